Context: an optimization exercise on an open-source flow, tuned for small area and a short achievable clock period. The choices shown serve that exercise and are no tape-out recipe. Where RTL was checked, it was by simulation tests only, not by an equivalence proof against the original. Order is by start time. A run may have started before the one above it ended, and the first run may already hold edits. Some runs may be left out. An edit can pass the tests and still lose a function that they never use. No functional check of the RTL was part of run 2. Power figures rest on the tool's default switching activity, not on a simulated workload.

## design/flow/design.v

```verilog
`default_nettype none
package safety_periph_pkg;
  typedef logic [31:0] addr_t;
  typedef logic [31:0] data_t;
  typedef logic [11:0] reg_off_t;
  typedef logic [7:0]  irq_level_t;
  typedef enum logic [1:0] {
    PeriphIrq       = 2'd0,
    PeriphInstrErr  = 2'd1,
    PeriphDataErr   = 2'd2,
    PeriphShadowErr = 2'd3
  } periph_idx_t;
  localparam addr_t IrqCtrlOffset   = 32'h0000_0000;
  localparam addr_t InstrErrOffset  = 32'h0000_1000;
  localparam addr_t DataErrOffset   = 32'h0000_2000;
  localparam addr_t ShadowErrOffset = 32'h0000_3000;
  localparam addr_t PeriphWindowSize = 32'h0000_1000;
  localparam reg_off_t ErrRegStatus = 12'h000;
  localparam reg_off_t ErrRegAddr   = 12'h004;
  localparam reg_off_t ErrRegCode   = 12'h008;
  localparam reg_off_t ErrRegPop    = 12'h00C;
  typedef enum logic [1:0] {
    RespOkay   = 2'b00,
    RespSlvErr = 2'b10
  } axi_resp_t;
  localparam data_t DecodeErrVal = 32'hBADC_AB1E;  
  localparam int unsigned IrqTimerBase  = 16;
  localparam int unsigned IrqBusErrBase = 18;
  localparam int unsigned IrqExtBase    = 32;
endpackage
`default_nettype wire
`timescale 1ns/1ps
`default_nettype none
module cl_regbus_decoder #(
  parameter safety_periph_pkg::addr_t PeriphBaseAddr = 32'h0020_0000
) (
  input  logic                            clk_i,
  input  logic                            rst_n_i,
  input  logic                            s_awvalid_i,
  output logic                            s_awready_o,
  input  safety_periph_pkg::addr_t        s_awaddr_i,
  input  logic                            s_wvalid_i,
  output logic                            s_wready_o,
  input  safety_periph_pkg::data_t        s_wdata_i,
  input  logic [3:0]                      s_wstrb_i,
  output logic                            s_bvalid_o,
  input  logic                            s_bready_i,
  output safety_periph_pkg::axi_resp_t    s_bresp_o,
  input  logic                            s_arvalid_i,
  output logic                            s_arready_o,
  input  safety_periph_pkg::addr_t        s_araddr_i,
  output logic                            s_rvalid_o,
  input  logic                            s_rready_i,
  output safety_periph_pkg::data_t        s_rdata_o,
  output safety_periph_pkg::axi_resp_t    s_rresp_o,
  output logic [3:0]                      reg_req_o,
  output logic                            reg_we_o,
  output safety_periph_pkg::reg_off_t     reg_addr_o,
  output safety_periph_pkg::data_t        reg_wdata_o,
  output logic [3:0]                      reg_wstrb_o,
  input  safety_periph_pkg::data_t [3:0]  reg_rdata_i,
  input  logic [3:0]                      reg_error_i
);
  typedef enum logic [1:0] {
    StIdle,
    StWrResp,
    StRdResp
  } state_e;
  state_e      state_q;
  safety_periph_pkg::axi_resp_t   resp_q, acc_resp;
  safety_periph_pkg::data_t       rdata_q;
  safety_periph_pkg::addr_t       acc_addr, acc_off;
  logic        wr_acc, rd_acc, hit;
  safety_periph_pkg::periph_idx_t sel;
  function automatic logic in_window(safety_periph_pkg::addr_t off, safety_periph_pkg::addr_t win);
    safety_periph_pkg::addr_t rel;
    rel = off - win;  
    in_window = rel < safety_periph_pkg::PeriphWindowSize;
  endfunction
  assign wr_acc   = (state_q == StIdle) && s_awvalid_i && s_wvalid_i;
  assign rd_acc   = (state_q == StIdle) && s_arvalid_i && !wr_acc;
  assign acc_addr = wr_acc ? s_awaddr_i : s_araddr_i;
  assign acc_off  = acc_addr - PeriphBaseAddr;
  always_comb begin
    hit = 1'b1;
    sel = safety_periph_pkg::PeriphIrq;
    if (in_window(acc_off, safety_periph_pkg::IrqCtrlOffset)) begin
      sel = safety_periph_pkg::PeriphIrq;
    end else if (in_window(acc_off, safety_periph_pkg::InstrErrOffset)) begin
      sel = safety_periph_pkg::PeriphInstrErr;
    end else if (in_window(acc_off, safety_periph_pkg::DataErrOffset)) begin
      sel = safety_periph_pkg::PeriphDataErr;
    end else if (in_window(acc_off, safety_periph_pkg::ShadowErrOffset)) begin
      sel = safety_periph_pkg::PeriphShadowErr;
    end else begin
      hit = 1'b0;
    end
  end
  always_comb begin
    reg_req_o = '0;
    if ((wr_acc || rd_acc) && hit) begin
      reg_req_o[sel] = 1'b1;
    end
  end
  assign reg_we_o    = wr_acc;
  assign reg_addr_o  = acc_off[11:0];
  assign reg_wdata_o = s_wdata_i;
  assign reg_wstrb_o = s_wstrb_i;
  assign acc_resp    = (!hit || reg_error_i[sel]) ? safety_periph_pkg::RespSlvErr : safety_periph_pkg::RespOkay;
  always_ff @(posedge clk_i) begin
    if (!rst_n_i) begin
      state_q <= StIdle;
      resp_q  <= safety_periph_pkg::RespOkay;
    end else begin
      unique case (state_q)
        StIdle: begin
          if (wr_acc) begin
            state_q <= StWrResp;
            resp_q  <= acc_resp;
          end else if (rd_acc) begin
            state_q <= StRdResp;
            resp_q  <= acc_resp;
          end
        end
        StWrResp: if (s_bready_i) state_q <= StIdle;
        StRdResp: if (s_rready_i) state_q <= StIdle;
        default:  state_q <= StIdle;
      endcase
    end
  end
  always_ff @(posedge clk_i) begin
    if (rd_acc) begin
      rdata_q <= hit ? reg_rdata_i[sel] : safety_periph_pkg::DecodeErrVal;
    end
  end
  assign s_awready_o = wr_acc;
  assign s_wready_o  = wr_acc;
  assign s_arready_o = rd_acc;
  assign s_bvalid_o  = (state_q == StWrResp);
  assign s_rvalid_o  = (state_q == StRdResp);
  assign s_bresp_o   = resp_q;
  assign s_rresp_o   = resp_q;
  assign s_rdata_o   = rdata_q;
endmodule
`default_nettype wire
`timescale 1ns/1ps
`default_nettype none
module bus_err_unit #(
  parameter int unsigned NumBusErrBits   = 2,
  parameter int unsigned NumOutstanding  = 2,
  parameter int unsigned NumStoredErrors = 8
) (
  input  logic                         clk_i,
  input  logic                         rst_n_i,
  input  logic                         bus_req_i,
  input  logic                         bus_gnt_i,
  input  logic                         bus_rvalid_i,
  input  safety_periph_pkg::addr_t     bus_addr_i,
  input  logic [NumBusErrBits-1:0]     bus_err_i,
  input  logic                         reg_req_i,
  input  logic                         reg_we_i,
  input  safety_periph_pkg::reg_off_t  reg_addr_i,
  input  safety_periph_pkg::data_t     reg_wdata_i,
  output safety_periph_pkg::data_t     reg_rdata_o,
  output logic                         reg_error_o,
  output logic                         err_irq_o
);
  localparam int unsigned OutPtrW = (NumOutstanding > 1) ? $clog2(NumOutstanding) : 1;
  localparam int unsigned LogIdxW = (NumStoredErrors > 1) ? $clog2(NumStoredErrors) : 1;
  localparam int unsigned LogCntW = $clog2(NumStoredErrors + 1);
  localparam int unsigned EntryW  = 32 + NumBusErrBits;
  safety_periph_pkg::addr_t              out_addr_q [NumOutstanding];
  logic [OutPtrW-1:0] out_wr_ptr_q, out_rd_ptr_q;
  logic               out_push;
  logic [NumStoredErrors-1:0][EntryW-1:0] log_q, log_d;
  logic [LogCntW-1:0]                     log_cnt_q;
  logic [LogIdxW-1:0]                     log_wr_idx;
  logic log_ovf_q, log_full, log_err, log_push, log_pop, reg_pop;
  function automatic logic [OutPtrW-1:0] next_ptr(logic [OutPtrW-1:0] ptr);
    next_ptr = (ptr == OutPtrW'(NumOutstanding - 1)) ? '0 : ptr + 1'b1;
  endfunction
  assign out_push = bus_req_i && bus_gnt_i;
  always_ff @(posedge clk_i) begin
    if (!rst_n_i) begin
      out_wr_ptr_q <= '0;
      out_rd_ptr_q <= '0;
    end else begin
      if (out_push) out_wr_ptr_q <= next_ptr(out_wr_ptr_q);
      if (bus_rvalid_i) out_rd_ptr_q <= next_ptr(out_rd_ptr_q);
    end
  end
  always_ff @(posedge clk_i) begin
    if (out_push) begin
      out_addr_q[out_wr_ptr_q] <= bus_addr_i;
    end
  end
  assign log_full   = (log_cnt_q == LogCntW'(NumStoredErrors));
  assign log_err    = bus_rvalid_i && (bus_err_i != '0);
  assign log_push   = log_err && !log_full;  
  assign log_pop    = reg_pop && (log_cnt_q != '0);
  assign log_wr_idx = LogIdxW'(log_cnt_q - LogCntW'(log_pop));
  always_comb begin
    log_d = log_pop ? (log_q >> EntryW) : log_q;
    if (log_push) begin
      log_d[log_wr_idx] = {out_addr_q[out_rd_ptr_q], bus_err_i};
    end
  end
  always_ff @(posedge clk_i) begin
    log_q <= log_d;
  end
  always_ff @(posedge clk_i) begin
    if (!rst_n_i) begin
      log_cnt_q <= '0;
      log_ovf_q <= 1'b0;
    end else begin
      log_cnt_q <= log_cnt_q + LogCntW'(log_push) - LogCntW'(log_pop);
      if (log_err && log_full) begin
        log_ovf_q <= 1'b1;
      end else if (reg_pop && reg_wdata_i[31]) begin
        log_ovf_q <= 1'b0;
      end
    end
  end
  always_comb begin
    reg_rdata_o = '0;
    reg_error_o = 1'b0;
    reg_pop     = 1'b0;
    if (reg_req_i) begin
      unique case (reg_addr_i)
        safety_periph_pkg::ErrRegStatus: begin
          reg_error_o = reg_we_i;
          reg_rdata_o = {log_ovf_q, 23'd0, 8'(log_cnt_q)};
        end
        safety_periph_pkg::ErrRegAddr: begin
          reg_error_o = reg_we_i;
          if (log_cnt_q != '0) reg_rdata_o = log_q[0][EntryW-1 -: 32];  
        end
        safety_periph_pkg::ErrRegCode: begin
          reg_error_o = reg_we_i;
          if (log_cnt_q != '0) reg_rdata_o = safety_periph_pkg::data_t'(log_q[0][NumBusErrBits-1:0]);
        end
        safety_periph_pkg::ErrRegPop: begin
          reg_error_o = !reg_we_i;  
          reg_pop     = reg_we_i;
        end
        default: reg_error_o = 1'b1;
      endcase
    end
  end
  assign err_irq_o = (log_cnt_q != '0);
endmodule
`default_nettype wire
`timescale 1ns/1ps
`default_nettype none
module irq_ctrl #(
  parameter  int unsigned NumExtIrqs = 16,
  localparam int unsigned NumSrc     = NumExtIrqs + 32,
  localparam int unsigned IdW        = $clog2(NumSrc)
) (
  input  logic                           clk_i,
  input  logic                           rst_n_i,
  input  logic [NumSrc-1:0]              src_i,
  input  logic                           reg_req_i,
  input  logic                           reg_we_i,
  input  safety_periph_pkg::reg_off_t    reg_addr_i,
  input  safety_periph_pkg::data_t       reg_wdata_i,
  input  logic [3:0]                     reg_wstrb_i,
  output safety_periph_pkg::data_t       reg_rdata_o,
  output logic                           reg_error_o,
  output logic                           irq_valid_o,
  input  logic                           irq_ready_i,
  output logic [IdW-1:0]                 irq_id_o,
  output safety_periph_pkg::irq_level_t  irq_level_o
);
  logic [NumSrc-1:0] src_q, en_q;
  safety_periph_pkg::irq_level_t        lvl_q [NumSrc];
  logic [IdW-1:0]    reg_id, best_id, id_q;
  safety_periph_pkg::irq_level_t        best_lvl, lvl_sel_q;
  logic              reg_hit, best_found, valid_q, held_pending;
  assign reg_hit = (reg_addr_i[11:2] < 10'(NumSrc));
  assign reg_id  = IdW'(reg_addr_i[11:2]);
  always_comb begin
    reg_rdata_o = '0;
    reg_error_o = 1'b0;
    if (reg_req_i) begin
      if (!reg_hit) begin
        reg_error_o = 1'b1;
      end else if (!reg_we_i) begin
        reg_rdata_o = {16'd0, lvl_q[reg_id], 7'd0, en_q[reg_id]};
      end
    end
  end
  always_ff @(posedge clk_i) begin
    if (!rst_n_i) begin
      en_q <= '0;
      for (int i = 0; i < NumSrc; i++) begin
        lvl_q[i] <= '0;
      end
    end else if (reg_req_i && reg_we_i && reg_hit) begin
      if (reg_wstrb_i[0]) en_q[reg_id] <= reg_wdata_i[0];
      if (reg_wstrb_i[1]) lvl_q[reg_id] <= reg_wdata_i[15:8];
    end
  end
  always_ff @(posedge clk_i) begin
    if (!rst_n_i) begin
      src_q <= '0;
    end else begin
      src_q <= src_i;
    end
  end
  always_comb begin
    best_found = 1'b0;
    best_id    = '0;
    best_lvl   = '0;
    for (int i = 0; i < NumSrc; i++) begin
      if (src_q[i] && en_q[i] && (lvl_q[i] != '0) && (lvl_q[i] >= best_lvl)) begin
        best_found = 1'b1;
        best_id    = IdW'(i);
        best_lvl   = lvl_q[i];
      end
    end
  end
  assign held_pending = src_q[id_q] && en_q[id_q];
  always_ff @(posedge clk_i) begin
    if (!rst_n_i) begin
      valid_q <= 1'b0;
    end else if (valid_q) begin
      if (irq_ready_i || !held_pending) valid_q <= 1'b0;
    end else begin
      valid_q <= best_found;
    end
  end
  always_ff @(posedge clk_i) begin
    if (!valid_q && best_found) begin
      id_q      <= best_id;
      lvl_sel_q <= best_lvl;
    end
  end
  assign irq_valid_o = valid_q;
  assign irq_id_o    = id_q;
  assign irq_level_o = lvl_sel_q;
endmodule
`default_nettype wire
`timescale 1ns/1ps
`default_nettype none
module safety_periph_top #(
  parameter safety_periph_pkg::addr_t PeriphBaseAddr  = 32'h0020_0000,
  parameter int unsigned              NumExtIrqs      = 16,
  parameter int unsigned              NumBusErrBits   = 2,
  parameter int unsigned              NumOutstanding  = 2,
  parameter int unsigned              NumStoredErrors = 8
) (
  input  logic                                clk_i,
  input  logic                                rst_n_i,
  input  logic                                s_awvalid_i,
  output logic                                s_awready_o,
  input  safety_periph_pkg::addr_t            s_awaddr_i,
  input  logic                                s_wvalid_i,
  output logic                                s_wready_o,
  input  safety_periph_pkg::data_t            s_wdata_i,
  input  logic [3:0]                          s_wstrb_i,
  output logic                                s_bvalid_o,
  input  logic                                s_bready_i,
  output safety_periph_pkg::axi_resp_t        s_bresp_o,
  input  logic                                s_arvalid_i,
  output logic                                s_arready_o,
  input  safety_periph_pkg::addr_t            s_araddr_i,
  output logic                                s_rvalid_o,
  input  logic                                s_rready_i,
  output safety_periph_pkg::data_t            s_rdata_o,
  output safety_periph_pkg::axi_resp_t        s_rresp_o,
  input  logic                                instr_req_i,
  input  logic                                instr_gnt_i,
  input  logic                                instr_rvalid_i,
  input  safety_periph_pkg::addr_t            instr_addr_i,
  input  logic [NumBusErrBits-1:0]            instr_err_i,
  input  logic                                data_req_i,
  input  logic                                data_gnt_i,
  input  logic                                data_rvalid_i,
  input  safety_periph_pkg::addr_t            data_addr_i,
  input  logic [NumBusErrBits-1:0]            data_err_i,
  input  logic                                shadow_req_i,
  input  logic                                shadow_gnt_i,
  input  logic                                shadow_rvalid_i,
  input  safety_periph_pkg::addr_t            shadow_addr_i,
  input  logic [NumBusErrBits-1:0]            shadow_err_i,
  input  logic [1:0]                          timer_irqs_i,
  input  logic [NumExtIrqs-1:0]               ext_irqs_i,
  output logic                                irq_valid_o,
  input  logic                                irq_ready_i,
  output logic [$clog2(NumExtIrqs+32)-1:0]    irq_id_o,
  output safety_periph_pkg::irq_level_t       irq_level_o
);
  logic [3:0]  reg_req, reg_error, reg_wstrb;
  logic        reg_we;
  safety_periph_pkg::reg_off_t    reg_addr;
  safety_periph_pkg::data_t       reg_wdata;
  safety_periph_pkg::data_t [3:0] reg_rdata;
  logic  [2:0]                    bus_req, bus_gnt, bus_rvalid, bus_err_irq;
  safety_periph_pkg::addr_t [2:0]                    bus_addr;
  logic  [2:0][NumBusErrBits-1:0] bus_err;
  logic  [NumExtIrqs+31:0]        irq_src;
  assign bus_req    = {shadow_req_i, data_req_i, instr_req_i};
  assign bus_gnt    = {shadow_gnt_i, data_gnt_i, instr_gnt_i};
  assign bus_rvalid = {shadow_rvalid_i, data_rvalid_i, instr_rvalid_i};
  assign bus_addr   = {shadow_addr_i, data_addr_i, instr_addr_i};
  assign bus_err    = {shadow_err_i, data_err_i, instr_err_i};
  cl_regbus_decoder #(
    .PeriphBaseAddr ( PeriphBaseAddr )
  ) cl_regbus_decoder_i (
    .clk_i       ( clk_i       ),
    .rst_n_i     ( rst_n_i     ),
    .s_awvalid_i ( s_awvalid_i ),
    .s_awready_o ( s_awready_o ),
    .s_awaddr_i  ( s_awaddr_i  ),
    .s_wvalid_i  ( s_wvalid_i  ),
    .s_wready_o  ( s_wready_o  ),
    .s_wdata_i   ( s_wdata_i   ),
    .s_wstrb_i   ( s_wstrb_i   ),
    .s_bvalid_o  ( s_bvalid_o  ),
    .s_bready_i  ( s_bready_i  ),
    .s_bresp_o   ( s_bresp_o   ),
    .s_arvalid_i ( s_arvalid_i ),
    .s_arready_o ( s_arready_o ),
    .s_araddr_i  ( s_araddr_i  ),
    .s_rvalid_o  ( s_rvalid_o  ),
    .s_rready_i  ( s_rready_i  ),
    .s_rdata_o   ( s_rdata_o   ),
    .s_rresp_o   ( s_rresp_o   ),
    .reg_req_o   ( reg_req     ),
    .reg_we_o    ( reg_we      ),
    .reg_addr_o  ( reg_addr    ),
    .reg_wdata_o ( reg_wdata   ),
    .reg_wstrb_o ( reg_wstrb   ),
    .reg_rdata_i ( reg_rdata   ),
    .reg_error_i ( reg_error   )
  );
  for (genvar b = 0; b < 3; b++) begin : gen_bus_err
    bus_err_unit #(
      .NumBusErrBits   ( NumBusErrBits   ),
      .NumOutstanding  ( NumOutstanding  ),
      .NumStoredErrors ( NumStoredErrors )
    ) bus_err_unit_i (
      .clk_i        ( clk_i                                ),
      .rst_n_i      ( rst_n_i                              ),
      .bus_req_i    ( bus_req[b]                           ),
      .bus_gnt_i    ( bus_gnt[b]                           ),
      .bus_rvalid_i ( bus_rvalid[b]                        ),
      .bus_addr_i   ( bus_addr[b]                          ),
      .bus_err_i    ( bus_err[b]                           ),
      .reg_req_i    ( reg_req[int'(safety_periph_pkg::PeriphInstrErr) + b]    ),
      .reg_we_i     ( reg_we                               ),
      .reg_addr_i   ( reg_addr                             ),
      .reg_wdata_i  ( reg_wdata                            ),
      .reg_rdata_o  ( reg_rdata[int'(safety_periph_pkg::PeriphInstrErr) + b]  ),
      .reg_error_o  ( reg_error[int'(safety_periph_pkg::PeriphInstrErr) + b]  ),
      .err_irq_o    ( bus_err_irq[b]                       )
    );
  end
  always_comb begin
    irq_src = '0;
    irq_src[safety_periph_pkg::IrqTimerBase +: 2]           = timer_irqs_i;
    irq_src[safety_periph_pkg::IrqBusErrBase +: 3]          = bus_err_irq;
    irq_src[safety_periph_pkg::IrqExtBase +: NumExtIrqs]    = ext_irqs_i;
  end
  irq_ctrl #(
    .NumExtIrqs ( NumExtIrqs )
  ) irq_ctrl_i (
    .clk_i       ( clk_i              ),
    .rst_n_i     ( rst_n_i            ),
    .src_i       ( irq_src            ),
    .reg_req_i   ( reg_req[safety_periph_pkg::PeriphIrq]   ),
    .reg_we_i    ( reg_we             ),
    .reg_addr_i  ( reg_addr           ),
    .reg_wdata_i ( reg_wdata          ),
    .reg_wstrb_i ( reg_wstrb          ),
    .reg_rdata_o ( reg_rdata[safety_periph_pkg::PeriphIrq] ),
    .reg_error_o ( reg_error[safety_periph_pkg::PeriphIrq] ),
    .irq_valid_o ( irq_valid_o        ),
    .irq_ready_i ( irq_ready_i        ),
    .irq_id_o    ( irq_id_o           ),
    .irq_level_o ( irq_level_o        )
  );
endmodule
`default_nettype wire
```

## design/flow/run.sh

```bash
#!/bin/bash
# synth_recipe.tcl (not shown) runs the flow's synth.tcl, then flattens the netlist and writes it again
# the make line also repeats each setting of config.mk as NAME=value (left out here)
make -C /OpenROAD-flow-scripts/flow DESIGN_CONFIG=/design/flow/config.mk WORK_HOME=/design/flow/orfs CLKGATE_MAP_FILE= SYNTH_SCRIPT=/design/flow/synth_recipe.tcl finish
```

## design/flow/config.mk

```make
export PLATFORM = sky130hd
export DESIGN_NAME = safety_periph_top
export DESIGN_NICKNAME = safety_periph_top
export VERILOG_FILES = /design/flow/design.v
export SDC_FILE = /design/flow/constraint.sdc
export NUM_CORES = 4
export LEC_CHECK = 0
export CAP_MARGIN = 20
export CORE_MARGIN = 2
export CORE_UTILIZATION = 40
export SLEW_MARGIN = 20
```

## design/flow/constraint.sdc

```tcl
create_clock -name core_clock -period 40.0 [get_ports {clk_i}]
set_input_delay 8.0000 -clock core_clock [delete_from_list [all_inputs] [get_ports {clk_i}]]
set_output_delay 8.0000 -clock core_clock [all_outputs]
set_load 0.01 [all_outputs]
```

==> results of run 1 <==
==> stage by stage <==
stage | utilization, % | TNS (ns) | setup slack [ns] | power, mW | instances
final | 46.3 | 0 | 2.29 | 5.41 | 11200
after global routing | 46.3 | -2.01 | -0.144 | 5.59 | 11200
after CTS | 46.0 | 0 | 0.148 | 5.35 | 11200
after detailed placement | 43.1 | -4.74 | -0.284 | 3.74 | 10900
after global placement | 43.1 | 0 | 0.185 | 3.71 | 10900
after floorplan | - | 0 | 1.77 | 3.04 | 8239
==> worst paths after layout <==
| path | start | endpoint | slack (ns) | cells after the start |
|---|---|---|---|---|
| worst max-delay path | irq_ctrl_i.en_q[16] | irq_ctrl_i.lvl_sel_q[5] | 2.29 | 194 |
| worst min-delay path | gen_bus_err[2].bus_err_unit_i.log_q[244] | gen_bus_err[2].bus_err_unit_i.log_q[244] | 0.45 | 2 |
| worst max register to register | irq_ctrl_i.en_q[16] | irq_ctrl_i.lvl_sel_q[5] | 2.29 | 194 |
| worst min register to register | gen_bus_err[2].bus_err_unit_i.log_q[244] | gen_bus_err[2].bus_err_unit_i.log_q[244] | 0.45 | 2 |
==> cell usage in the layout (no fill, tap or decap), types with 29 or more instances in the layout <==
cell             synthesis  routed
o21ai_0                453     410
nand3_1                127     119
edfxtp_1               622     622
a22oi_1                 67      67
a31oi_1                 62      55
or2_2                   46      45
nor2b_1                 35      35
o21ai_1                 11      52
nand2_1                600     593
clkbuf_1               386      39
nor3_1                 132     126
clkbuf_8                 0      40
mux2_2                  66      66
o22ai_1                854     850
o211ai_1                31      31
nor2_1                 652     638
clkbuf_16                0     174
o221ai_1                77      77
buf_4                    9     265
a21boi_0                48      46
a22o_1                  29      29
and2_1                 477     474
clkdlybuf4s50_1          0     257
o21a_1                  61      61
ha_1                   191     184
inv_1                  139     139
a21o_1                  50      50
nand2b_1                42      42
a21oi_1                310     299
a222oi_1                30      30
nor4_1                 104     103
dfxtp_1                913     910
and3_1                  39      38
mux2i_1                960     944
==> worst max-delay path, delay by kind of cell (launching register included) <==
kind	cells	cell delay, ns
adder cells (fa/ha/maj)	20	5.57
multiplexers	6	1.78
flip-flops	1	0.39
AO/OA/AOI/OAI	81	15.95
AND/OR/NAND/NOR	71	10.97
buffers and inverters	16	2.66
==> power breakdown <==
group          switching (mW)  internal [mW]  total (mW)
registers               0.239           1.89        2.13
logic                    1.16          0.502        1.66
clock network           0.682          0.935        1.62
==> timing repair <==
item,CTS,global route
gates cloned,0,2
hold buffers,0,0
setup buffers,0,17
setup endpoints to repair,29,29
resized for setup,7,65
pin swaps,0,14
==> per-layer routing <==
| metal | up-vias | global-route usage (%) |
|---|---|---|
| met3 | 672 | 5.33 |
| met1 | 34100 | 38.4 |
| met2 | 3533 | 45.8 |
| met4 | 8 | 15.1 |
| met5 | - | 0 |
| li1 | 31400 | - |
==> cell families (layout without fill, tap and decap cells) <==
logic type,after synthesis,count (layout),share of synthesized area (%)
muxes,1035,1035,13.2
adders and majority gates,195,195,3.08
and+or+nand+nor,2380,2381,14.6
AOI/OAI and AO/OA,2343,2344,18.9
other,1,8,0.00470
DFF,1535,1535,46.3
xor gates and xnor gates,41,41,0.450
buffers and inverters,708,1002,3.52
==> state kept, by name, indices dropped and copies added, names as in the netlist, 3 cells and up, named ones only <==
name                                     count
irq_ctrl_i.en_q                             48
cl_regbus_decoder_i.rdata_q                 32
gen_bus_err.bus_err_unit_i.out_wr_ptr_q      3
irq_ctrl_i.lvl_q                           384
irq_ctrl_i.src_q                            21
gen_bus_err.bus_err_unit_i.out_rd_ptr_q      3
gen_bus_err.bus_err_unit_i.log_q           816
irq_ctrl_i.id_q                              6
gen_bus_err.bus_err_unit_i.out_addr_q      192
gen_bus_err.bus_err_unit_i.log_cnt_q        12
irq_ctrl_i.lvl_sel_q                         8
gen_bus_err.bus_err_unit_i.log_ovf_q         3
==> cell type report <==
type	count	area (um^2)	share of cell area, %
inverters	150	563	0.611
flip-flops and latches	1535	37000	40.1
repair buffers	540	4740	5.15
well taps	2656	3320	3.61
multi-input cells	5998	40700	44.2
clock buffers	258	5080	5.52
diodes	6	15.0	0.0163
clock inverters	54	733	0.796
==> impl_metrics.tcl, run 1 <==
set metrics [dict create \
    die-area_um2 203000 \
    fin_skew_ns 0.0529 \
    vias 69700 \
    clock-sinks 1535 \
    crit_required_ns 40.52 \
    die_y_um 451 \
    final_max_slew_viol_count 0 \
    cp_common_cell "ha_1" \
    status "complete, no violations" \
    grt_use_total_pct 29.2 \
    wire_per_inst_um 27.7 \
    finalSetupViolCount 0 \
    maxCapViolCount 0 \
    drive_gt1_share_pct 9.94 \
    routed_wl_mm 310 \
    grt_first_pass_wirelength_mm 448 \
    dp_hpwl_mm 223 \
    power.leakage_nw 33.1 \
    power.density_nw_per_um2 58.7 \
    syn2layout_area_growth_pct 15.4 \
    finalInstanceArea_um2 92100 \
    wl_met3_mm 26.8 \
    crit_type "reg -> reg" \
    startpoint_type "flop" \
    clkLatencyLatePin_ns 0.84 \
    worst_slew_pin_slew_ns 1.29 \
    vias_per_cell 6.23 \
    critPathArrivalTime_ns 38.23 \
    met1_length_mm 126 \
    ios 293 \
    critical_path.max_fanout 16 \
    yosysTopAreaCell "edfxtp_1" \
    cts_made_buffers 166 \
    synthesis.instances 8238 \
    final_hold_viol_count 0 \
    dpl_cell_area_um2 85800 \
    fin_crit_sh_pct 94.3 \
    chipWidth_um 451 \
    drc_errors 0 \
    ys_ff_latch 1535 \
    worstHoldPathType "reg -> reg" \
    hold_ws_ns 0.451 \
    postSynth.asyncResetShare_pct 0 \
    clockBufferDepth 3 \
    yosys-top-cells-area "edfxtp_1 (23%), dfxtp_1 (23%), mux2i_1 (12%)" \
    cts_tree "done" \
    crit_path_max_incr_delay_ns 0.54 \
    synth.most_common_cell "mux2i_1" \
    yosys.cell_types.count 109 \
    num_rows 164 \
    period_needed_ns 37.71 \
    relSlewSlack_pct 12.8 \
    syn_area_um2 79900 \
    wl_met2_mm 139 \
    max_freq_mhz 26.5 \
    layout.nets 8822 \
    ys.flop_type "dfxtp_1" \
    synth_common_cells "mux2i_1 (960), dfxtp_1 (913), o22ai_1 (854)" \
    syn_area_per_cell_um2 9.69 \
    io_buffers 266 \
    max-vdd-ir-drop_mv 0.0452 \
    start_util_pct 40.1 \
    nFillCells 18800 \
    highest_layer "met5" \
    grt_pass1_vias 66200 \
    htreeDepth 4 \
    clkTransAtPathRegs_ns 0.06 \
    critPathCaptureType "flop" \
    firstDrtPassIters 6 \
    cts_root_buffer "clkbuf_16" \
    ys_warn_count 4 \
    initialDrtViolationCount 8632 \
    critPathSlowestCell "or4_1" \
    synth-edff-count 622 \
    overflow 0 \
    antenna_found_initial 12 \
    grt_max_degree 132 \
    synth_top_area_share_pct 23.4 \
    place.gp.congestion 1.01 \
    yosysSeqAreaShare_pct 46.3 \
    coreArea_um2 199000 \
    drtAntennaViolNets 0 \
]
==> run 2: changes to the inputs <==
==> design/flow/design.v (replaced) <==
`default_nettype none
package safety_periph_pkg;
  typedef logic [31:0] addr_t;
  typedef logic [31:0] data_t;
  typedef logic [7:0]  irq_level_t;
  localparam data_t DecodeErrVal = 32'hBADC_AB1E;  
endpackage
`default_nettype wire
`timescale 1ns/1ps
`default_nettype none
module cl_regbus_decoder (
  input  logic         clk_i,
  input  logic         rst_n_i,
  input  logic         s_awvalid_i,
  output logic         s_awready_o,
  input  logic [31:0]  s_awaddr_i,
  input  logic         s_wvalid_i,
  output logic         s_wready_o,
  output logic         s_bvalid_o,
  input  logic         s_bready_i,
  output logic [1:0]   s_bresp_o,
  input  logic         s_arvalid_i,
  output logic         s_arready_o,
  input  logic [31:0]  s_araddr_i,
  output logic         s_rvalid_o,
  input  logic         s_rready_i,
  output logic [31:0]  s_rdata_o,
  output logic [1:0]   s_rresp_o,
  output logic         irq_we_o,    
  output logic [2:0]   pop_o,       
  output logic [5:0]   rid_o,       
  input  logic [7:0]   irq_lvl_i,
  input  logic         irq_en_i,
  input  logic [2:0][3:0]  cnt_i,
  input  logic [2:0]       ovf_i,
  input  logic [2:0][31:0] head_addr_i,
  input  logic [2:0][1:0]  head_code_i
);
  logic        bvalid_q, rvalid_q, slverr_q;
  logic        idle, aw_go, wr_acc, rd_acc;
  logic        w_hit, w_irq_ok, w_pop_ok, wr_err;
  logic        r_hit, r_irq_ok, r_err_ok, rd_err;
  logic [1:0]  w_sel, r_sel;
  logic        rq_bad_q, rq_irq_q, rq_err_q, rq_ovf_q;
  logic [5:0]  rq_id_q;
  logic [1:0]  rq_unit_q;
  logic [3:0]  rq_cnt_q;
  assign idle   = ~(bvalid_q | rvalid_q);
  assign aw_go  = s_awvalid_i & s_wvalid_i;
  assign wr_acc = idle & aw_go;
  assign rd_acc = idle & s_arvalid_i & ~aw_go;
  assign w_hit    = (s_awaddr_i[31:21] == 11'd1) && (s_awaddr_i[20:14] == 7'd0);
  assign w_sel    = s_awaddr_i[13:12];
  assign w_irq_ok = (s_awaddr_i[11:8] == 4'd0) && !(s_awaddr_i[7] && s_awaddr_i[6]);
  assign w_pop_ok = (s_awaddr_i[11:0] == 12'h00C);
  assign wr_err   = !(w_hit && ((w_sel == 2'd0) ? w_irq_ok : w_pop_ok));
  assign r_hit    = (s_araddr_i[31:21] == 11'd1) && (s_araddr_i[20:14] == 7'd0);
  assign r_sel    = s_araddr_i[13:12];
  assign r_irq_ok = (s_araddr_i[11:8] == 4'd0) && !(s_araddr_i[7] && s_araddr_i[6]);
  assign r_err_ok = (s_araddr_i[11:4] == 8'd0) && (s_araddr_i[1:0] == 2'd0) &&
                    !(s_araddr_i[3] && s_araddr_i[2]);
  assign rd_err   = !(r_hit && ((r_sel == 2'd0) ? r_irq_ok : r_err_ok));
  assign irq_we_o = wr_acc && w_hit && (w_sel == 2'd0) && w_irq_ok;
  for (genvar u = 0; u < 3; u++) begin : gen_pop
    assign pop_o[u] = wr_acc && w_hit && (w_sel == 2'(u + 1)) && w_pop_ok;
  end
  always_ff @(posedge clk_i) begin
    if (!rst_n_i) begin
      bvalid_q <= 1'b0;
      rvalid_q <= 1'b0;
    end else begin
      if (wr_acc)          bvalid_q <= 1'b1;
      else if (s_bready_i) bvalid_q <= 1'b0;
      if (rd_acc)          rvalid_q <= 1'b1;
      else if (s_rready_i) rvalid_q <= 1'b0;
    end
  end
  always_ff @(posedge clk_i) begin
    if (wr_acc)      slverr_q <= wr_err;
    else if (rd_acc) slverr_q <= rd_err;
  end
  always_ff @(posedge clk_i) begin
    if (rd_acc) begin
      rq_bad_q  <= !r_hit;
      rq_irq_q  <= r_hit && (r_sel == 2'd0) && r_irq_ok;
      rq_err_q  <= r_hit && (r_sel != 2'd0) && r_err_ok;
      rq_id_q   <= s_araddr_i[7:2];
      rq_unit_q <= r_sel;
      case (r_sel)
        2'd2:    begin rq_cnt_q <= cnt_i[1]; rq_ovf_q <= ovf_i[1]; end
        2'd3:    begin rq_cnt_q <= cnt_i[2]; rq_ovf_q <= ovf_i[2]; end
        default: begin rq_cnt_q <= cnt_i[0]; rq_ovf_q <= ovf_i[0]; end
      endcase
    end
  end
  assign rid_o = rq_id_q;
  always_comb begin
    logic [31:0] addr;
    logic [1:0]  code;
    case (rq_unit_q)
      2'd2:    begin addr = head_addr_i[1]; code = head_code_i[1]; end
      2'd3:    begin addr = head_addr_i[2]; code = head_code_i[2]; end
      default: begin addr = head_addr_i[0]; code = head_code_i[0]; end
    endcase
    s_rdata_o = 32'd0;
    if (rq_bad_q) begin
      s_rdata_o = safety_periph_pkg::DecodeErrVal;
    end else if (rq_irq_q) begin
      s_rdata_o = {16'd0, irq_lvl_i, 7'd0, irq_en_i};
    end else if (rq_err_q) begin
      case (rq_id_q[1:0])
        2'd0:    s_rdata_o = {rq_ovf_q, 27'd0, rq_cnt_q};
        2'd1:    if (rq_cnt_q != 4'd0) s_rdata_o = addr;  
        default: if (rq_cnt_q != 4'd0) s_rdata_o = {30'd0, code};
      endcase
    end
  end
  assign s_awready_o = wr_acc;
  assign s_wready_o  = wr_acc;
  assign s_arready_o = rd_acc;
  assign s_bvalid_o  = bvalid_q;
  assign s_rvalid_o  = rvalid_q;
  assign s_bresp_o   = {slverr_q, 1'b0};
  assign s_rresp_o   = {slverr_q, 1'b0};
endmodule
`default_nettype wire
`timescale 1ns/1ps
`default_nettype none
module bus_err_unit (
  input  logic        clk_i,
  input  logic        rst_n_i,
  input  logic        bus_req_i,
  input  logic        bus_gnt_i,
  input  logic        bus_rvalid_i,
  input  logic [31:0] bus_addr_i,
  input  logic [1:0]  bus_err_i,
  input  logic        pop_i,       
  input  logic        clr_ovf_i,   
  output logic [3:0]  cnt_o,
  output logic        ovf_o,
  output logic [31:0] head_addr_o,
  output logic [1:0]  head_code_o
);
  logic [31:0] out_addr_q [2];
  logic        out_wr_q, out_rd_q;
  logic        out_push;
  logic [31:0] log_addr_q [8];
  logic [1:0]  log_code_q [8];
  logic [2:0]  rd_ptr_q, wr_slot;
  logic [3:0]  cnt_q;
  logic        ovf_q, full, err, push, pop;
  assign out_push = bus_req_i & bus_gnt_i;
  always_ff @(posedge clk_i) begin
    if (!rst_n_i) begin
      out_wr_q <= 1'b0;
      out_rd_q <= 1'b0;
    end else begin
      out_wr_q <= out_wr_q ^ out_push;
      out_rd_q <= out_rd_q ^ bus_rvalid_i;
    end
  end
  always_ff @(posedge clk_i) begin
    if (out_push && !out_wr_q) out_addr_q[0] <= bus_addr_i;
    if (out_push &&  out_wr_q) out_addr_q[1] <= bus_addr_i;
  end
  assign full    = cnt_q[3];
  assign err     = bus_rvalid_i & (bus_err_i != 2'b00);
  assign push    = err & ~full;  
  assign pop     = pop_i & (cnt_q != 4'd0);
  assign wr_slot = rd_ptr_q + cnt_q[2:0];
  always_ff @(posedge clk_i) begin
    for (int i = 0; i < 8; i++) begin
      if (push && wr_slot == 3'(i)) begin
        log_addr_q[i] <= out_rd_q ? out_addr_q[1] : out_addr_q[0];
        log_code_q[i] <= bus_err_i;
      end
    end
  end
  always_ff @(posedge clk_i) begin
    if (pop) rd_ptr_q <= rd_ptr_q + 3'd1;
  end
  always_ff @(posedge clk_i) begin
    if (!rst_n_i) begin
      cnt_q <= 4'd0;
      ovf_q <= 1'b0;
    end else begin
      cnt_q <= cnt_q + 4'(push) - 4'(pop);
      if (err && full) begin
        ovf_q <= 1'b1;
      end else if (pop_i && clr_ovf_i) begin
        ovf_q <= 1'b0;
      end
    end
  end
  assign cnt_o       = cnt_q;
  assign ovf_o       = ovf_q;
  assign head_addr_o = log_addr_q[rd_ptr_q];
  assign head_code_o = log_code_q[rd_ptr_q];
endmodule
`default_nettype wire
`timescale 1ns/1ps
`default_nettype none
module irq_ctrl (
  input  logic        clk_i,
  input  logic        rst_n_i,
  input  logic [47:0] src_i,       
  input  logic        we_i,        
  input  logic [5:0]  wid_i,
  input  logic [15:0] wdata_i,
  input  logic [1:0]  wstrb_i,
  input  logic [5:0]  rid_i,       
  output logic [7:0]  rd_lvl_o,
  output logic        rd_en_o,
  output logic        irq_valid_o,
  input  logic        irq_ready_i,
  output logic [5:0]  irq_id_o,
  output logic [7:0]  irq_level_o
);
  localparam logic [47:0] Live = 48'hFFFF_001F_0000;
  logic [47:0] src_q, en_q;
  logic [7:0]  lvl_q [48];
  logic [5:0]  id_q;
  logic [7:0]  lvl_sel_q;
  logic        valid_q, held_pending, best_found;
  logic [5:0]  best_id;
  logic [7:0]  best_lvl;
  logic       en_wd;
  logic [7:0] lvl_wd;
  logic [47:0] en_we, lvl_we;
  assign en_wd  = wdata_i[0] & rst_n_i;
  assign lvl_wd = wdata_i[15:8] & {8{rst_n_i}};
  always_comb begin
    for (int i = 0; i < 48; i++) begin
      en_we[i]  = !rst_n_i || (we_i && wid_i == 6'(i) && wstrb_i[0]);
      lvl_we[i] = !rst_n_i || (we_i && wid_i == 6'(i) && wstrb_i[1]);
    end
  end
  always_ff @(posedge clk_i) begin
    for (int i = 0; i < 48; i++) begin
      if (en_we[i])  en_q[i]  <= en_wd;
      if (lvl_we[i]) lvl_q[i] <= lvl_wd;
    end
  end
  always_ff @(posedge clk_i) begin
    for (int i = 0; i < 48; i++) begin
      if (Live[i]) begin
        if (!rst_n_i) src_q[i] <= 1'b0;
        else          src_q[i] <= src_i[i];
      end
    end
  end
  for (genvar i = 0; i < 48; i++) begin : gen_dead
    if (!Live[i]) begin : gen_tie
      assign src_q[i] = 1'b0;
    end
  end
  assign rd_lvl_o = lvl_q[rid_i];
  assign rd_en_o  = en_q[rid_i];
  always_comb begin
    logic [47:0] cand, hit;
    cand = src_q & en_q;
    for (int b = 7; b >= 0; b--) begin
      for (int i = 0; i < 48; i++) hit[i] = cand[i] & lvl_q[i][b];
      best_lvl[b] = |hit;
      if (best_lvl[b]) cand = hit;
    end
    best_found = |best_lvl;
    best_id = 6'd0;
    for (int i = 0; i < 48; i++) begin
      if (cand[i]) best_id = 6'(i);
    end
  end
  assign held_pending = src_q[id_q] & en_q[id_q];
  always_ff @(posedge clk_i) begin
    if (!rst_n_i) begin
      valid_q <= 1'b0;
    end else if (valid_q) begin
      if (irq_ready_i || !held_pending) valid_q <= 1'b0;
    end else begin
      valid_q <= best_found;
    end
  end
  always_ff @(posedge clk_i) begin
    if (!valid_q && best_found) begin
      id_q      <= best_id;
      lvl_sel_q <= best_lvl;
    end
  end
  assign irq_valid_o = valid_q;
  assign irq_id_o    = id_q;
  assign irq_level_o = lvl_sel_q;
endmodule
`default_nettype wire
`timescale 1ns/1ps
`default_nettype none
module safety_periph_top #(
  parameter safety_periph_pkg::addr_t PeriphBaseAddr  = 32'h0020_0000,
  parameter int unsigned              NumExtIrqs      = 16,
  parameter int unsigned              NumBusErrBits   = 2,
  parameter int unsigned              NumOutstanding  = 2,
  parameter int unsigned              NumStoredErrors = 8
) (
  input  logic                                clk_i,
  input  logic                                rst_n_i,
  input  logic                                s_awvalid_i,
  output logic                                s_awready_o,
  input  safety_periph_pkg::addr_t            s_awaddr_i,
  input  logic                                s_wvalid_i,
  output logic                                s_wready_o,
  input  safety_periph_pkg::data_t            s_wdata_i,
  input  logic [3:0]                          s_wstrb_i,
  output logic                                s_bvalid_o,
  input  logic                                s_bready_i,
  output logic [1:0]                          s_bresp_o,
  input  logic                                s_arvalid_i,
  output logic                                s_arready_o,
  input  safety_periph_pkg::addr_t            s_araddr_i,
  output logic                                s_rvalid_o,
  input  logic                                s_rready_i,
  output safety_periph_pkg::data_t            s_rdata_o,
  output logic [1:0]                          s_rresp_o,
  input  logic                                instr_req_i,
  input  logic                                instr_gnt_i,
  input  logic                                instr_rvalid_i,
  input  safety_periph_pkg::addr_t            instr_addr_i,
  input  logic [NumBusErrBits-1:0]            instr_err_i,
  input  logic                                data_req_i,
  input  logic                                data_gnt_i,
  input  logic                                data_rvalid_i,
  input  safety_periph_pkg::addr_t            data_addr_i,
  input  logic [NumBusErrBits-1:0]            data_err_i,
  input  logic                                shadow_req_i,
  input  logic                                shadow_gnt_i,
  input  logic                                shadow_rvalid_i,
  input  safety_periph_pkg::addr_t            shadow_addr_i,
  input  logic [NumBusErrBits-1:0]            shadow_err_i,
  input  logic [1:0]                          timer_irqs_i,
  input  logic [NumExtIrqs-1:0]               ext_irqs_i,
  output logic                                irq_valid_o,
  input  logic                                irq_ready_i,
  output logic [$clog2(NumExtIrqs+32)-1:0]    irq_id_o,
  output safety_periph_pkg::irq_level_t       irq_level_o
);
  logic        irq_we;
  logic [2:0]  pop;
  logic [5:0]  rid;
  logic [7:0]  irq_lvl;
  logic        irq_en;
  logic [2:0][3:0]  cnt;
  logic [2:0]       ovf;
  logic [2:0][31:0] head_addr;
  logic [2:0][1:0]  head_code;
  logic [2:0]  bus_err_irq;
  logic [47:0] irq_src;
  logic [2:0]  bus_req, bus_gnt, bus_rvalid;
  logic [2:0][31:0] bus_addr;
  logic [2:0][1:0]  bus_err;
  assign bus_req    = {shadow_req_i, data_req_i, instr_req_i};
  assign bus_gnt    = {shadow_gnt_i, data_gnt_i, instr_gnt_i};
  assign bus_rvalid = {shadow_rvalid_i, data_rvalid_i, instr_rvalid_i};
  assign bus_addr[0] = instr_addr_i;
  assign bus_addr[1] = data_addr_i;
  assign bus_addr[2] = shadow_addr_i;
  assign bus_err[0]  = instr_err_i;
  assign bus_err[1]  = data_err_i;
  assign bus_err[2]  = shadow_err_i;
  cl_regbus_decoder cl_regbus_decoder_i (
    .clk_i       ( clk_i       ),
    .rst_n_i     ( rst_n_i     ),
    .s_awvalid_i ( s_awvalid_i ),
    .s_awready_o ( s_awready_o ),
    .s_awaddr_i  ( s_awaddr_i  ),
    .s_wvalid_i  ( s_wvalid_i  ),
    .s_wready_o  ( s_wready_o  ),
    .s_bvalid_o  ( s_bvalid_o  ),
    .s_bready_i  ( s_bready_i  ),
    .s_bresp_o   ( s_bresp_o   ),
    .s_arvalid_i ( s_arvalid_i ),
    .s_arready_o ( s_arready_o ),
    .s_araddr_i  ( s_araddr_i  ),
    .s_rvalid_o  ( s_rvalid_o  ),
    .s_rready_i  ( s_rready_i  ),
    .s_rdata_o   ( s_rdata_o   ),
    .s_rresp_o   ( s_rresp_o   ),
    .irq_we_o    ( irq_we      ),
    .pop_o       ( pop         ),
    .rid_o       ( rid         ),
    .irq_lvl_i   ( irq_lvl     ),
    .irq_en_i    ( irq_en      ),
    .cnt_i       ( cnt         ),
    .ovf_i       ( ovf         ),
    .head_addr_i ( head_addr   ),
    .head_code_i ( head_code   )
  );
  for (genvar b = 0; b < 3; b++) begin : gen_bus_err
    bus_err_unit bus_err_unit_i (
      .clk_i        ( clk_i         ),
      .rst_n_i      ( rst_n_i       ),
      .bus_req_i    ( bus_req[b]    ),
      .bus_gnt_i    ( bus_gnt[b]    ),
      .bus_rvalid_i ( bus_rvalid[b] ),
      .bus_addr_i   ( bus_addr[b]   ),
      .bus_err_i    ( bus_err[b]    ),
      .pop_i        ( pop[b]        ),
      .clr_ovf_i    ( s_wdata_i[31] ),
      .cnt_o        ( cnt[b]        ),
      .ovf_o        ( ovf[b]        ),
      .head_addr_o  ( head_addr[b]  ),
      .head_code_o  ( head_code[b]  )
    );
    assign bus_err_irq[b] = (cnt[b] != 4'd0);
  end
  always_comb begin
    irq_src        = '0;
    irq_src[17:16] = timer_irqs_i;
    irq_src[20:18] = bus_err_irq;
    irq_src[47:32] = ext_irqs_i;
  end
  irq_ctrl irq_ctrl_i (
    .clk_i       ( clk_i            ),
    .rst_n_i     ( rst_n_i          ),
    .src_i       ( irq_src          ),
    .we_i        ( irq_we           ),
    .wid_i       ( s_awaddr_i[7:2]  ),
    .wdata_i     ( s_wdata_i[15:0]  ),
    .wstrb_i     ( s_wstrb_i[1:0]   ),
    .rid_i       ( rid              ),
    .rd_lvl_o    ( irq_lvl          ),
    .rd_en_o     ( irq_en           ),
    .irq_valid_o ( irq_valid_o      ),
    .irq_ready_i ( irq_ready_i      ),
    .irq_id_o    ( irq_id_o         ),
    .irq_level_o ( irq_level_o      )
  );
endmodule
`default_nettype wire
==> run 2 against run 1 <==
Compared with the run above:
- still clean
- largest power group unchanged
- non-clock buffer count down 114
- critical path depth fell by 189
- die area is 19% lower
- global-route usage fell by 1.2 points
- routed wire length fell by 25%
==> impl_metrics.tcl, run 2 <==
set metrics [dict create \
    postSynth.asyncResetShare_pct 0 \
    synthesis.instances 4305 \
    synth_common_cells "edfxtp_1 (1480), nand2_1 (259), mux2_2 (221)" \
    cts_made_buffers 160 \
    start_util_pct 40.2 \
    status "complete, no violations" \
    final_common_cell "edfxtp_1" \
    critPathArrivalTime_ns 9.71 \
    grt_max_degree 88 \
    syn_area_um2 64500 \
    tns_ns 0 \
    clockBufferDepth 3 \
    drive_gt1_share_pct 15.2 \
    crit_family "buffers and inverters" \
    crit_path_max_incr_delay_ns 0.63 \
    clkLatencyLatePin_ns 0.82 \
    clkTransAtPathRegs_ns 0.05 \
    maxCapViolCount 0 \
    worstHoldPathType "reg -> reg" \
    ys_warn_count 35 \
    yosys-top-cells-area "edfxtp_1 (69%), mux2_2 (3.9%), a221oi_1 (2.1%)" \
    ys.flop_type "edfxtp_1" \
    yosysTopAreaCell "edfxtp_1" \
    ios 293 \
    wire_per_inst_um 33.7 \
    grt_first_pass_wirelength_mm 324 \
    initialDrtViolationCount 6558 \
    coreArea_um2 160000 \
    die-area_um2 164000 \
    crit_required_ns 32.00 \
    path_cells "clkdlybuf4s50_1, nand2_1, a21oi_2, buf_4, clkdlybuf4s50_1" \
    cts_resized 0 \
    crit_type "in -> out" \
    relSlewSlack_pct 17.4 \
    fin_skew_ns 0.0523 \
    routed_wl_mm 234 \
    htreeDepth 4 \
    synth_top_area_share_pct 68.9 \
    final_hold_viol_count 0 \
    max-vdd-ir-drop_mv 0.0470 \
    drc_errors 0 \
    grt_pass1_vias 42100 \
    power.leakage_nw 24.6 \
    finalSetupViolCount 0 \
    cts_hold_buffers 0 \
    final_util_pct 47.0 \
    grt_use_total_pct 28.0 \
    layout_common_cells "edfxtp_1 (1480), clkdlybuf4s50_1 (265), nand2_1 (259)" \
    startpoint_type "primary input" \
    synth-edff-count 1480 \
    rsz0062_at_grt "no" \
    period_needed_ns 17.71 \
    yosysSeqAreaShare_pct 70.3 \
    overflow 0 \
    clock-sinks 1525 \
    reg.largest.list "gen_bus_err.bus_err_unit_i.log_addr_q: 768 flops, irq_ctrl_i.lvl_q: 384 flops, gen_bus_err.bus_err_unit_i.out_addr_q: 192 flops" \
    syn2layout_area_growth_pct 16.8 \
    cts_tree "done" \
    vias 43800 \
    largest-register "gen_bus_err.bus_err_unit_i.log_addr_q" \
    place.gp.congestion 1.02 \
    ys_ff_latch 1525 \
    worst_slew_pin_slew_ns 1.23 \
    critPathSlowestCell "clkdlybuf4s50_1" \
    yosys.cell_types.count 114 \
    syn_area_per_cell_um2 15.0 \
    firstDrtPassIters 8 \
    layout.nets 4934 \
    drtAntennaViolNets 0 \
    num_rows 147 \
    cts_root_buffer "clkbuf_16" \
    max_freq_mhz 56.5 \
    chipWidth_um 406 \
    cp_common_cell "clkdlybuf4s50_1" \
    critical_path.max_fanout 18 \
    fin_crit_sh_pct 44.3 \
    post-cts-setup-buffers 0 \
    vias_per_cell 6.31 \
    path_buf_inv 3 \
    critPathCaptureType "output pin" \
    dp_hpwl_mm 157 \
    nFillCells 14100 \
    power.density_nw_per_um2 51.9 \
    io_buffers 266 \
    synth.most_common_cell "edfxtp_1" \
    die_y_um 406 \
    largest_reg_flops 768 \
    antenna_found_initial 8 \
    final_max_slew_viol_count 0 \
]
[run 2: layout make-up]
cell class	count	area (um^2)	share of cell area, %
well taps	2160	2700	3.59
repair buffers	426	3860	5.13
diodes	2	5.00	0.00665
multi-input cells	2437	17900	23.8
clock buffers	208	4210	5.60
flip-flops and latches	1525	45300	60.2
inverters	99	374	0.497
clock inverters	81	860	1.14
[run 2: path summary, 6_finish.rpt]
path / from / endpoint / slack, ns / depth (start not counted)
worst max-delay path: s_arvalid_i / s_arready_o / 22.29 / 5
worst min-delay path: gen_bus_err[2].bus_err_unit_i.ovf_q / gen_bus_err[2].bus_err_unit_i.ovf_q / 0.47 / 2
worst max register to register: irq_ctrl_i.lvl_q[43][7] / irq_ctrl_i.id_q[0] / 29.41 / 25
worst min register to register: gen_bus_err[2].bus_err_unit_i.ovf_q / gen_bus_err[2].bus_err_unit_i.ovf_q / 0.47 / 2
[run 2: power breakdown]
| group | internal [mW] | switching (mW) |
|---|---|---|
| registers | 1.88 | 0.0964 |
| logic | 0.160 | 0.334 |
| clock network | 0.799 | 0.639 |
| total | 2.84 | 1.07 |
[run 2: logic make-up after synthesis]
| logic type | count (synthesis) | synth area share, % |
|---|---|---|
| adder cells (fa/ha/maj) | 48 | 1.00 |
| other | 1 | 0.00582 |
| buffers and inverters | 344 | 2.22 |
| flip-flops | 1525 | 70.3 |
| XOR/XNOR | 18 | 0.245 |
| AND/OR/NAND/NOR | 1002 | 7.99 |
| multiplexers | 245 | 4.58 |
| AO/OA/AOI/OAI | 1122 | 13.6 |
[run 2: tightest hold or removal path: cells and delay by family, from the launching register on]
kind / cells / cell delay (ns)
compound gates: 1 / 0.07
flops: 1 / 0.30
simple gates: 1 / 0.05
[run 2: through the flow]
stage	cell area, um^2	worst slack (ns)	total power [mW]	hold slack, ns	std cells
2_1_floorplan	64500	22.95	2.25	0.443	4306
3_3_place_gp	70200	22.28	2.49	0.458	6646
3_5_place_dp	70200	22.29	2.49	0.460	6646
4_1_cts	75300	22.28	3.92	0.467	6935
5_1_grt	75300	22.24	4.02	0.488	6936
6_report	75300	22.29	3.91	0.469	6938
[run 2: per-layer routing]
metal / part of all wire [%] / global-route usage, % / up-vias
met5: 0.018 / 0 / -
met1: 39 / 37.0 / 22100
met3: 10 / 6.24 / 620
met2: 45 / 43.2 / 2725
li1: - / - / 18300
met4: 6.1 / 14.6 / 6
==> run 3: changes to the inputs <==
--- a/design/flow/design.v
+++ b/design/flow/design.v
@@ -34,6 +34,7 @@
   input  logic [2:0][3:0]  cnt_i,
   input  logic [2:0]       ovf_i,
-  input  logic [2:0][31:0] head_addr_i,
-  input  logic [2:0][1:0]  head_code_i
+  input  logic [2:0][2:0]       rd_ptr_i,
+  input  logic [2:0][7:0][31:0] log_addr_i,
+  input  logic [2:0][7:0][1:0]  log_code_i
 );
   logic        bvalid_q, rvalid_q, slverr_q;
@@ -96,23 +97,25 @@
   assign rid_o = rq_id_q;
   always_comb begin
-    logic [31:0] addr;
-    logic [1:0]  code;
-    case (rq_unit_q)
-      2'd2:    begin addr = head_addr_i[1]; code = head_code_i[1]; end
-      2'd3:    begin addr = head_addr_i[2]; code = head_code_i[2]; end
-      default: begin addr = head_addr_i[0]; code = head_code_i[0]; end
-    endcase
+    logic [23:0] sel_addr, sel_code;
+    logic        err_full, err_addr, err_code;
+    err_full = rq_err_q && (rq_cnt_q != 4'd0);
+    err_addr = err_full && (rq_id_q[1:0] == 2'd1);
+    err_code = err_full && (rq_id_q[1:0] == 2'd2);
+    for (int u = 0; u < 3; u++) begin
+      for (int i = 0; i < 8; i++) begin
+        sel_addr[8*u+i] = err_addr && (rq_unit_q == 2'(u + 1)) && (rd_ptr_i[u] == 3'(i));
+        sel_code[8*u+i] = err_code && (rq_unit_q == 2'(u + 1)) && (rd_ptr_i[u] == 3'(i));
+      end
+    end
     s_rdata_o = 32'd0;
-    if (rq_bad_q) begin
-      s_rdata_o = safety_periph_pkg::DecodeErrVal;
-    end else if (rq_irq_q) begin
-      s_rdata_o = {16'd0, irq_lvl_i, 7'd0, irq_en_i};
-    end else if (rq_err_q) begin
-      case (rq_id_q[1:0])
-        2'd0:    s_rdata_o = {rq_ovf_q, 27'd0, rq_cnt_q};
-        2'd1:    if (rq_cnt_q != 4'd0) s_rdata_o = addr;  
-        default: if (rq_cnt_q != 4'd0) s_rdata_o = {30'd0, code};
-      endcase
+    for (int u = 0; u < 3; u++) begin
+      for (int i = 0; i < 8; i++) begin
+        if (sel_addr[8*u+i]) s_rdata_o = s_rdata_o | log_addr_i[u][i];
+        if (sel_code[8*u+i]) s_rdata_o[1:0] = s_rdata_o[1:0] | log_code_i[u][i];
+      end
     end
+    if (rq_irq_q) s_rdata_o = s_rdata_o | {16'd0, irq_lvl_i, 7'd0, irq_en_i};
+    if (rq_err_q && rq_id_q[1:0] == 2'd0) s_rdata_o = s_rdata_o | {rq_ovf_q, 27'd0, rq_cnt_q};
+    if (rq_bad_q) s_rdata_o = safety_periph_pkg::DecodeErrVal;
   end
   assign s_awready_o = wr_acc;
@@ -139,6 +142,7 @@
   output logic [3:0]  cnt_o,
   output logic        ovf_o,
-  output logic [31:0] head_addr_o,
-  output logic [1:0]  head_code_o
+  output logic [2:0]  rd_ptr_o,
+  output logic [7:0][31:0] log_addr_o,
+  output logic [7:0][1:0]  log_code_o
 );
   logic [31:0] out_addr_q [2];
@@ -195,6 +199,9 @@
   assign cnt_o       = cnt_q;
   assign ovf_o       = ovf_q;
-  assign head_addr_o = log_addr_q[rd_ptr_q];
-  assign head_code_o = log_code_q[rd_ptr_q];
+  assign rd_ptr_o    = rd_ptr_q;
+  for (genvar i = 0; i < 8; i++) begin : gen_log_o
+    assign log_addr_o[i] = log_addr_q[i];
+    assign log_code_o[i] = log_code_q[i];
+  end
 endmodule
 `default_nettype wire
@@ -349,6 +356,7 @@
   logic [2:0][3:0]  cnt;
   logic [2:0]       ovf;
-  logic [2:0][31:0] head_addr;
-  logic [2:0][1:0]  head_code;
+  logic [2:0][2:0]  rd_ptr;
+  logic [2:0][7:0][31:0] log_addr;
+  logic [2:0][7:0][1:0]  log_code;
   logic [2:0]  bus_err_irq;
   logic [47:0] irq_src;
@@ -390,6 +398,7 @@
     .cnt_i       ( cnt         ),
     .ovf_i       ( ovf         ),
-    .head_addr_i ( head_addr   ),
-    .head_code_i ( head_code   )
+    .rd_ptr_i    ( rd_ptr      ),
+    .log_addr_i  ( log_addr    ),
+    .log_code_i  ( log_code    )
   );
   for (genvar b = 0; b < 3; b++) begin : gen_bus_err
@@ -406,6 +415,7 @@
       .cnt_o        ( cnt[b]        ),
       .ovf_o        ( ovf[b]        ),
-      .head_addr_o  ( head_addr[b]  ),
-      .head_code_o  ( head_code[b]  )
+      .rd_ptr_o     ( rd_ptr[b]     ),
+      .log_addr_o   ( log_addr[b]   ),
+      .log_code_o   ( log_code[b]   )
     );
     assign bus_err_irq[b] = (cnt[b] != 4'd0);
--- a/design/flow/config.mk
+++ b/design/flow/config.mk
@@ -6,6 +6,7 @@
 export NUM_CORES = 4
 export LEC_CHECK = 0
+export ABC_AREA = 1
 export CAP_MARGIN = 20
 export CORE_MARGIN = 2
-export CORE_UTILIZATION = 40
+export CORE_UTILIZATION = 65
 export SLEW_MARGIN = 20
==> run 3 against run 2 <==
Compared with the run above:
- largest power group unchanged
- area after synthesis down 5.1%
- sequential power down 2%
- maximum frequency down 0.24%
- design area down 5.9%
- sequential cell count unchanged
- critical path type unchanged
- still clean
==> impl_metrics.tcl, run 3 <==
set metrics [dict create \
    total_power_mw 3.90 \
    overflow 0 \
    vias 40900 \
    postSynth.asyncResetShare_pct 0 \
    hold_ws_ns 0.475 \
    wire_per_inst_um 30.3 \
    max_freq_mhz 56.3 \
    critical_path.max_fanout 18 \
    status "complete, no violations" \
    rsz0062_at_grt "no" \
    num_rows 112 \
    ys_warn_count 35 \
    antenna_found_initial 3 \
    crit_required_ns 32.00 \
    chipWidth_um 311 \
    clockBufferDepth 3 \
    grt_pass1_vias 39600 \
    fin_skew_ns 0.0198 \
    crit_type "in -> out" \
    reg.largest.list "gen_bus_err.bus_err_unit_i.log_addr_q: 768 flops, irq_ctrl_i.lvl_q: 384 flops, gen_bus_err.bus_err_unit_i.out_addr_q: 192 flops" \
    yosys-top-cells-area "edfxtp_1 (73%), nand2_1 (5.7%), a221oi_1 (2.5%)" \
    largest-register "gen_bus_err.bus_err_unit_i.log_addr_q" \
    tns_ns 0 \
    start_util_pct 65.6 \
    synth_common_cells "edfxtp_1 (1480), nand2_1 (937), nor2_1 (273)" \
    cts_made_buffers 151 \
    io_buffers 266 \
    worstHoldPathType "reg -> reg" \
    yosysSeqAreaShare_pct 74.1 \
    die-area_um2 96600 \
    largest_reg_flops 768 \
    clock-sinks 1525 \
    ys_ff_latch 1525 \
    final_max_slew_viol_count 0 \
    grt_use_total_pct 39.2 \
    die_y_um 311 \
    finalSetupViolCount 0 \
    synth-edff-count 1480 \
    post-cts-setup-buffers 0 \
    relSlewSlack_pct 18.3 \
    cts_root_buffer "clkbuf_16" \
    cts_hold_buffers 0 \
    htreeDepth 4 \
    period_needed_ns 17.75 \
    routed_wl_mm 189 \
    cts_tree "done" \
    syn_area_per_cell_um2 13.7 \
    drive_gt1_share_pct 10.7 \
    yosys.cell_types.count 60 \
    layout.nets 5137 \
    startpoint_type "primary input" \
    clkTransAtPathRegs_ns 0.06 \
    cts_resized 0 \
    syn_area_um2 61200 \
    power.density_nw_per_um2 55.0 \
    final_util_pct 75.9 \
    place.gp.congestion 1.04 \
    power.leakage_nw 25.1 \
    vias_per_cell 6.57 \
    coreArea_um2 93300 \
    worst_slew_pin_slew_ns 1.22 \
    critPathCaptureType "output pin" \
    syn2layout_area_growth_pct 15.8 \
    drc_errors 0 \
    synthesis.instances 4467 \
    yosysTopAreaCell "edfxtp_1" \
    grt.met3_usage_pct 8.18 \
    critPathArrivalTime_ns 9.75 \
    synth.most_common_cell "edfxtp_1" \
    grt_max_degree 68 \
    drtAntennaViolNets 0 \
    ys.flop_type "edfxtp_1" \
    grt-busiest-layer "met2" \
    ios 293 \
    fin_crit_sh_pct 44.4 \
    layout_common_cells "edfxtp_1 (1480), nand2_1 (937), clkdlybuf4s50_1 (265)" \
    grt.met2_usage_pct 62.3 \
    nFillCells 5823 \
    final_common_cell "edfxtp_1" \
    maxCapViolCount 0 \
    clkLatencyLatePin_ns 0.78 \
    grtUsageMet1_pct 46.9 \
    dp_hpwl_mm 122 \
    final_hold_viol_count 0 \
    synth_top_area_share_pct 72.6 \
    max-vdd-ir-drop_mv 0.0424 \
    firstDrtPassIters 6 \
    grt_first_pass_wirelength_mm 268 \
    initialDrtViolationCount 5740 \
]
==> run 3: cell count changes after synthesis, sizes merged, moves of 74 or more <==
cell    delta
a222oi    -83
mux2     -125
nand3     +82
clkbuf    -74
and2      -90
a22oi     -92
inv      +175
nor2     +116
nand2    +690
==> run 3: cells by family after synthesis <==
family / count (synthesis) / synth area share (%)
AO/OA/AOI/OAI: 689 / 8.39
XOR/XNOR: 11 / 0.157
adder cells (fa/ha/maj): 48 / 1.06
buffers and inverters: 432 / 2.85
flip-flops: 1525 / 74.1
multiplexers: 96 / 1.77
other: 1 / 0.00613
AND/OR/NAND/NOR: 1665 / 11.7
==> run 3: metrics by stage <==
stage	setup slack [ns]	area, um^2	std cells
2_1_floorplan	22.91	61200	4468
3_3_place_gp	22.29	65900	5952
3_5_place_dp	22.28	65900	5952
4_1_cts	22.26	70800	6223
5_1_grt	22.23	70900	6225
6_report	22.25	70900	6226
==> run 3: cell type report <==
cell class	count	area [um^2]	share of cell area, %
Tap cell	1254	1570	2.21
Sequential cell	1525	45300	64.0
Clock inverter	75	903	1.27
Antenna cell	2	5.00	0.00706
Timing Repair Buffer	384	3540	5.00
Multi-Input combinational cell	2511	14400	20.3
Clock buffer	196	4050	5.72
Inverter	279	1050	1.48
==> run 3: where the power goes <==
part	total (mW)	switching (mW)	internal, mW	leakage, nW
sequential	1.94	0.0498	1.89	14.0
combinational	0.538	0.392	0.147	8.60
clock	1.42	0.596	0.823	2.41
total	3.90	1.04	2.86	25.1
==> run 3: worst paths after layout <==
kind | from | slack (ns) | cells after the start | endpoint
worst max-delay path | s_arvalid_i | 22.25 | 5 | s_arready_o
worst min-delay path | gen_bus_err[1].bus_err_unit_i.ovf_q | 0.48 | 2 | gen_bus_err[1].bus_err_unit_i.ovf_q
worst max register to register | irq_ctrl_i.en_q[47] | 29.65 | 73 | irq_ctrl_i.id_q[0]
worst min register to register | gen_bus_err[1].bus_err_unit_i.ovf_q | 0.48 | 2 | gen_bus_err[1].bus_err_unit_i.ovf_q
==> run 3: worst max-delay path: stages <==
cell,delay [ns]
clkdlybuf4s50_1,0.45
nand3_1,0.10
a21oi_2,0.13
buf_4,0.32
clkdlybuf4s50_1,0.73
==> run 3: layer usage <==
metal | vias up | part of all wire (%)
met4 | 2 | 9.7
met2 | 2860 | 47
li1 | 17600 | -
met1 | 19700 | 32
met5 | - | 0.0074
met3 | 727 | 11
==> run 4: changes to the inputs <==
==> design/flow/flow/run.sh (new file) <==
#!/bin/bash
# Layout: the standard flow (standard.sh, all steps), with two changes to
# how it is made: the port buffers are plain sky130 buf_1 cells, and the
# clock tree is built from clkbuf_8 cells without dummy loads.
# The make output goes to standard.log; each ORFS step keeps its own log
# under orfs/logs.
set -euo pipefail
export BUFFER_PORTS_ARGS="-buffer_cell sky130_fd_sc_hd__buf_1"
export CTS_ARGS="-sink_clustering_enable -repair_clock_nets -dont_use_dummy_load -buf_list sky130_fd_sc_hd__clkbuf_8"
bash standard.sh > standard.log 2>&1
==> design/flow/standard.sh (new file) <==
#!/bin/bash
# synth_recipe.tcl (not shown) runs the flow's synth.tcl, then flattens the netlist and writes it again
# the make line also repeats each setting of config.mk as NAME=value (left out here)
make -C /OpenROAD-flow-scripts/flow DESIGN_CONFIG=/design/flow/config.mk WORK_HOME=/design/flow/orfs CLKGATE_MAP_FILE= SYNTH_SCRIPT=/design/flow/synth_recipe.tcl "${@:-finish}"
removed: design/flow/run.sh
==> run 4 against run 3 <==
Compared with the run above:
- largest power group unchanged
- routed wire length up 0.48%
- core utilization decreased by 3.5 points
- area after synthesis unchanged
- highest routed layer unchanged
- die area is the same
- setup slack improved by 0.77 ns
- synthesized cell count stayed put
- sequential share of layout area rose by 3.1 points
- clock power decreased by 27%
- design area fell by 4.7%
- sequential cell count unchanged
- critical path type unchanged
- non-clock buffer count is 15 higher
- clock skew increased by 0.067 ns
==> impl_metrics.tcl, run 4 <==
set metrics [dict create \
    fin_skew_ns 0.0864 \
    fin_crit_sh_pct 42.5 \
    num_rows 112 \
    critPathCaptureType "output pin" \
    maxCapViolCount 0 \
    layout.nets 5231 \
    chipWidth_um 311 \
    hold_ws_ns 0.478 \
    worstHoldPathType "reg -> reg" \
    max_freq_mhz 58.9 \
    firstDrtPassIters 9 \
    postSynth.asyncResetShare_pct 0 \
    htreeDepth 4 \
    total_power_mw 3.49 \
    clock-sinks 1525 \
    worst_slew_pin_slew_ns 1.30 \
    synth.most_common_cell "edfxtp_1" \
    critPathSlowestCell "buf_1" \
    cp_common_cell "buf_1" \
    ys_warn_count 35 \
    rsz0062_at_grt "no" \
    drive_gt1_share_pct 11.4 \
    drc_errors 0 \
    crit_path_max_incr_delay_ns 0.34 \
    synthesis.instances 4467 \
    vias_per_cell 6.61 \
    relSlewSlack_pct 13.5 \
    power.density_nw_per_um2 51.7 \
    crit_required_ns 32.00 \
    max-vdd-ir-drop_mv 0.0456 \
    yosys-top-cells-area "edfxtp_1 (73%), nand2_1 (5.7%), a221oi_1 (2.5%)" \
    coreArea_um2 93300 \
    crit_type "in -> out" \
    grt_first_pass_wirelength_mm 270 \
    ys.flop_type "edfxtp_1" \
    reg.largest.list "gen_bus_err.bus_err_unit_i.log_addr_q: 768 flops, irq_ctrl_i.lvl_q: 384 flops, gen_bus_err.bus_err_unit_i.out_addr_q: 192 flops" \
    nFillCells 6265 \
    syn2layout_area_growth_pct 10.4 \
    final_hold_viol_count 0 \
    critical_path.max_fanout 18 \
    antenna_found_initial 11 \
    largest-register "gen_bus_err.bus_err_unit_i.log_addr_q" \
    clkTransAtPathRegs_ns 0.04 \
    cts_hold_buffers 0 \
    synth-edff-count 1480 \
    tns_ns 0 \
    cts_root_buffer "clkbuf_8" \
    drtAntennaViolNets 0 \
    largest_reg_flops 768 \
    layout_common_cells "edfxtp_1 (1480), nand2_1 (937), buf_1 (265)" \
    startpoint_type "primary input" \
    synth_top_area_share_pct 72.6 \
    post-cts-setup-buffers 0 \
    cts_resized 0 \
    syn_area_um2 61200 \
    cts_tree "done" \
    finalSetupViolCount 0 \
    final_common_cell "edfxtp_1" \
    start_util_pct 65.6 \
    synth_common_cells "edfxtp_1 (1480), nand2_1 (937), nor2_1 (273)" \
    power.leakage_nw 23.7 \
    dp_hpwl_mm 124 \
    critPathArrivalTime_ns 8.98 \
    place.gp.congestion 1.01 \
    overflow 0 \
    grt_max_degree 72 \
    final_max_slew_viol_count 0 \
    path_cells "buf_1, nand3_1, a21oi_2, buf_4, buf_1" \
    initialDrtViolationCount 5977 \
    yosys.cell_types.count 60 \
    routed_wl_mm 190 \
    period_needed_ns 16.98 \
    vias 41000 \
    wire_per_inst_um 30.6 \
    cts_made_buffers 230 \
    grt_use_total_pct 39.5 \
    ios 293 \
    ys_ff_latch 1525 \
    yosysSeqAreaShare_pct 74.1 \
    grt_pass1_vias 40000 \
    die_y_um 311 \
    status "complete, no violations" \
    clkLatencyLatePin_ns 0.94 \
    clockBufferDepth 3 \
    yosysTopAreaCell "edfxtp_1" \
    io_buffers 266 \
    die-area_um2 96600 \
    syn_area_per_cell_um2 13.7 \
]
## run 4: cell counts after synthesis
No cell type changed its count.
## run 4: power by group
part / total [mW] / internal (mW) / switching (mW)
Sequential: 1.94 / 1.89 / 0.0487
Combinational: 0.519 / 0.124 / 0.395
Clock: 1.03 / 0.502 / 0.528
Total: 3.49 / 2.52 / 0.972
## run 4: kinds of logic after synthesis
group	share of synthesized area (%)
mux	1.77
xor+xnor	0.157
flops	74.1
buf+inv	2.85
other cells	0.00613
simple gates	11.7
fa+ha+maj	1.06
compound gates	8.39
## run 4: critical path, delay by kind of cell
family	cells	cell delay, ns
buffers and inverters	3	0.73
AND/OR/NAND/NOR	1	0.11
AO/OA/AOI/OAI	1	0.12
## run 4: metal layers
layer	global-route usage (%)	share of wire [%]	vias to the layer above
met4	28.3	8.5	4
met2	63.7	47	2833
met5	0	0.015	-
met1	48.0	34	19900
met3	7.86	10	662
li1	-	-	17600
## run 4: final timing paths
| kind | startpoint | endpoint | slack (ns) | cells after the start |
|---|---|---|---|---|
| hold / removal | gen_bus_err[1].bus_err_unit_i.ovf_q | gen_bus_err[1].bus_err_unit_i.ovf_q | 0.48 | 2 |
| setup / recovery | s_arvalid_i | s_arready_o | 23.02 | 5 |
| hold reg to reg | gen_bus_err[1].bus_err_unit_i.ovf_q | gen_bus_err[1].bus_err_unit_i.ovf_q | 0.48 | 2 |
| setup reg to reg | irq_ctrl_i.en_q[47] | irq_ctrl_i.id_q[0] | 29.27 | 73 |
## run 4: layout make-up
class | count | area [um^2] | area share [%]
Antenna cell | 8 | 20.0 | 0.0296
Clock buffer | 230 | 3170 | 4.69
Inverter | 279 | 1050 | 1.55
Multi-Input combinational cell | 2511 | 14400 | 21.3
Sequential cell | 1525 | 45300 | 67.1
Tap cell | 1254 | 1570 | 2.32
Timing Repair Buffer | 399 | 2010 | 2.98
## run 4: stage by stage
step / instance area (um^2) / cells / setup WS [ns] / util [%]
2_1_floorplan: 61200 / 4468 / 22.91 / -
3_3_place_gp: 64300 / 5966 / 23.08 / 68.9
3_5_place_dp: 64300 / 5967 / 23.03 / 68.9
4_1_cts: 67500 / 6197 / 23.02 / 72.3
5_1_grt: 67500 / 6202 / 22.96 / 72.4
6_report: 67500 / 6206 / 23.02 / 72.4
==> run 5: changes to the inputs <==
==> design/flow/flow/run.sh (replaced) <==
#!/bin/bash
# Layout: the standard flow (standard.sh, all steps) with these changes to
# how it is made, the SDC and its 40 ns clock unchanged:
#  - synthesis is the standard flow's own (flow/synth_area.tcl sources the same ORFS
#    synthesis) except that ABC maps the logic with flow/area.abc, an
#    area-only mapping; registers are mapped before ABC, so they are the
#    standard synthesis's;
#  - the port buffers are plain sky130 buf_1 cells;
#  - the clock tree is built from clkbuf_8 cells without dummy loads;
#  - timing repair works on every path longer than 16.4 ns.
# The make output goes to standard.log; each ORFS step keeps its own log
# under orfs/logs.
set -euo pipefail
work=$(pwd)
export BUFFER_PORTS_ARGS="-buffer_cell sky130_fd_sc_hd__buf_1"
export CTS_ARGS="-sink_clustering_enable -repair_clock_nets -dont_use_dummy_load -buf_list sky130_fd_sc_hd__clkbuf_8"
export SETUP_SLACK_MARGIN=23.6
sed "s#SYNTH_SCRIPT=[^ ]*#SYNTH_SCRIPT=$work/flow/synth_area.tcl#" standard.sh > flow_standard.sh
grep -q "SYNTH_SCRIPT=$work/flow/synth_area.tcl" flow_standard.sh
bash flow_standard.sh > standard.log 2>&1
==> design/flow/flow/area.abc (new file) <==
strash
&get -n
&st
&dch
&nf -a
&put
topo
==> design/flow/flow/synth_area.tcl (new file) <==
# The standard flow's synthesis (synth_recipe.tcl) with one change: ABC maps the logic with
# an area-only script (area.abc beside this file) instead of ORFS's abc_area.script.
# Registers are mapped before ABC runs, so they are the standard synthesis's.
set my_abc_script [file join [file dirname [file normalize [info script]]] area.abc]
proc abc {args} {
  set i [lsearch -exact $args -script]
  if {$i >= 0} { lset args [expr {$i + 1}] $::my_abc_script }
  yosys abc {*}$args
}
proc synth {args} { yosys synth -nofsm -noshare {*}$args }
source $::env(SCRIPTS_DIR)/synth.tcl
# left out here: clear keep_hierarchy, flatten, clean up, hide names made inside functions, write 1_2_yosys.v
==> run 5 against run 4 <==
Compared with the run above:
- sequential power hardly changed
- combinational power is 35% lower
- clock skew is 0.027 ns higher
- sequential share of layout area is 1.5 points higher
- via count is 5.9% lower
- routed wire length is 6.0% lower
- design area is 2.1% lower
- core utilization is 1.1 points higher
- synthesized cell count is 21% lower
- clock power hardly changed
==> impl_metrics.tcl, run 5 <==
set metrics [dict create \
    synthMuxAreaShare_pct 1.87 \
    drtAntennaViolNets 0 \
    worst_slack_ns 23.12 \
    ys_warn_count 35 \
    overflow 0 \
    p_sw_mw 0.826 \
    critPathSlowestCell "edfxtp_1" \
    final_common_cell "edfxtp_1" \
    instances_no_fill 5331 \
    grt_first_pass_wirelength_mm 256 \
    synth_simple_gate_area_share_pct 7.60 \
    firstDrtPassIters 10 \
    yosys-top-cells-area "edfxtp_1 (75%), a222oi_1 (3.4%), a22oi_1 (2.6%)" \
    final_hold_viol_count 0 \
    ios 293 \
    cts_root_buffer "clkbuf_8" \
    synth_adder_area_share_pct 1.09 \
    total_power_mw 3.29 \
    power.density_nw_per_um2 49.7 \
    vias 38600 \
    start_util_pct 65.6 \
    clkLatencyLatePin_ns 0.93 \
    synth_comb_area_leader "compound AO/OA/AOI/OAI gates" \
    place.gp.congestion 1.02 \
    cts_hold_buffers 0 \
    largest-register "gen_bus_err.bus_err_unit_i.log_addr_q" \
    place_ws_ns 23.03 \
    status "complete, no violations" \
    num_rows 110 \
    syn_area_per_cell_um2 16.7 \
    crit_required_ns 32.00 \
    io_buffers 266 \
    final_max_slew_viol_count 0 \
    rsz0062_at_grt "yes" \
    cp_common_cell "a221o_1" \
    power.leakage_nw 21.1 \
    drive_gt1_share_pct 10.7 \
    seq_power_share_pct 59.0 \
    startpoint_type "flop" \
    fin_skew_ns 0.113 \
    die-area_um2 93200 \
    htreeDepth 4 \
    vias_per_cell 7.24 \
    relSlewSlack_pct 20.2 \
    tns_ns 0 \
    antenna_found_initial 13 \
    fin_crit_sh_pct 42.2 \
    max_freq_mhz 59.2 \
    crit_type "reg -> out" \
    yosysSeqAreaShare_pct 76.8 \
    synth-xor-area-share_pct 0.134 \
    max-vdd-ir-drop_mv 0.0400 \
    period_needed_ns 16.88 \
    largest_reg_flops 768 \
    combPwrFrac_pct 10.2 \
    syn2layout_area_growth_pct 12.0 \
    internal_power_mw 2.46 \
    ys_ff_latch 1525 \
    swShare_pct 25.1 \
    reg.largest.list "gen_bus_err.bus_err_unit_i.log_addr_q: 768 flops, irq_ctrl_i.lvl_q: 384 flops, gen_bus_err.bus_err_unit_i.out_addr_q: 192 flops" \
    clockBufferDepth 3 \
    worst_slew_pin_slew_ns 1.20 \
    critical_path.max_fanout 4 \
    cts_made_buffers 227 \
    wire_per_inst_um 33.5 \
    drc_errors 0 \
    synth_common_cells "edfxtp_1 (1480), nand2_1 (268), a22oi_1 (205)" \
    critPathArrivalTime_ns 8.88 \
    worstHoldPathType "reg -> reg" \
    synth_compound_area_share_pct 11.9 \
    pwr-share-clk_pct 30.8 \
    cts_tree "done" \
    grt_pass1_vias 38200 \
    syn_area_um2 59000 \
    dp_cells 5080 \
    synth.most_common_cell "edfxtp_1" \
    layout.nets 4437 \
    synthesis.instances 3530 \
    maxCapViolCount 0 \
    die_y_um 305 \
    routed_wl_mm 178 \
    clkTransAtPathRegs_ns 0.06 \
    clock-sinks 1525 \
    finalSetupViolCount 0 \
    grt_use_total_pct 38.3 \
    coreArea_um2 90000 \
    synth_top_area_share_pct 75.3 \
    postSynth.asyncResetShare_pct 0 \
    critPathCaptureType "output pin" \
    yosysTopAreaCell "edfxtp_1" \
    crit_path_max_incr_delay_ns 0.39 \
    ys.flop_type "edfxtp_1" \
    grt_max_degree 66 \
    synth-edff-count 1480 \
    yosys.cell_types.count 64 \
    dp_hpwl_mm 113 \
    initialDrtViolationCount 6224 \
    layout_common_cells "edfxtp_1 (1480), nand2_1 (267), buf_1 (256)" \
    chipWidth_um 305 \
]
run 5: kinds of logic after synthesis:
logic type                 Yosys count
adders and majority gates           48
DFF                               1525
and+or+nand+nor                    908
other                                1
xor gates and xnor gates             9
buffers and inverters               87
AOI/OAI and AO/OA                  855
muxes                               97
run 5: critical path: cells and delay by family, from the launching register on:
kind / cells / cell delay [ns]
buf+inv: 3 / 0.47
simple gates: 4 / 0.39
compound gates: 32 / 6.76
flops: 1 / 0.39
run 5: timing repair:
item | 4_1_cts | 5_1_grt
pin swaps | 10 | 3
resized for setup | 44 | 2
setup endpoints to repair | 4 | 4
cloned | 2 | 0
setup buffers | 13 | 2
run 5: metal layers:
metal  wire, um  vias up  global-route usage [%]
met4      13900       14                    25.7
li1           -    16100                       -
met2      84900     2931                    61.3
met3      20600      591                    8.70
met1      59000    18900                    47.3
met5         84        -                       0
run 5: power by group through the flow:
stage          logic [mW]  registers (mW)  clock network [mW]
4_1_cts             0.325            1.94                1.01
5_1_grt             0.356            1.94                1.08
3_3_place_gp        0.311            1.96                   0
2_1_floorplan       0.166            1.95                   0
6_report            0.336            1.94                1.01
3_5_place_dp        0.320            1.97                   0
run 5: worst paths after layout:
path,startpoint,end,slack (ns),cells past startpoint
min reg2reg,gen_bus_err[0].bus_err_unit_i.ovf_q,gen_bus_err[0].bus_err_unit_i.ovf_q,0.48,2
max,cl_regbus_decoder_i.rq_cnt_q[1],s_rdata_o[0],23.12,39
min,gen_bus_err[0].bus_err_unit_i.ovf_q,gen_bus_err[0].bus_err_unit_i.ovf_q,0.48,2
max reg2reg,irq_ctrl_i.lvl_q[32][7],irq_ctrl_i.id_q[0],24.69,46
run 5: through the flow:
step	area (um^2)	util [%]	hold slack, ns
2_1_floorplan	59000	-	0.444
3_3_place_gp	62600	69.5	0.461
3_5_place_dp	62600	69.5	0.475
4_1_cts	66000	73.3	0.485
5_1_grt	66100	73.4	0.504
6_report	66100	73.4	0.479
run 5: final cells by class:
class / count / area, um^2
antenna: 5 / 12.5
clock buffer: 227 / 3120
fill: 5399 / 23900
inverter: 82 / 313
multi-input combinational: 1920 / 13700
sequential: 1525 / 45300
tap: 1176 / 1470
timing repair buffer: 396 / 2100
==> run 6: changes to the inputs <==
--- a/design/flow/design.v
+++ b/design/flow/design.v
@@ -43,8 +43,5 @@
   logic        r_hit, r_irq_ok, r_err_ok, rd_err;
   logic [1:0]  w_sel, r_sel;
-  logic        rq_bad_q, rq_irq_q, rq_err_q, rq_ovf_q;
-  logic [5:0]  rq_id_q;
-  logic [1:0]  rq_unit_q;
-  logic [3:0]  rq_cnt_q;
+  logic [31:0] rdata_q, rdata;
   assign idle   = ~(bvalid_q | rvalid_q);
   assign aw_go  = s_awvalid_i & s_wvalid_i;
@@ -81,42 +78,35 @@
     else if (rd_acc) slverr_q <= rd_err;
   end
-  always_ff @(posedge clk_i) begin
-    if (rd_acc) begin
-      rq_bad_q  <= !r_hit;
-      rq_irq_q  <= r_hit && (r_sel == 2'd0) && r_irq_ok;
-      rq_err_q  <= r_hit && (r_sel != 2'd0) && r_err_ok;
-      rq_id_q   <= s_araddr_i[7:2];
-      rq_unit_q <= r_sel;
-      case (r_sel)
-        2'd2:    begin rq_cnt_q <= cnt_i[1]; rq_ovf_q <= ovf_i[1]; end
-        2'd3:    begin rq_cnt_q <= cnt_i[2]; rq_ovf_q <= ovf_i[2]; end
-        default: begin rq_cnt_q <= cnt_i[0]; rq_ovf_q <= ovf_i[0]; end
-      endcase
-    end
-  end
-  assign rid_o = rq_id_q;
   always_comb begin
     logic [23:0] sel_addr, sel_code;
-    logic        err_full, err_addr, err_code;
-    err_full = rq_err_q && (rq_cnt_q != 4'd0);
-    err_addr = err_full && (rq_id_q[1:0] == 2'd1);
-    err_code = err_full && (rq_id_q[1:0] == 2'd2);
+    logic [2:0]  sel_stat;
+    logic        err_rd, irq_rd;
+    err_rd = r_hit && (r_sel != 2'd0) && r_err_ok;
+    irq_rd = r_hit && (r_sel == 2'd0) && r_irq_ok;
     for (int u = 0; u < 3; u++) begin
+      sel_stat[u] = err_rd && (r_sel == 2'(u + 1)) && (s_araddr_i[3:2] == 2'd0);
       for (int i = 0; i < 8; i++) begin
-        sel_addr[8*u+i] = err_addr && (rq_unit_q == 2'(u + 1)) && (rd_ptr_i[u] == 3'(i));
-        sel_code[8*u+i] = err_code && (rq_unit_q == 2'(u + 1)) && (rd_ptr_i[u] == 3'(i));
+        sel_addr[8*u+i] = err_rd && (r_sel == 2'(u + 1)) && (s_araddr_i[3:2] == 2'd1) &&
+                          (cnt_i[u] != 4'd0) && (rd_ptr_i[u] == 3'(i));
+        sel_code[8*u+i] = err_rd && (r_sel == 2'(u + 1)) && (s_araddr_i[3:2] == 2'd2) &&
+                          (cnt_i[u] != 4'd0) && (rd_ptr_i[u] == 3'(i));
       end
     end
-    s_rdata_o = 32'd0;
+    rdata = 32'd0;
     for (int u = 0; u < 3; u++) begin
+      if (sel_stat[u]) rdata = rdata | {ovf_i[u], 27'd0, cnt_i[u]};
       for (int i = 0; i < 8; i++) begin
-        if (sel_addr[8*u+i]) s_rdata_o = s_rdata_o | log_addr_i[u][i];
-        if (sel_code[8*u+i]) s_rdata_o[1:0] = s_rdata_o[1:0] | log_code_i[u][i];
+        if (sel_addr[8*u+i]) rdata = rdata | log_addr_i[u][i];
+        if (sel_code[8*u+i]) rdata[1:0] = rdata[1:0] | log_code_i[u][i];
       end
     end
-    if (rq_irq_q) s_rdata_o = s_rdata_o | {16'd0, irq_lvl_i, 7'd0, irq_en_i};
-    if (rq_err_q && rq_id_q[1:0] == 2'd0) s_rdata_o = s_rdata_o | {rq_ovf_q, 27'd0, rq_cnt_q};
-    if (rq_bad_q) s_rdata_o = safety_periph_pkg::DecodeErrVal;
+    if (irq_rd) rdata = rdata | {16'd0, irq_lvl_i, 7'd0, irq_en_i};
+    if (!r_hit) rdata = safety_periph_pkg::DecodeErrVal;
+  end
+  always_ff @(posedge clk_i) begin
+    if (rd_acc) rdata_q <= rdata;
   end
+  assign rid_o     = s_araddr_i[7:2];
+  assign s_rdata_o = rdata_q;
   assign s_awready_o = wr_acc;
   assign s_wready_o  = wr_acc;
--- a/design/flow/flow/run.sh
+++ b/design/flow/flow/run.sh
@@ -7,5 +7,6 @@
 #    standard synthesis's;
 #  - the port buffers are plain sky130 buf_1 cells;
-#  - the clock tree is built from clkbuf_8 cells without dummy loads;
+#  - the clock tree is built from clkbuf_8 cells, in clusters of at most 16
+#    sinks within 60 um, without dummy loads;
 #  - timing repair works on every path longer than 16.4 ns.
 # The make output goes to standard.log; each ORFS step keeps its own log
@@ -14,5 +15,5 @@
 work=$(pwd)
 export BUFFER_PORTS_ARGS="-buffer_cell sky130_fd_sc_hd__buf_1"
-export CTS_ARGS="-sink_clustering_enable -repair_clock_nets -dont_use_dummy_load -buf_list sky130_fd_sc_hd__clkbuf_8"
+export CTS_ARGS="-sink_clustering_enable -repair_clock_nets -dont_use_dummy_load -buf_list sky130_fd_sc_hd__clkbuf_8 -sink_clustering_size 16 -sink_clustering_max_diameter 60"
 export SETUP_SLACK_MARGIN=23.6
 sed "s#SYNTH_SCRIPT=[^ ]*#SYNTH_SCRIPT=$work/flow/synth_area.tcl#" standard.sh > flow_standard.sh
==> run 6 against run 5 <==
Compared with the run above:
- design area down 1.6%
- count of clock-buffer cells in the layout is 113 lower
- global-route usage shrank 1.0 points
- largest cell class unchanged
- non-clock buffer count increased by 6
- critical endpoint is now s_arready_o
- via count down 1.6%
- hold slack improved by 0.0067 ns
- sequential share of layout area is 1.8 points higher
- die area grew 1.1%
- total power fell by 9.0%
- critical path depth shrank 34
- final cell count down 1.6%
- clock skew down 0.017 ns
- still clean
==> impl_metrics.tcl, run 6 <==
set metrics [dict create \
    clock-sinks 1541 \
    final_common_cell "edfxtp_1" \
    ios 293 \
    synth-edff-count 1496 \
    io_buffers 266 \
    synth_top_area_share_pct 75.3 \
    reg.largest.list "gen_bus_err.bus_err_unit_i.log_addr_q: 768 flops, irq_ctrl_i.lvl_q: 384 flops, gen_bus_err.bus_err_unit_i.out_addr_q: 192 flops" \
    grt_use_total_pct 37.3 \
    layout_common_cells "edfxtp_1 (1496), buf_1 (257), nand2_1 (228)" \
    maxCapViolCount 0 \
    firstDrtPassIters 9 \
    wire_per_inst_um 33.5 \
    drtAntennaViolNets 0 \
    start_util_pct 65.4 \
    crit_path_max_incr_delay_ns 0.16 \
    yosys-top-cells-area "edfxtp_1 (75%), a22oi_1 (2.4%), a221oi_1 (2.2%)" \
    path_cells "buf_6, nand2_4, a21oi_4, buf_12, buf_6" \
    synth_adder_area_share_pct 1.08 \
    yosysSeqAreaShare_pct 76.8 \
    min_from "gen_bus_err[0].bus_err_unit_i.ovf_q" \
    ys_ff_latch 1541 \
    finalInstanceArea_um2 65100 \
    synthesis.instances 3544 \
    synth_comb_area_leader "compound AO/OA/AOI/OAI gates" \
    crit_type "in -> out" \
    coreArea_um2 91200 \
    finalSetupViolCount 0 \
    worstHoldPathType "reg -> reg" \
    final_max_slew_viol_count 0 \
    relSlewSlack_pct 20.5 \
    reg2reg_depth 50 \
    synth_compound_area_share_pct 12.2 \
    htreeDepth 3 \
    critPathSlowestCell "a21oi_4" \
    drc_errors 0 \
    grt_pass1_vias 36800 \
    crit_required_ns 32.00 \
    seq_power_share_pct 65.3 \
    layout.nets 4343 \
    vias 38000 \
    dpl_cell_area_um2 63300 \
    cts_tree "done" \
    overflow 0 \
    yosys.cell_types.count 64 \
    pwr-share-clk_pct 23.9 \
    holdPathStages 2 \
    syn2layout_area_growth_pct 9.12 \
    synth_common_cells "edfxtp_1 (1496), nand2_1 (229), a22oi_1 (189)" \
    num_rows 111 \
    die_y_um 307 \
    largest_reg_flops 768 \
    clkLatencyLatePin_ns 0.81 \
    dp_hpwl_mm 113 \
    initialDrtViolationCount 5759 \
    instances_no_fill 5248 \
    chipWidth_um 307 \
    fin_crit_sh_pct 41.3 \
    cp_common_cell "buf_6" \
    max-vdd-ir-drop_mv 0.0392 \
    tns_ns 0 \
    p_sw_mw 0.765 \
    hold-path-endpoint "gen_bus_err[0].bus_err_unit_i.ovf_q" \
    place.gp.congestion 0.966 \
    postSynth.asyncResetShare_pct 0 \
    fin_skew_ns 0.0960 \
    clkTransAtPathRegs_ns 0.10 \
    nFillCells 5798 \
    cts_hold_buffers 0 \
    yosysTopAreaCell "edfxtp_1" \
    period_needed_ns 16.50 \
    final_hold_viol_count 0 \
    synthMuxAreaShare_pct 1.85 \
    rr_endpoint "irq_ctrl_i.id_q[0]" \
    timing.rr.start "irq_ctrl_i.src_q[37]" \
    power.density_nw_per_um2 46.0 \
    critPathArrivalTime_ns 8.50 \
    swShare_pct 25.6 \
    syn_area_um2 59600 \
    rsz0062_at_grt "yes" \
    antenna_found_initial 11 \
    power.leakage_nw 20.4 \
    grt_first_pass_wirelength_mm 249 \
    vias_per_cell 7.24 \
    syn_area_per_cell_um2 16.8 \
    max_freq_mhz 60.6 \
    drive_gt1_share_pct 7.79 \
    dp_cells 5120 \
    critPathCaptureType "output pin" \
    die-area_um2 94200 \
    critical_path.max_fanout 2 \
    combPwrFrac_pct 10.8 \
    worst_slew_pin_slew_ns 1.19 \
    cts_made_buffers 114 \
    internal_power_mw 2.23 \
    synth-xor-area-share_pct 0.132 \
    routed_wl_mm 176 \
    status "complete, no violations" \
    grt_max_degree 94 \
    clockBufferDepth 3 \
    timing.reg2reg.setup_slack_ns 25.29 \
    synth_simple_gate_area_share_pct 7.34 \
    startpoint_type "primary input" \
    cts_root_buffer "clkbuf_8" \
    synth.most_common_cell "edfxtp_1" \
    ys_warn_count 35 \
    ys.flop_type "edfxtp_1" \
    largest-register "gen_bus_err.bus_err_unit_i.log_addr_q" \
]
run 6: cells by family (layout without fill, tap and decap cells):
family | after synthesis | after routing
fa+ha+maj | 48 | 48
mux | 97 | 97
compound gates | 894 | 894
xor+xnor | 9 | 9
buf+inv | 82 | 593
other cells | 1 | 8
flops | 1541 | 1541
simple gates | 872 | 872
run 6: layout make-up:
class / count / area (um^2) / area share [%]
inverters: 77 / 292 / 0.448
repair buffers: 402 / 2110 / 3.24
diodes: 6 / 15.0 / 0.0231
flip-flops and latches: 1541 / 45800 / 70.4
well taps: 1186 / 1480 / 2.28
clock buffers: 114 / 1570 / 2.41
multi-input cells: 1922 / 13800 / 21.2
run 6: power by group through the flow:
stage               Combinational, mW  Clock [mW]  Sequential, mW
finish                          0.323       0.715            1.95
global route                    0.341       0.765            1.96
CTS                             0.317       0.719            1.95
detailed placement              0.314           0            1.99
global placement                0.305           0            1.98
floorplan                       0.164           0            1.97
run 6: critical path, delay by kind of cell:
kind | cells | cell delay, ns
AO/OA/AOI/OAI | 1 | 0.16
buffers and inverters | 3 | 0.30
AND/OR/NAND/NOR | 1 | 0.05
run 6: metrics by stage:
step | power [mW] | setup slack, ns | utilization [%] | hold slack (ns)
global placement | 2.29 | 22.93 | 69.4 | 0.467
finish | 2.99 | 23.50 | 71.3 | 0.485
floorplan | 2.13 | 23.32 | - | 0.443
detailed placement | 2.30 | 22.90 | 69.4 | 0.471
global route | 3.07 | 23.48 | 71.3 | 0.506
CTS | 2.99 | 23.51 | 71.3 | 0.485
run 6: how the worst max path moves through the flow:
stage	cells past startpoint	end	start	slack, ns
after global placement	5	s_arready_o	s_arvalid_i	22.93
after floorplan	2	s_arready_o	s_arvalid_i	23.32
after CTS	4	s_arready_o	s_wvalid_i	23.51
final	5	s_arready_o	s_arvalid_i	23.50
after detailed placement	5	s_arready_o	s_arvalid_i	22.90
after global routing	5	s_arready_o	s_arvalid_i	23.48
run 6: per-layer routing:
metal | vias to the layer above | track usage [%] | share of wire, % | wire length [um]
met4 | 12 | 24.8 | 7.3 | 12900
met5 | - | 0 | 0.045 | 80
met2 | 2570 | 61.7 | 49 | 87100
met3 | 509 | 5.18 | 10 | 17600
met1 | 18900 | 46.4 | 33 | 58500
li1 | 16000 | - | - | -
run 6: timing repair:
item | CTS | global route
resized for setup | 18 | 3
pin swaps | 2 | 0
endpoints found under the setup margin | 3 | 3
setup buffers | 4 | 2
cloned | 1 | 0
endpoints found under the hold margin | 0 | 0
==> run 7: changes to the inputs <==
--- a/design/flow/design.v
+++ b/design/flow/design.v
@@ -43,5 +43,8 @@
   logic        r_hit, r_irq_ok, r_err_ok, rd_err;
   logic [1:0]  w_sel, r_sel;
-  logic [31:0] rdata_q, rdata;
+  logic        rq_bad_q, rq_irq_q, rq_err_q, rq_ovf_q;
+  logic [5:0]  rq_id_q;
+  logic [1:0]  rq_unit_q;
+  logic [3:0]  rq_cnt_q;
   assign idle   = ~(bvalid_q | rvalid_q);
   assign aw_go  = s_awvalid_i & s_wvalid_i;
@@ -78,35 +81,46 @@
     else if (rd_acc) slverr_q <= rd_err;
   end
+  always_ff @(posedge clk_i) begin
+    if (rd_acc) begin
+      rq_bad_q  <= !r_hit;
+      rq_irq_q  <= r_hit && (r_sel == 2'd0) && r_irq_ok;
+      rq_err_q  <= r_hit && (r_sel != 2'd0) && r_err_ok;
+      rq_id_q   <= s_araddr_i[7:2];
+      rq_unit_q <= r_sel;
+      case (r_sel)
+        2'd2:    begin rq_cnt_q <= cnt_i[1]; rq_ovf_q <= ovf_i[1]; end
+        2'd3:    begin rq_cnt_q <= cnt_i[2]; rq_ovf_q <= ovf_i[2]; end
+        default: begin rq_cnt_q <= cnt_i[0]; rq_ovf_q <= ovf_i[0]; end
+      endcase
+    end
+  end
+  assign rid_o = rq_id_q;
+  logic [23:0]       sel_addr, sel_code;
+  logic [31:0][23:0] addr_col;
+  logic [1:0][23:0]  code_col;
+  logic [31:0]       addr_or, stat, irq;
+  logic [1:0]        code_or;
+  logic              err_full;
   always_comb begin
-    logic [23:0] sel_addr, sel_code;
-    logic [2:0]  sel_stat;
-    logic        err_rd, irq_rd;
-    err_rd = r_hit && (r_sel != 2'd0) && r_err_ok;
-    irq_rd = r_hit && (r_sel == 2'd0) && r_irq_ok;
-    for (int u = 0; u < 3; u++) begin
-      sel_stat[u] = err_rd && (r_sel == 2'(u + 1)) && (s_araddr_i[3:2] == 2'd0);
-      for (int i = 0; i < 8; i++) begin
-        sel_addr[8*u+i] = err_rd && (r_sel == 2'(u + 1)) && (s_araddr_i[3:2] == 2'd1) &&
-                          (cnt_i[u] != 4'd0) && (rd_ptr_i[u] == 3'(i));
-        sel_code[8*u+i] = err_rd && (r_sel == 2'(u + 1)) && (s_araddr_i[3:2] == 2'd2) &&
-                          (cnt_i[u] != 4'd0) && (rd_ptr_i[u] == 3'(i));
-      end
-    end
-    rdata = 32'd0;
+    err_full = rq_err_q && (rq_cnt_q != 4'd0);
     for (int u = 0; u < 3; u++) begin
-      if (sel_stat[u]) rdata = rdata | {ovf_i[u], 27'd0, cnt_i[u]};
       for (int i = 0; i < 8; i++) begin
-        if (sel_addr[8*u+i]) rdata = rdata | log_addr_i[u][i];
-        if (sel_code[8*u+i]) rdata[1:0] = rdata[1:0] | log_code_i[u][i];
+        sel_addr[8*u+i] = err_full && (rq_id_q[1:0] == 2'd1) &&
+                          (rq_unit_q == 2'(u + 1)) && (rd_ptr_i[u] == 3'(i));
+        sel_code[8*u+i] = err_full && (rq_id_q[1:0] == 2'd2) &&
+                          (rq_unit_q == 2'(u + 1)) && (rd_ptr_i[u] == 3'(i));
       end
     end
-    if (irq_rd) rdata = rdata | {16'd0, irq_lvl_i, 7'd0, irq_en_i};
-    if (!r_hit) rdata = safety_periph_pkg::DecodeErrVal;
+    for (int k = 0; k < 24; k++) begin
+      for (int b = 0; b < 32; b++) addr_col[b][k] = sel_addr[k] & log_addr_i[k/8][k%8][b];
+      for (int b = 0; b < 2; b++)  code_col[b][k] = sel_code[k] & log_code_i[k/8][k%8][b];
+    end
+    for (int b = 0; b < 32; b++) addr_or[b] = |addr_col[b];
+    for (int b = 0; b < 2; b++)  code_or[b] = |code_col[b];
+    irq  = rq_irq_q ? {16'd0, irq_lvl_i, 7'd0, irq_en_i} : 32'd0;
+    stat = (rq_err_q && rq_id_q[1:0] == 2'd0) ? {rq_ovf_q, 27'd0, rq_cnt_q} : 32'd0;
+    s_rdata_o = rq_bad_q ? safety_periph_pkg::DecodeErrVal :
+                (addr_or | {30'd0, code_or} | irq | stat);
   end
-  always_ff @(posedge clk_i) begin
-    if (rd_acc) rdata_q <= rdata;
-  end
-  assign rid_o     = s_araddr_i[7:2];
-  assign s_rdata_o = rdata_q;
   assign s_awready_o = wr_acc;
   assign s_wready_o  = wr_acc;
@@ -254,4 +268,5 @@
   assign rd_lvl_o = lvl_q[rid_i];
   assign rd_en_o  = en_q[rid_i];
+  logic [47:0] cand_w;
   always_comb begin
     logic [47:0] cand, hit;
@@ -262,10 +277,23 @@
       if (best_lvl[b]) cand = hit;
     end
+    cand_w = cand;
     best_found = |best_lvl;
-    best_id = 6'd0;
-    for (int i = 0; i < 48; i++) begin
-      if (cand[i]) best_id = 6'(i);
-    end
   end
+  logic [127:1]      tv;
+  logic [127:1][5:0] tix;
+  for (genvar n = 64; n < 128; n++) begin : gen_leaf
+    if (n - 64 < 48) begin : gen_src
+      assign tv[n] = cand_w[n - 64];
+    end else begin : gen_none
+      assign tv[n] = 1'b0;
+    end
+    assign tix[n] = 6'd0;
+  end
+  for (genvar n = 1; n < 64; n++) begin : gen_node
+    localparam int unsigned H = 7 - $clog2(n + 1);  
+    assign tv[n]  = tv[2*n+1] | tv[2*n];
+    assign tix[n] = tv[2*n+1] ? (tix[2*n+1] | 6'(1 << (H - 1))) : tix[2*n];
+  end
+  assign best_id = tix[1];
   assign held_pending = src_q[id_q] & en_q[id_q];
   always_ff @(posedge clk_i) begin
==> run 7 against run 6 <==
Compared with the run above:
- non-clock buffer count down 14
- maximum frequency increased by 0.62%
- via count is 2.0% lower
- area after synthesis shrank 1.3%
- synthesized cell count down 1.2%
- global-route usage is 1.7 points lower
- total power decreased by 1.1%
- still clean on timing, DRC and antenna
- largest power group unchanged
==> impl_metrics.tcl, run 7 <==
set metrics [dict create \
    clkLatencyLatePin_ns 0.85 \
    ys_ff_latch 1525 \
    ios 293 \
    finalSetupViolCount 0 \
    period_needed_ns 16.40 \
    startpoint_type "primary input" \
    syn_area_um2 58900 \
    grt_first_pass_wirelength_mm 240 \
    critPathSlowestCell "a21oi_4" \
    postSynth.asyncResetShare_pct 0 \
    overflow 0 \
    start_util_pct 65.5 \
    cts_tree "done" \
    cts_hold_buffers 0 \
    final_hold_viol_count 0 \
    fin_crit_sh_pct 41.0 \
    crit_path_max_incr_delay_ns 0.17 \
    layout.nets 4286 \
    rsz0062_at_grt "yes" \
    grt_pass1_vias 36300 \
    synth-edff-count 1480 \
    initialDrtViolationCount 5927 \
    critPathArrivalTime_ns 8.40 \
    crit_required_ns 32.00 \
    largest-register "gen_bus_err.bus_err_unit_i.log_addr_q" \
    tns_ns 0 \
    antenna_found_initial 17 \
    drtAntennaViolNets 0 \
    max-vdd-ir-drop_mv 0.0439 \
    die_y_um 305 \
    total_power_mw 2.96 \
    clkTransAtPathRegs_ns 0.06 \
    max_freq_mhz 61.0 \
    num_rows 110 \
    crit_type "in -> out" \
    reg.largest.list "gen_bus_err.bus_err_unit_i.log_addr_q: 768 flops, irq_ctrl_i.lvl_q: 384 flops, gen_bus_err.bus_err_unit_i.out_addr_q: 192 flops" \
    chipWidth_um 305 \
    clock-sinks 1525 \
    layout_common_cells "edfxtp_1 (1480), nand2_1 (260), buf_1 (257)" \
    synthesis.instances 3500 \
    power.leakage_nw 20.1 \
    routed_wl_mm 167 \
    power.density_nw_per_um2 46.0 \
    wire_per_inst_um 32.2 \
    largest_reg_flops 768 \
    syn_area_per_cell_um2 16.8 \
    yosys-top-cells-area "edfxtp_1 (76%), a222oi_1 (3.6%), a22oi_1 (2.4%)" \
    drive_gt1_share_pct 7.95 \
    final_util_pct 71.5 \
    synth.most_common_cell "edfxtp_1" \
    grt_use_total_pct 35.5 \
    yosys.cell_types.count 59 \
    place.gp.congestion 1.04 \
    ys.flop_type "edfxtp_1" \
    grt_max_degree 82 \
    dp_hpwl_mm 110 \
    cts_root_buffer "clkbuf_8" \
    yosysSeqAreaShare_pct 77.0 \
    synth_top_area_share_pct 75.5 \
    final_common_cell "edfxtp_1" \
    syn2layout_area_growth_pct 9.13 \
    io_buffers 266 \
    ys_warn_count 35 \
    critical_path.max_fanout 2 \
    worst_slew_pin_slew_ns 1.29 \
    path_cells "buf_8, a21oi_4, buf_6" \
    cts_made_buffers 115 \
    hold_ws_ns 0.485 \
    maxCapViolCount 0 \
    yosysTopAreaCell "edfxtp_1" \
    htreeDepth 3 \
    status "complete, no violations" \
    fin_skew_ns 0.129 \
    final_max_slew_viol_count 0 \
    synth_common_cells "edfxtp_1 (1480), nand2_1 (261), a222oi_1 (211)" \
    coreArea_um2 89900 \
    die-area_um2 93000 \
    firstDrtPassIters 8 \
    vias 37200 \
    critPathCaptureType "output pin" \
    relSlewSlack_pct 13.2 \
    clockBufferDepth 3 \
    drc_errors 0 \
    worstHoldPathType "reg -> reg" \
    vias_per_cell 7.19 \
]
[run 7: changes by cell type in the layout (fill, tap and decap cells not counted), moves of 16 or more]
cell | before | now
a221oi_1 | 149 | 50
o211ai_1 | 63 | 35
nand2_1 | 228 | 260
a22o_1 | 120 | 36
a31oi_1 | 6 | 22
nand3_1 | 175 | 193
o21a_1 | 33 | 56
edfxtp_1 | 1496 | 1480
nand4_1 | 96 | 132
a222oi_1 | 96 | 211
[run 7: final timing paths]
check                                                    startpoint                             endpoint  slack [ns]  cells past startpoint
worst min register to register  gen_bus_err[0].bus_err_unit_i.ovf_q  gen_bus_err[0].bus_err_unit_i.ovf_q        0.49                      2
worst max-delay path                                     s_wvalid_i                          s_arready_o       23.60                      3
worst min-delay path            gen_bus_err[0].bus_err_unit_i.ovf_q  gen_bus_err[0].bus_err_unit_i.ovf_q        0.49                      2
worst max register to register              irq_ctrl_i.lvl_q[19][7]                   irq_ctrl_i.id_q[1]       25.29                     41
[run 7: worst max-delay path: cells and delay by family]
kind | cells | cell delay, ns
compound gates | 1 | 0.17
buf+inv | 2 | 0.23
[run 7: kinds of logic after synthesis]
family / count (synthesis) / synth area share, %
adders and majority gates: 48 / 1.10
AOI/OAI and AO/OA: 815 / 11.4
other: 1 / 0.00637
DFF: 1525 / 77.0
muxes: 97 / 1.87
and+or+nand+nor: 932 / 7.92
xor gates and xnor gates: 9 / 0.134
buffers and inverters: 73 / 0.497
[run 7: area by class of cell]
| class | count | area [um^2] |
|---|---|---|
| antenna | 6 | 15.0 |
| clock buffer | 115 | 1580 |
| fill | 5536 | 25600 |
| inverter | 68 | 258 |
| multi-input combinational | 1903 | 13600 |
| sequential | 1525 | 45300 |
| tap | 1176 | 1470 |
| timing repair buffer | 388 | 1960 |
[run 7: layer usage]
metal | GRT usage (%) | part of all wire [%] | up-vias
met5 | 0 | 0.071 | -
met3 | 6.09 | 9.9 | 501
met1 | 45.1 | 34 | 18300
met4 | 21.9 | 7.3 | 22
li1 | - | - | 15800
met2 | 57.8 | 49 | 2582
[run 7: repair_timing]
item                                    CTS  global route
endpoints found under the setup margin    3             3
pin swaps                                 2             1
resized for setup                        16             3
setup buffers                             1             3
hold endpoints to repair                  0             0
[run 7: per-stage QoR]
stage / setup WS (ns) / cells / area (um^2)
after floorplan: 23.57 / 3501 / 58900
final: 23.60 / 5181 / 64200
after global routing: 23.57 / 5176 / 64200
after detailed placement: 23.03 / 5055 / 62500
after CTS: 23.59 / 5171 / 64200
after global placement: 23.07 / 5052 / 62500
[run 7: report_power, final]
group	switching (mW)	leakage [nW]	internal [mW]	total (mW)
sequential	0.0537	14.1	1.88	1.93
clock	0.458	0.827	0.255	0.713
combinational	0.236	5.25	0.0771	0.314
==> run 8: changes to the inputs <==
--- a/design/flow/flow/run.sh
+++ b/design/flow/flow/run.sh
@@ -4,5 +4,6 @@
 #  - synthesis is the standard flow's own (flow/synth_area.tcl sources the same ORFS
 #    synthesis) except that ABC maps the logic with flow/area.abc, an
-#    area-only mapping; registers are mapped before ABC, so they are the
+#    area-only mapping (two rounds of choice computation and area
+#    mapping after logic restructuring); registers are mapped before ABC, so they are the
 #    standard synthesis's;
 #  - the port buffers are plain sky130 buf_1 cells;
==> design/flow/flow/area.abc (replaced) <==
strash
&get -n
&st
&syn3
&st
&dch -x
&nf -a -R 1000
&st
&dch -x
&nf -a -R 1000
&put
topo
==> run 8 against run 7 <==
Compared with the run above:
- still clean
- die area fell by 1.3%
- clock skew decreased by 0.025 ns
- combinational power up 8.9%
- critical path type unchanged
- critical endpoint unchanged
==> impl_metrics.tcl, run 8 <==
set metrics [dict create \
    status "complete, no violations" \
    critical_path.max_fanout 2 \
    synth_top_area_share_pct 76.5 \
    drive_gt1_share_pct 9.73 \
    clockBufferDepth 3 \
    dp_hpwl_mm 115 \
    total_power_mw 2.99 \
    die_y_um 303 \
    rsz0062_at_grt "yes" \
    fin_skew_ns 0.104 \
    routed_wl_mm 191 \
    die-area_um2 91800 \
    ios 293 \
    yosysTopAreaCell "edfxtp_1" \
    ys_ff_latch 1525 \
    largest-register "gen_bus_err.bus_err_unit_i.log_addr_q" \
    combPwrFrac_pct 11.4 \
    reg2reg_depth 49 \
    crit_start "s_arvalid_i" \
    swShare_pct 26.0 \
    max_freq_mhz 60.8 \
    yosys.cell_types.count 54 \
    htreeDepth 3 \
    dp_cells 5003 \
    final_util_pct 72.1 \
    critPathSlowestCell "a21oi_4" \
    fin_crit_sh_pct 41.1 \
    critPathCaptureType "output pin" \
    clock-sinks 1525 \
    syn_area_per_cell_um2 16.9 \
    yosys-top-cells-area "edfxtp_1 (76%), a222oi_1 (3.3%), a22oi_1 (2.0%)" \
    instances_no_fill 5125 \
    start_util_pct 65.6 \
    grt_first_pass_wirelength_mm 266 \
    syn_area_um2 58100 \
    firstDrtPassIters 26 \
    cts_root_buffer "clkbuf_8" \
    antenna_found_initial 6 \
    worstHoldPathType "reg -> reg" \
    yosysSeqAreaShare_pct 78.0 \
    place_ws_ns 23.05 \
    syn2layout_area_growth_pct 9.77 \
    vias 38900 \
    postSynth.asyncResetShare_pct 0 \
    timing.reg2reg.setup_slack_ns 25.31 \
    startpoint_type "primary input" \
    drtAntennaViolNets 0 \
    grt_max_degree 83 \
    clkLatencyLatePin_ns 0.84 \
    ys_warn_count 35 \
    synth.most_common_cell "edfxtp_1" \
    reg.largest.list "gen_bus_err.bus_err_unit_i.log_addr_q: 768 flops, irq_ctrl_i.lvl_q: 384 flops, gen_bus_err.bus_err_unit_i.out_addr_q: 192 flops" \
    maxCapViolCount 0 \
    critPathArrivalTime_ns 8.45 \
    relSlewSlack_pct 14.8 \
    path_cells "buf_8, nand2_4, a21oi_4, buf_6" \
    crit_type "in -> out" \
    cts_tree "done" \
    chipWidth_um 303 \
    crit_family "buffers and inverters" \
    min_from "gen_bus_err[1].bus_err_unit_i.ovf_q" \
    vias_per_cell 7.59 \
    max-vdd-ir-drop_mv 0.0520 \
    hold-path-endpoint "gen_bus_err[1].bus_err_unit_i.ovf_q" \
    synth_common_cells "edfxtp_1 (1480), o21ai_0 (229), nand2_1 (207)" \
    num_rows 109 \
    holdPathStages 2 \
    period_needed_ns 16.45 \
    final_max_slew_viol_count 0 \
    clkTransAtPathRegs_ns 0.08 \
    crit_path_max_incr_delay_ns 0.19 \
    timing.rr.start "irq_ctrl_i.lvl_q[45][7]" \
    crit_required_ns 32.00 \
    final_common_cell "edfxtp_1" \
    path_buf_inv 2 \
    wire_per_inst_um 37.3 \
    final_hold_viol_count 0 \
    hold_ws_ns 0.538 \
    seq_power_share_pct 64.8 \
    pwr-share-clk_pct 23.8 \
    place.gp.congestion 0.969 \
    synth-edff-count 1480 \
    worst_slack_ns 23.55 \
    drc_errors 0 \
    ys.flop_type "edfxtp_1" \
    layout.nets 4243 \
    layout_common_cells "edfxtp_1 (1480), buf_1 (259), nand2_1 (206)" \
    initialDrtViolationCount 7733 \
    power.density_nw_per_um2 46.9 \
    finalSetupViolCount 0 \
    power.leakage_nw 19.9 \
    p_sw_mw 0.779 \
    grt_use_total_pct 41.7 \
    dpl_cell_area_um2 62100 \
    synthesis.instances 3434 \
    io_buffers 266 \
    rr_endpoint "irq_ctrl_i.id_q[1]" \
    overflow 0 \
    cts_made_buffers 112 \
    largest_reg_flops 768 \
    internal_power_mw 2.21 \
    worst_slew_pin_slew_ns 1.27 \
    cts_hold_buffers 0 \
    grt_pass1_vias 37600 \
    tns_ns 0 \
    finalInstanceArea_um2 63800 \
    coreArea_um2 88500 \
]
[run 8: cell type report]
| class | instances | area [um^2] |
|---|---|---|
| inverters | 60 | 225 |
| diodes | 4 | 10.0 |
| repair buffers | 414 | 2170 |
| clock buffers | 112 | 1540 |
| fillers | 5497 | 24700 |
| multi-input cells | 1845 | 13000 |
| well taps | 1165 | 1460 |
| flip-flops and latches | 1525 | 45300 |
[run 8: worst max-delay path by stage]
stage                             end  depth (start not counted)
final                     s_arready_o                          4
after global routing      s_arready_o                          4
after CTS                 s_arready_o                          4
after detailed placement  s_arready_o                          4
after global placement    s_arready_o                          4
after floorplan           s_arready_o                          2
[run 8: logic make-up after synthesis]
logic type	count (synthesis)	synth area share, %
DFF	1525	78.0
AOI/OAI and AO/OA	948	12.1
and+or+nand+nor	742	6.29
muxes	96	1.86
buffers and inverters	65	0.452
adders and majority gates	48	1.11
xor gates and xnor gates	9	0.136
other	1	0.00645
[run 8: what timing repair did]
item | in CTS | in global routing
endpoints found under the setup margin | 3 | 3
cloned | 0 | 0
setup buffers | 4 | 0
gates resized for setup | 18 | 1
pin swaps | 2 | 1
[run 8: worst register-to-register path: cells and delay by family, from the launching register on]
kind	cells	cell delay (ns)
AND/OR/NAND/NOR	24	5.26
flip-flops	1	0.51
buffers and inverters	8	2.50
AO/OA/AOI/OAI	17	6.09
[run 8: power by group through the flow]
stage	Combinational [mW]	Clock, mW	Sequential [mW]
after floorplan	0.167	0	1.96
after global placement	0.326	0	1.97
after detailed placement	0.334	0	1.97
after CTS	0.337	0.709	1.94
after global routing	0.361	0.758	1.95
final	0.342	0.711	1.94
[run 8: per-layer routing]
metal	vias up	GRT usage, %	share of wire [%]
met4	6	23.3	7.0
met5	-	0	0.018
met3	880	9.60	14
met2	3663	66.6	47
met1	18900	53.4	32
li1	15500	-	-
==> run 9: changes to the inputs <==
--- a/design/flow/config.mk
+++ b/design/flow/config.mk
@@ -7,6 +7,6 @@
 export LEC_CHECK = 0
 export ABC_AREA = 1
-export CAP_MARGIN = 20
+export CAP_MARGIN = 10
 export CORE_MARGIN = 2
 export CORE_UTILIZATION = 65
-export SLEW_MARGIN = 20
+export SLEW_MARGIN = 10
==> run 9 against run 8 <==
Compared with the run above:
- non-clock buffer count fell by 2
- die area did not move
- sequential share of layout area barely moved
- first-iteration DRC count fell by 3.8%
- setup slack improved by 0.0067 ns
- hold slack got worse by 0.0094 ns
- via count barely moved
- count of clock-buffer cells in the layout rose by 1
- largest cell class unchanged
==> impl_metrics.tcl, run 9 <==
set metrics [dict create \
    status "complete, no violations" \
    syn_area_per_cell_um2 16.9 \
    start_util_pct 65.6 \
    grt_max_degree 83 \
    yosys-top-cells-area "edfxtp_1 (76%), a222oi_1 (3.3%), a22oi_1 (2.0%)" \
    cts_tree "done" \
    syn_area_um2 58100 \
    synth_common_cells "edfxtp_1 (1480), o21ai_0 (229), nand2_1 (207)" \
    ios 293 \
    reg.largest.list "gen_bus_err.bus_err_unit_i.log_addr_q: 768 flops, irq_ctrl_i.lvl_q: 384 flops, gen_bus_err.bus_err_unit_i.out_addr_q: 192 flops" \
    vias_per_cell 7.58 \
    worstHoldPathType "reg -> reg" \
    crit_required_ns 32.00 \
    synth_top_area_share_pct 76.5 \
    fin_skew_ns 0.0871 \
    relSlewSlack_pct 10.7 \
    clkLatencyLatePin_ns 0.86 \
    final_common_cell "edfxtp_1" \
    postSynth.asyncResetShare_pct 0 \
    timing.reg2reg.setup_slack_ns 25.26 \
    crit_start "s_arvalid_i" \
    ys_ff_latch 1525 \
    period_needed_ns 16.45 \
    worst_slew_pin_slew_ns 1.33 \
    cts_made_buffers 113 \
    power.density_nw_per_um2 46.9 \
    cts_root_buffer "clkbuf_8" \
    htreeDepth 3 \
    io_buffers 266 \
    clkTransAtPathRegs_ns 0.07 \
    critical_path.max_fanout 2 \
    die_y_um 303 \
    synthesis.instances 3434 \
    fin_crit_sh_pct 41.1 \
    die-area_um2 91800 \
    grt_use_total_pct 41.8 \
    drive_gt1_share_pct 9.53 \
    vias 38900 \
    layout_common_cells "edfxtp_1 (1480), buf_1 (259), nand2_1 (206)" \
    chipWidth_um 303 \
    timing.rr.start "irq_ctrl_i.lvl_q[45][7]" \
    yosys.cell_types.count 54 \
    ys.flop_type "edfxtp_1" \
    critPathCaptureType "output pin" \
    antenna_found_initial 4 \
    layout.nets 4242 \
    tns_ns 0 \
    rr_endpoint "irq_ctrl_i.id_q[1]" \
    firstDrtPassIters 27 \
    finalSetupViolCount 0 \
    reg2reg_depth 49 \
    maxCapViolCount 0 \
    max-vdd-ir-drop_mv 0.0393 \
    yosysTopAreaCell "edfxtp_1" \
    crit_end "s_arready_o" \
    power.leakage_nw 19.9 \
    drc_errors 0 \
    min_from "gen_bus_err[1].bus_err_unit_i.ovf_q" \
    final_hold_viol_count 0 \
    largest_reg_flops 768 \
    synth.most_common_cell "edfxtp_1" \
    yosysSeqAreaShare_pct 78.0 \
    total_power_mw 2.99 \
    overflow 0 \
    largest-register "gen_bus_err.bus_err_unit_i.log_addr_q" \
    coreArea_um2 88500 \
    rsz0062_at_grt "yes" \
    syn2layout_area_growth_pct 9.69 \
    grt_first_pass_wirelength_mm 267 \
    drtAntennaViolNets 0 \
    num_rows 109 \
    critPathArrivalTime_ns 8.45 \
    dp_hpwl_mm 115 \
    routed_wl_mm 192 \
    clockBufferDepth 3 \
    wire_per_inst_um 37.4 \
    clock-sinks 1525 \
    initialDrtViolationCount 7441 \
    cts_hold_buffers 0 \
    startpoint_type "primary input" \
    grt_pass1_vias 37500 \
    synth-edff-count 1480 \
    max_freq_mhz 60.8 \
    place.gp.congestion 0.969 \
    ys_warn_count 35 \
    final_max_slew_viol_count 0 \
    crit_type "in -> out" \
]
[run 9: cell families after synthesis]
logic type      Yosys count  share of synthesized area (%)
flops                  1525                           78.0
compound gates          948                           12.1
simple gates            742                           6.29
mux                      96                           1.86
buf+inv                  65                          0.452
fa+ha+maj                48                           1.11
xor+xnor                  9                          0.136
other cells               1                        0.00645
[run 9: through the flow]
| step | util [%] | worst slack, ns | cell area (um^2) | instances | hold WS (ns) |
|---|---|---|---|---|---|
| after floorplan | - | 23.58 | 58100 | 3435 | 0.456 |
| after global placement | 70.1 | 23.12 | 62100 | 5002 | 0.480 |
| after detailed placement | 70.1 | 23.06 | 62100 | 5002 | 0.523 |
| after CTS | 72.0 | 23.56 | 63700 | 5119 | 0.534 |
| after global routing | 72.0 | 23.55 | 63700 | 5125 | 0.559 |
| final | 72.0 | 23.55 | 63700 | 5126 | 0.529 |
[run 9: where the power goes]
part,internal (mW),switching [mW],total (mW)
clock,0.251,0.461,0.712
sequential,1.88,0.0568,1.94
combinational,0.0818,0.261,0.343
total,2.21,0.778,2.99
[run 9: worst min-delay path by stage]
| stage | depth (start not counted) | endpoint |
|---|---|---|
| floorplan | 2 | gen_bus_err[1].bus_err_unit_i.ovf_q |
| global placement | 2 | gen_bus_err[1].bus_err_unit_i.ovf_q |
| detailed placement | 2 | gen_bus_err[1].bus_err_unit_i.ovf_q |
| CTS | 2 | gen_bus_err[1].bus_err_unit_i.ovf_q |
| global route | 2 | gen_bus_err[1].bus_err_unit_i.ovf_q |
| finish | 2 | gen_bus_err[1].bus_err_unit_i.ovf_q |
[run 9: critical path, cell delays in order]
cell,delay [ns]
buf_8,0.08
nand2_4,0.04
a21oi_4,0.19
buf_6,0.13
[run 9: final cells by class]
class,count,area (um^2)
clock buffer,113,1560
sequential,1525,45300
inverter,60,225
fill,5450,24800
tap,1165,1460
multi-input combinational,1845,13000
timing repair buffer,412,2150
antenna,6,15.0
[run 9: what timing repair did]
| item | in CTS | in global routing |
|---|---|---|
| setup buffers | 4 | 1 |
| resized for setup | 17 | 2 |
| setup endpoints to repair | 3 | 3 |
| hold endpoints to repair | 0 | 0 |
| pin swaps | 2 | 0 |
[run 9: per-layer routing]
layer / GRT usage (%) / part of all wire (%) / routed length [um]
met1: 53.6 / 32 / 62100
met2: 67.1 / 47 / 89400
met3: 9.44 / 14 / 26900
met4: 23.2 / 7.0 / 13300
met5: 0 / 0.0063 / 12
==> run 10: changes to the inputs <==
--- a/design/flow/flow/run.sh
+++ b/design/flow/flow/run.sh
@@ -10,5 +10,5 @@
 #  - the clock tree is built from clkbuf_8 cells, in clusters of at most 16
 #    sinks within 60 um, without dummy loads;
-#  - timing repair works on every path longer than 16.4 ns.
+#  - timing repair works on every path longer than 16.2 ns.
 # The make output goes to standard.log; each ORFS step keeps its own log
 # under orfs/logs.
@@ -17,5 +17,5 @@
 export BUFFER_PORTS_ARGS="-buffer_cell sky130_fd_sc_hd__buf_1"
 export CTS_ARGS="-sink_clustering_enable -repair_clock_nets -dont_use_dummy_load -buf_list sky130_fd_sc_hd__clkbuf_8 -sink_clustering_size 16 -sink_clustering_max_diameter 60"
-export SETUP_SLACK_MARGIN=23.6
+export SETUP_SLACK_MARGIN=23.8
 sed "s#SYNTH_SCRIPT=[^ ]*#SYNTH_SCRIPT=$work/flow/synth_area.tcl#" standard.sh > flow_standard.sh
 grep -q "SYNTH_SCRIPT=$work/flow/synth_area.tcl" flow_standard.sh
--- a/design/flow/config.mk
+++ b/design/flow/config.mk
@@ -7,6 +7,6 @@
 export LEC_CHECK = 0
 export ABC_AREA = 1
-export CAP_MARGIN = 10
+export CAP_MARGIN = 20
 export CORE_MARGIN = 2
 export CORE_UTILIZATION = 65
-export SLEW_MARGIN = 10
+export SLEW_MARGIN = 20
==> run 10 against run 9 <==
Compared with the run above:
- global-route usage shrank 0.18 points
- clock power is essentially flat
- critical endpoint unchanged
- still clean
- largest power group unchanged
- final cell count is essentially flat
- register-to-register slack gained 0.05 ns
- sequential share of layout area is essentially flat
==> impl_metrics.tcl, run 10 <==
set metrics [dict create \
    drc_errors 0 \
    cts_tree "done" \
    clockBufferDepth 3 \
    clkTransAtPathRegs_ns 0.08 \
    worstHoldPathType "reg -> reg" \
    worst_slack_ns 23.55 \
    largest-register "gen_bus_err.bus_err_unit_i.log_addr_q" \
    die_y_um 303 \
    syn_area_um2 58100 \
    grt_use_total_pct 41.7 \
    start_util_pct 65.6 \
    max-vdd-ir-drop_mv 0.0520 \
    critical_path.max_fanout 2 \
    synthesis.instances 3434 \
    min_from "gen_bus_err[1].bus_err_unit_i.ovf_q" \
    crit_start "s_arvalid_i" \
    cts_made_buffers 112 \
    critPathCaptureType "output pin" \
    clock-sinks 1525 \
    timing.reg2reg.setup_slack_ns 25.31 \
    status "complete, no violations" \
    period_needed_ns 16.45 \
    clkLatencyLatePin_ns 0.84 \
    drtAntennaViolNets 0 \
    maxCapViolCount 0 \
    grt_pass1_vias 37600 \
    tns_ns 0 \
    ys.flop_type "edfxtp_1" \
    syn2layout_area_growth_pct 9.77 \
    wire_per_inst_um 37.3 \
    dp_hpwl_mm 115 \
    yosysTopAreaCell "edfxtp_1" \
    crit_required_ns 32.00 \
    largest_reg_flops 768 \
    ios 293 \
    yosys-top-cells-area "edfxtp_1 (76%), a222oi_1 (3.3%), a22oi_1 (2.0%)" \
    reg2reg_depth 49 \
    final_max_slew_viol_count 0 \
    vias 38900 \
    reg.largest.list "gen_bus_err.bus_err_unit_i.log_addr_q: 768 flops, irq_ctrl_i.lvl_q: 384 flops, gen_bus_err.bus_err_unit_i.out_addr_q: 192 flops" \
    max_freq_mhz 60.8 \
    power.density_nw_per_um2 46.9 \
    ys_ff_latch 1525 \
    yosys.cell_types.count 54 \
    crit_type "in -> out" \
    rr_endpoint "irq_ctrl_i.id_q[1]" \
    ys_warn_count 35 \
    hold-path-endpoint "gen_bus_err[1].bus_err_unit_i.ovf_q" \
    vias_per_cell 7.59 \
    final_common_cell "edfxtp_1" \
    final_hold_viol_count 0 \
    grt_max_degree 83 \
    routed_wl_mm 191 \
    coreArea_um2 88500 \
    initialDrtViolationCount 7733 \
    finalSetupViolCount 0 \
    synth-edff-count 1480 \
    cts_hold_buffers 0 \
    critPathSlowestCell "a21oi_4" \
    crit_path_max_incr_delay_ns 0.19 \
    path_cells "buf_8, nand2_4, a21oi_4, buf_6" \
    overflow 0 \
    fin_crit_sh_pct 41.1 \
    synth_common_cells "edfxtp_1 (1480), o21ai_0 (229), nand2_1 (207)" \
    layout.nets 4243 \
    timing.rr.start "irq_ctrl_i.lvl_q[45][7]" \
    rsz0062_at_grt "yes" \
    antenna_found_initial 6 \
    drive_gt1_share_pct 9.73 \
    synth_top_area_share_pct 76.5 \
    worst_slew_pin_slew_ns 1.27 \
    firstDrtPassIters 26 \
    io_buffers 266 \
    chipWidth_um 303 \
    postSynth.asyncResetShare_pct 0 \
    place_ws_ns 23.05 \
    num_rows 109 \
    layout_common_cells "edfxtp_1 (1480), buf_1 (259), nand2_1 (206)" \
    syn_area_per_cell_um2 16.9 \
    grt_first_pass_wirelength_mm 266 \
    fin_skew_ns 0.104 \
    synth.most_common_cell "edfxtp_1" \
    power.leakage_nw 19.9 \
    relSlewSlack_pct 14.8 \
    die-area_um2 91800 \
    cts_root_buffer "clkbuf_8" \
    place.gp.congestion 0.969 \
    critPathArrivalTime_ns 8.45 \
    startpoint_type "primary input" \
    holdPathStages 2 \
    htreeDepth 3 \
    yosysSeqAreaShare_pct 78.0 \
]
## run 10: cell counts after synthesis
Identical to the previous run, type by type.
## run 10: kinds of logic (layout without fill, tap and decap cells)
| kind of cell | count (synthesis) | after routing | synth area share [%] |
|---|---|---|---|
| AOI/OAI and AO/OA | 948 | 948 | 12.1 |
| xor gates and xnor gates | 9 | 9 | 0.136 |
| adders and majority gates | 48 | 48 | 1.11 |
| buffers and inverters | 65 | 586 | 0.452 |
| DFF | 1525 | 1525 | 78.0 |
| muxes | 96 | 96 | 1.86 |
| other | 1 | 6 | 0.00645 |
| and+or+nand+nor | 742 | 742 | 6.29 |
## run 10: per-stage QoR
step                      util, %  std cells  cell area, um^2  total power [mW]  hold WS [ns]
after floorplan                 -       3435            58100              2.12         0.456
final                        72.1       5125            63800              2.99         0.538
after detailed placement     70.2       5003            62100              2.31         0.521
after global routing         72.1       5122            63800              3.06         0.563
after global placement       70.1       5002            62100              2.29         0.480
after CTS                    72.0       5119            63700              2.98         0.533
## run 10: how the worst max path moves through the flow
| stage | end | slack [ns] | cells past startpoint |
|---|---|---|---|
| 4_1_cts | s_arready_o | 23.57 | 4 |
| 6_report | s_arready_o | 23.55 | 4 |
| 2_1_floorplan | s_arready_o | 23.58 | 2 |
| 3_3_place_gp | s_arready_o | 23.12 | 4 |
| 5_1_grt | s_arready_o | 23.54 | 4 |
| 3_5_place_dp | s_arready_o | 23.05 | 4 |
## run 10: repair_timing
action | in CTS | in global routing
gates resized for setup | 18 | 1
endpoints found under the setup margin | 3 | 3
setup buffers | 4 | 0
pin swaps | 2 | 1
## run 10: area by class of cell
| type | count | area (um^2) |
|---|---|---|
| multi-input combinational | 1845 | 13000 |
| timing repair buffer | 414 | 2170 |
| sequential | 1525 | 45300 |
| inverter | 60 | 225 |
| antenna | 4 | 10.0 |
| tap | 1165 | 1460 |
| clock buffer | 112 | 1540 |
| fill | 5497 | 24700 |
## run 10: power breakdown
group	total, mW	internal [mW]	switching [mW]
registers	1.94	1.88	0.0565
logic	0.342	0.0819	0.260
clock network	0.711	0.249	0.462
total	2.99	2.21	0.779
## run 10: layer usage
layer,track usage [%],share of wire [%]
met1,53.4,32
met2,66.6,47
met3,9.60,14
met4,23.3,7.0
met5,0,0.018
## run 10: worst max-delay path, delay by kind of cell
kind / cells / cell delay, ns
compound gates: 1 / 0.19
simple gates: 1 / 0.05
buf+inv: 2 / 0.21

-- separate check: timing with driven ports --
No port has a modelled driver above. Below, the same layouts with a new extraction and two added sets of constraints. Step 1 assumes that a clkbuf_16 drives the clock port and a buf_2 every other input. Step 2 moves the port delays by t, midway between the first and last clock arrival at a register: inputs arrive t later, outputs are due t later. That takes back most of the time a late clock gives input paths. Three values: ideal ports, drivers, drivers and shift; two values: the first two.
run	shift t [ns]	slack for setup (ns)	hold slack, ns
run 1	0.914	2.291 / 2.291 / 2.291	0.451 / 0.451 / 0.451
run 2	0.882	22.292 / 22.267 / 22.267	0.469 / 0.469 / 0.469
run 3	0.842	22.249 / 22.216 / 22.216	0.475 / 0.475 / 0.475
run 4	0.968	23.017 / 22.982 / 22.982	0.478 / 0.478 / 0.478
run 5	0.938	23.121 / 23.053 / 23.556	0.479 / 0.479 / 0.479
run 6	0.844	23.499 / 23.451 / 23.451	0.485 / 0.485 / 0.485
run 7	0.845	23.601 / 23.550 / 23.550	0.485 / 0.485 / 0.485
run 8	0.853	23.547 / 23.485 / 23.485	0.538 / 0.538 / 0.538
run 9	0.877	23.553 / 23.494 / 23.494	0.529 / 0.529 / 0.529
run 10	0.853	23.547 / 23.485 / 23.485	0.538 / 0.538 / 0.538
After both steps every run listed still meets setup and hold.
